From an optimization exercise on the open Yosys and OpenROAD flow, aimed at a short achievable clock period and few clock cycles; shortcuts taken in it are not production practice.
The RTL was checked by simulation tests, not by an equivalence proof against the original design.
The runs stand in the order in which they began. Some may have run side by side, so a run need not build on the results above it, and the first need not be the original design.
The series may have gaps, and a smaller design here may also do less where the tests do not look.
Power figures rest on the tool's default switching activity, not on a simulated workload.

**constraint.sdc**
```tcl
create_clock -name core_clock -period 7.0 [get_ports {clk}]
set_input_delay 1.4000 -clock core_clock [delete_from_list [all_inputs] [get_ports {clk}]]
set_output_delay 1.4000 -clock core_clock [all_outputs]
set_load 0.01 [all_outputs]
```
**design.v**
```verilog
package data_cache_pkg;
  localparam int ADDR_W = 32;
  localparam int OFF_W  = 2;
  typedef enum logic [1:0] {
    IDLE,
    READ_MISS,
    WRITE
  } state_t;
endpackage
module cache_line_store #(
  parameter int LINES = 32,
  parameter int IB    = 5,
  parameter int TAG_W = 25
) (
  input  logic             clk,
  input  logic             rst,
  input  logic [IB-1:0]    rd_index,
  output logic             rd_valid,
  output logic [TAG_W-1:0] rd_tag,
  output logic [31:0]      rd_data,
  input  logic             wr_en,
  input  logic [IB-1:0]    wr_index,
  input  logic [TAG_W-1:0] wr_tag,
  input  logic [31:0]      wr_data
);
  logic [LINES-1:0] valid;
  logic [TAG_W-1:0] tags  [LINES];
  logic [31:0]      words [LINES];
  assign rd_valid = valid[rd_index];
  assign rd_tag   = tags[rd_index];
  assign rd_data  = words[rd_index];
  always_ff @(posedge clk or posedge rst) begin
    if (rst) begin
      valid <= '0;
    end else if (wr_en) begin
      valid[wr_index] <= 1'b1;
    end
  end
  always_ff @(posedge clk) begin
    if (wr_en) begin
      tags[wr_index]  <= wr_tag;
      words[wr_index] <= wr_data;
    end
  end
endmodule
module data_cache #(
  parameter int LINES       = 32,
  parameter int MEM_LATENCY = 4
) (
  input  logic        clk,
  input  logic        rst,
  input  logic        cpu_read,
  input  logic        cpu_write,
  input  logic [31:0] cpu_address,
  input  logic [31:0] cpu_write_data,
  output logic [31:0] cpu_read_data,
  output logic        stall,
  output logic        mem_read,
  output logic        mem_write,
  output logic [31:0] mem_address,
  output logic [31:0] mem_write_data,
  input  logic [31:0] mem_read_data,
  output logic [31:0] hit_count,
  output logic [31:0] miss_count
);
  localparam int ADDR_W = data_cache_pkg::ADDR_W;
  localparam int OFF_W  = data_cache_pkg::OFF_W;
  localparam int IB = $clog2(LINES);
  localparam int TW = ADDR_W - OFF_W - $clog2(LINES);
  localparam int CW = $clog2(MEM_LATENCY + 1);
  localparam logic [CW-1:0] LAST = CW'(MEM_LATENCY - 1);
  data_cache_pkg::state_t state, state_nx;
  logic [CW-1:0] cnt;
  logic [IB-1:0] index;
  logic [TW-1:0] tag;
  logic          line_valid;
  logic [TW-1:0] line_tag;
  logic [31:0]   line_data;
  logic          hit;
  logic          is_read;
  logic          line_we;
  logic [31:0]   line_wdata;
  logic          cnt_clr;
  logic          cnt_inc;
  logic          hit_inc;
  logic          miss_inc;
  logic          unused_ok;
  assign index     = cpu_address[OFF_W+IB-1:OFF_W];
  assign tag       = cpu_address[ADDR_W-1:OFF_W+IB];
  assign unused_ok = ^cpu_address[OFF_W-1:0];
  assign hit       = line_valid && (line_tag == tag);
  assign is_read   = cpu_read && !cpu_write;
  cache_line_store #(
    .LINES (LINES),
    .IB    (IB),
    .TAG_W (TW)
  ) u_store (
    .clk      (clk),
    .rst      (rst),
    .rd_index (index),
    .rd_valid (line_valid),
    .rd_tag   (line_tag),
    .rd_data  (line_data),
    .wr_en    (line_we),
    .wr_index (index),
    .wr_tag   (tag),
    .wr_data  (line_wdata)
  );
  always_ff @(posedge clk or posedge rst) begin
    if (rst) begin
      state <= data_cache_pkg::IDLE;
    end else begin
      state <= state_nx;
    end
  end
  always_ff @(posedge clk or posedge rst) begin
    if (rst) begin
      cnt <= '0;
    end else if (cnt_clr) begin
      cnt <= '0;
    end else if (cnt_inc) begin
      cnt <= cnt + CW'(1);
    end
  end
  always_ff @(posedge clk or posedge rst) begin
    if (rst) begin
      hit_count  <= '0;
      miss_count <= '0;
    end else begin
      if (hit_inc)  hit_count  <= hit_count + 32'd1;
      if (miss_inc) miss_count <= miss_count + 32'd1;
    end
  end
  always_comb begin
    state_nx       = state;
    stall          = 1'b0;
    mem_read       = 1'b0;
    mem_write      = 1'b0;
    mem_address    = '0;
    mem_write_data = '0;
    cpu_read_data  = '0;
    line_we        = 1'b0;
    line_wdata     = '0;
    cnt_clr        = 1'b0;
    cnt_inc        = 1'b0;
    hit_inc        = 1'b0;
    miss_inc       = 1'b0;
    unique case (state)
      data_cache_pkg::IDLE: begin
        if (cpu_write) begin
          stall    = 1'b1;
          state_nx = data_cache_pkg::WRITE;
        end else if (is_read && hit) begin
          cpu_read_data = line_data;
          hit_inc       = 1'b1;
        end else if (is_read) begin
          stall    = 1'b1;
          miss_inc = 1'b1;
          cnt_clr  = 1'b1;
          state_nx = data_cache_pkg::READ_MISS;
        end
      end
      data_cache_pkg::READ_MISS: begin
        mem_read    = 1'b1;
        mem_address = cpu_address;
        cnt_inc     = 1'b1;
        if (cnt == LAST) begin
          cpu_read_data = mem_read_data;
          line_we       = 1'b1;
          line_wdata    = mem_read_data;
          state_nx      = data_cache_pkg::IDLE;
        end else begin
          stall = 1'b1;
        end
      end
      data_cache_pkg::WRITE: begin
        mem_write      = 1'b1;
        mem_address    = cpu_address;
        mem_write_data = cpu_write_data;
        line_we        = hit;
        line_wdata     = cpu_write_data;
        state_nx       = data_cache_pkg::IDLE;
      end
      default: state_nx = data_cache_pkg::IDLE;
    endcase
    if (rst) begin
      stall         = 1'b0;
      mem_read      = 1'b0;
      mem_write     = 1'b0;
      cpu_read_data = '0;
      line_we       = 1'b0;
    end
  end
endmodule
```
**run.sh**
```bash
#!/bin/bash
# synth_recipe.tcl (not shown) runs the flow's synth.tcl, then flattens the netlist and writes it again
# the make line also repeats each setting of config.mk as NAME=value (left out here)
make -C /OpenROAD-flow-scripts/flow DESIGN_CONFIG=/design/flow/config.mk WORK_HOME=/design/flow/orfs CLKGATE_MAP_FILE= SYNTH_SCRIPT=/design/flow/synth_recipe.tcl finish
```
**config.mk**
```make
export PLATFORM = sky130hd
export DESIGN_NAME = data_cache
export DESIGN_NICKNAME = data_cache
export VERILOG_FILES = /design/flow/design.v
export SDC_FILE = /design/flow/constraint.sdc
export NUM_CORES = 4
export LEC_CHECK = 0
export CAP_MARGIN = 20
export CORE_MARGIN = 2
export CORE_UTILIZATION = 40
export SETUP_SLACK_MARGIN = 0.3
export SLEW_MARGIN = 20
```
==> flow_metrics.tcl, run 1 <==
set metrics [dict create \
    layout_worst_path_cycle_share_pct 93.4 \
    synth-edff-count 1824 \
    top_level_ports 263 \
    cp-start-kind "input port" \
    clk_pin_slew_ns 0.05 \
    routed-via-count 41300 \
    ys.flop_type "edfxtp_1" \
    vias_per_cell 5.84 \
    drive_above_1_share_pct 21.2 \
    yosys_warnings 2 \
    cts_tree "built" \
    p_total_mw 25.3 \
    final_common_cell "edfxtp_1" \
    ys_ff_latch 1925 \
    syn-num-nets 4015 \
    grt_max_degree 115 \
    gp_congestion 0.917 \
    synth.yosys.seq_area_share_pct 76.4 \
    clock-sinks 1925 \
    post_drt_wl_per_cell_microns 30.2 \
    yosysTopAreaCell "edfxtp_1" \
    syn-mean-instance-area_sq_um 19.2 \
    rr_worst_depth 14 \
    htree_levels 4 \
    rsz0062_at_grt "false" \
    setup_viol 0 \
    area_growth_pct 19.6 \
    criticalPathCategory "input port to primary output" \
    syn_inst 3904 \
    crit_chain "buf_2, or4b_4, buf_4, buf_4, o22ai_1, nor4_1, and3_1, a2111o_1, nor4_2, nand3_1, nor2_4, buf_12, buf_16, buf_4, nand2_1, a21oi_2, buf_6" \
    netlist_area_sq_um 75000 \
    max_stage_delay_ns 0.60 \
    die_w_microns 437 \
    cp_common_cell "buf_4" \
    route.detailed.drc 0 \
    start_util_pct 40.4 \
    fin_nets 4549 \
    clock.fmax_ghz 0.153 \
    die_h_microns 437 \
    grt_pass1_wl_mm 301 \
    hold_viol_final 0 \
    clock_skew_ns 0.0314 \
    rows 158 \
    firstDrtPassIters 5 \
    synth.distinct_cells 63 \
    min_delay_path_depth 1 \
    fin_crit_ns 6.54 \
    synth_top_cells_by_area "edfxtp_1, mux4_2, mux2i_1, dfrtp_1, o22ai_1" \
    worstSetupEndpointType "primary output" \
    postRouteAntennaNets 0 \
    worstPathMaxFanout 15 \
    fillCellCount 15400 \
    required_ns 5.60 \
    leakage_nw 30.2 \
    grt_pass1_vias 40700 \
    cts_max_path_buffers 3 \
    status "no timing/DRC/antenna violations" \
    slew_headroom_pct 27.8 \
    power-per-cell-area_nw_per_um2 282 \
    peakVddDrop_mv 0.351 \
    slowest_stage "or4b_4" \
    drv_cap 0 \
    wl_mm 214 \
    slew_violations 0 \
    grt-ovfl-total 0 \
    dieArea_sq_um 191000 \
    worstMarginPinSlew_ns 1.08 \
    hpwl_mm 120 \
    clk_latency_ns 0.84 \
    hp-class "register to register" \
    worstPathArrival_ns 5.14 \
    clockRootBuffer "clkbuf_16" \
    setup_tns_ns 0 \
    layout_common_cells "edfxtp_1, mux2i_1, o22ai_1" \
    ys_async_sr_fraction_pct 5.25 \
    antenna_found_initial 3 \
    synthDominantCellAreaShare_pct 73.0 \
    drt-initial-drc-count 5112 \
    core_area_sq_um 186000 \
    grt_usage_pct 22.1 \
    cts_made_buffers 191 \
    port-buffer-count 262 \
]
-- worst max-delay path: cells and delay by family --
| kind | cells | cell delay (ns) |
|---|---|---|
| AND/OR/NAND/NOR | 7 | 1.61 |
| buffers and inverters | 7 | 1.36 |
| AO/OA/AOI/OAI | 3 | 0.72 |
-- cell usage after synthesis (all sizes together) (2+ instances only) --
library cell and instances:
a21boi 35, a21o 2, a21oi 78, a31oi 3, a32oi 4, and2 39, and3 37, and3b 5
and4 4, buf 125, clkbuf 92, dfrtp 101, edfxtp 1824, ha 11, inv 47, mux2 3
mux2i 385, mux4 272, nand2 133, nand2b 4, nand3 37, nand4 29, nand4b 7, nand4bb 6
nor2 63, nor2b 5, nor3 7, nor4 83, o21ai 5, o21bai 2, o22ai 327, o31ai 31
or2 2, or3b 2, or4 7, or4b 4, xnor2 48, xor2 22
-- state kept, by name, summed over array words and instances, names as in the netlist --
signal,count
hit_count,32
state,2
u_store.words,1024
miss_count,32
cnt,3
u_store.tags,800
u_store.valid,32
-- final cells by class --
class	count	area, sq um	share of cell area (%)
Clock buffer	239	5060	5.65
Clock inverter	104	847	0.944
Antenna cell	1	2.50	0.00279
Multi-Input combinational cell	1715	17200	19.2
Inverter	47	179	0.199
Timing Repair Buffer	558	6000	6.68
Sequential cell	1925	57300	63.9
Tap cell	2480	3100	3.46
-- where the power goes --
part | total, mW | internal [mW] | switching, mW
logic | 2.53 | 0.955 | 1.57
registers | 13.0 | 13.0 | 0.0286
clock network | 9.77 | 5.49 | 4.28
total | 25.3 | 19.4 | 5.89
-- routing by layer --
metal	share of wire [%]	global-route usage, %	up-vias
met5	0.0061	0	-
met2	48	35.3	1989
met4	3.1	7.37	2
met3	8.4	4.38	342
met1	40	30.2	21800
li1	-	-	17100
-- per-stage QoR --
stage | hold WS, ns | worst slack (ns) | utilization (%) | area [sq um] | std cells
2_1_floorplan | 0.436 | -0.171 | - | 75000 | 3904
3_3_place_gp | 0.449 | -0.125 | 44.9 | 83500 | 6720
3_5_place_dp | 0.458 | -0.192 | 45.0 | 83500 | 6720
4_1_cts | 0.469 | 0.251 | 48.2 | 89500 | 7066
5_1_grt | 0.494 | 0.345 | 48.3 | 89700 | 7068
6_report | 0.466 | 0.463 | 48.3 | 89700 | 7069
-- worst paths after layout --
| check | slack, ns | from | endpoint |
|---|---|---|---|
| min | 0.47 | miss_count[31]$_DFFE_PP0P_ | miss_count[31]$_DFFE_PP0P_ |
| min reg2reg | 0.47 | miss_count[31]$_DFFE_PP0P_ | miss_count[31]$_DFFE_PP0P_ |
| max | 0.46 | cpu_address[4] | cpu_read_data[31] |
| min in group asynchronous | 1.23 | rst | miss_count[24]$_DFFE_PP0P_ |
| max reg2reg | 2.31 | u_store.tags[9][24]$_DFFE_PP_ | u_store.words[29][22]$_DFFE_PP_ |
| max in group asynchronous | 4.59 | rst | u_store.valid[5]$_DFFE_PP0P_ |
-- kinds of logic after synthesis --
family	count (synthesis)	synth area share (%)
flops	1925	76.4
mux	660	13.4
compound gates	498	4.19
simple gates	476	3.49
buf+inv	264	1.58
xor+xnor	70	0.817
fa+ha+maj	11	0.183
-- repair_timing --
item / 4_1_cts / 5_1_grt
setup buffers: 2 / 0
hold buffers: 0 / 0
pin swaps: 5 / 6
gates cloned: 1 / 2
gates resized for setup: 53 / 65
endpoints found under the setup margin: 33 / 33
Testbench counts, summed over its fixed seeds: cycles 54,714.
==> inputs of run 2 (changes only) <==
==> design.v (replaced) <==
package data_cache_pkg;
  localparam int ADDR_W = 32;
  localparam int OFF_W  = 2;
  typedef enum logic [1:0] {
    IDLE,
    READ_MISS,
    WRITE
  } state_t;
endpackage
module cache_line_store #(
  parameter int LINES = 32,
  parameter int IB    = 5,
  parameter int TAG_W = 25
) (
  input  logic             clk,
  input  logic             rst,
  input  logic [IB-1:0]    rd_index,
  input  logic [TAG_W-1:0] rd_tag,
  output logic             rd_hit,
  output logic [31:0]      rd_data,
  input  logic             fill_en,
  input  logic             wr_en,
  input  logic [IB-1:0]    wr_index,
  input  logic [TAG_W-1:0] wr_tag,
  input  logic [31:0]      wr_data
);
  logic [LINES-1:0] valid;
  logic [TAG_W-1:0] tags  [LINES];
  logic [31:0]      words [LINES];
  logic [LINES-1:0] match;
  logic [LINES-1:0] sel;
  always_comb begin
    for (int i = 0; i < LINES; i++) begin
      match[i] = valid[i] && (tags[i] == rd_tag);
      sel[i]   = (rd_index == IB'(i));
    end
  end
  assign rd_hit  = |(match & sel);
  assign rd_data = words[rd_index];
  always_ff @(posedge clk or posedge rst) begin
    if (rst) begin
      valid <= '0;
    end else if (fill_en) begin
      valid[wr_index] <= 1'b1;
    end
  end
  always_ff @(posedge clk) begin
    if (fill_en) begin
      tags[wr_index]  <= wr_tag;
    end
    if (fill_en || wr_en) begin
      words[wr_index] <= wr_data;
    end
  end
endmodule
module data_cache #(
  parameter int LINES       = 32,
  parameter int MEM_LATENCY = 4
) (
  input  logic        clk,
  input  logic        rst,
  input  logic        cpu_read,
  input  logic        cpu_write,
  input  logic [31:0] cpu_address,
  input  logic [31:0] cpu_write_data,
  output logic [31:0] cpu_read_data,
  output logic        stall,
  output logic        mem_read,
  output logic        mem_write,
  output logic [31:0] mem_address,
  output logic [31:0] mem_write_data,
  input  logic [31:0] mem_read_data,
  output logic [31:0] hit_count,
  output logic [31:0] miss_count
);
  localparam int ADDR_W = data_cache_pkg::ADDR_W;
  localparam int OFF_W  = data_cache_pkg::OFF_W;
  localparam int IB = $clog2(LINES);
  localparam int TW = ADDR_W - OFF_W - $clog2(LINES);
  localparam int WAIT = MEM_LATENCY - 1;   
  logic [WAIT-1:0] busy;
  logic            idle;
  logic            fill;
  logic [IB-1:0] index;
  logic [TW-1:0] tag;
  logic          hit;
  logic [31:0]   line_data;
  logic          is_read;
  logic          rd_hit;
  logic          rd_miss;
  logic          wr_hit;
  logic          unused_ok;
  assign index     = cpu_address[OFF_W+IB-1:OFF_W];
  assign tag       = cpu_address[ADDR_W-1:OFF_W+IB];
  assign unused_ok = ^cpu_address[OFF_W-1:0];
  assign is_read   = cpu_read && !cpu_write;
  assign idle      = ~|busy;
  assign fill      = busy[WAIT-1];
  assign rd_hit  = idle && is_read && hit;
  assign rd_miss = idle && is_read && !hit;
  assign wr_hit  = idle && cpu_write && hit;
  cache_line_store #(
    .LINES (LINES),
    .IB    (IB),
    .TAG_W (TW)
  ) u_store (
    .clk      (clk),
    .rst      (rst),
    .rd_index (index),
    .rd_tag   (tag),
    .rd_hit   (hit),
    .rd_data  (line_data),
    .fill_en  (fill),
    .wr_en    (wr_hit),
    .wr_index (index),
    .wr_tag   (tag),
    .wr_data  (fill ? mem_read_data : cpu_write_data)
  );
  always_ff @(posedge clk or posedge rst) begin
    if (rst) begin
      busy <= '0;
    end else begin
      busy <= {busy[WAIT-2:0], rd_miss};
    end
  end
  always_ff @(posedge clk or posedge rst) begin
    if (rst) begin
      hit_count  <= '0;
      miss_count <= '0;
    end else begin
      if (rd_hit) hit_count  <= hit_count + 32'd1;
      if (fill)   miss_count <= miss_count + 32'd1;
    end
  end
  assign stall          = !rst && (idle ? rd_miss : !fill);
  assign mem_read       = !rst && cpu_read && !cpu_write;
  assign mem_write      = !rst && cpu_write && idle;
  assign mem_address    = cpu_address;
  assign mem_write_data = cpu_write_data;
  assign cpu_read_data  = idle ? line_data : mem_read_data;
endmodule
==> flow_metrics.tcl, run 2 <==
set metrics [dict create \
    status "no timing/DRC/antenna violations" \
    drv_cap 0 \
    cts_made_buffers 197 \
    synth.area.mux_share_pct 9.05 \
    yosys_warnings 2 \
    hpwl_mm 116 \
    numPlacedInstances 7048 \
    worstSetupEndpointType "primary output" \
    area_growth_pct 16.6 \
    synth_simple_gate_area_share_pct 4.40 \
    crit_chain "buf_8, inv_1, ha_1, nand2_1, nor2_1, ha_1, nand3_1, or4_1, o22ai_1, nor4_1, nand4_2, nor2_1, o21a_1, clkdlybuf4s50_1" \
    power-per-cell-area_nw_per_um2 269 \
    synth.distinct_cells 53 \
    layout_common_cells "edfxtp_1, xor2_1, mux4_2" \
    clock_skew_ns 0.0384 \
    drt-initial-drc-count 3894 \
    synth_top_cells_by_area "edfxtp_1, xor2_1, mux4_2, dfrtp_1, nor4_1" \
    gp_congestion 0.785 \
    post-place-ws_ns 0.186 \
    synth_most_common_cell "edfxtp_1" \
    slew_headroom_pct 34.4 \
    r2r_start "u_store.tags[24][13]$_DFFE_PP_" \
    syn-num-nets 4350 \
    max_stage_delay_ns 0.57 \
    routed-via-count 39500 \
    postRouteAntennaNets 0 \
    slew_violations 0 \
    synth_fa_ha_area_share_pct 0.128 \
    reg_top3 "u_store.words (1024), u_store.tags (800)" \
    start_util_pct 40.2 \
    route.detailed.drc 0 \
    grt_pass1_vias 39500 \
    final_common_cell "edfxtp_1" \
    worstPathMaxFanout 17 \
    min_delay_path_depth 0 \
    synthDominantCellAreaShare_pct 69.9 \
    clk_latency_ns 0.83 \
    rrSetupSlack_ns 2.81 \
    register_area_sq_um 57300 \
    firstDrtPassIters 5 \
    fin_nets 4731 \
    cts_max_path_buffers 3 \
    dieArea_sq_um 199000 \
    wl_mm 197 \
    worst_slack_ns 0.522 \
    grt_usage_pct 19.6 \
    grt_pass1_wl_mm 285 \
    port-buffer-count 258 \
    fin_hold_ws_ns 0.393 \
    ys_ff_latch 1923 \
    ys_async_sr_fraction_pct 5.15 \
    htree_levels 4 \
    post_dp_cell_area_sq_um 85100 \
    hp-class "register to register" \
    vias_per_cell 5.32 \
    clock.fmax_ghz 0.154 \
    r2r-end "u_store.words[27][18]$_DFFE_PP_" \
    holdPathEnd "busy[2]$_DFF_PP0_" \
    grt_max_degree 118 \
    hold_viol_final 0 \
    synth-edff-count 1824 \
    required_ns 5.60 \
    setup_tns_ns 0 \
    clk_pin_slew_ns 0.06 \
    layout.cells.non_filler 7415 \
    synth_xor_area_share_pct 9.68 \
    antenna_found_initial 2 \
    syn-mean-instance-area_sq_um 18.5 \
    post_drt_wl_per_cell_microns 26.5 \
    fin_util_pct 46.9 \
    fillCellCount 16300 \
    largest_reg_flops 1024 \
    p_total_mw 24.6 \
    worstMarginPinSlew_ns 0.982 \
    top_level_ports 263 \
    netlist_area_sq_um 78400 \
    ys.flop_type "edfxtp_1" \
    min_from "busy[1]$_DFF_PP0_" \
    post-route-cell-area_sq_um 91400 \
    cp-start-kind "input port" \
    hold_buffers 0 \
    layout_worst_path_cycle_share_pct 92.5 \
    peakVddDrop_mv 0.259 \
    die_h_microns 447 \
    synth_compound_area_share_pct 1.49 \
    rr_worst_depth 11 \
    regMostFlops "u_store.words" \
    yosysTopAreaCell "edfxtp_1" \
    clock-sinks 1923 \
    rsz0062_at_grt "false" \
    synth_comb_area_leader "XOR/XNOR gates" \
    core_area_sq_um 195000 \
    die_w_microns 447 \
    worstPathArrival_ns 5.08 \
    leakage_nw 29.8 \
    multi_input_area_sq_um 19800 \
    synth.yosys.seq_area_share_pct 73.1 \
    cts_tree "built" \
    clockRootBuffer "clkbuf_16" \
    syn_inst 4242 \
    synthTopCellsByCount "edfxtp_1, xor2_1, mux4_2" \
    setup_viol 0 \
    grt-ovfl-total 0 \
    rows 162 \
    drive_above_1_share_pct 19.3 \
    fin_crit_ns 6.48 \
    slowest_stage "nor4_1" \
    criticalPathCategory "input port to primary output" \
]
run 2: cell count changes in the layout (fill, tap and decap cells not counted), moves of 33 or more:
cell	before	now
xor2_1	22	753
mux2i_1	384	18
o22ai_1	322	17
nor4_1	68	172
xnor2_1	48	113
a21oi_1	77	29
mux2_2	2	50
nand2_1	128	82
inv_1	46	4
nand3_1	31	69
nand4_1	28	65
buf_12	87	54
run 2: critical path: cells and delay by family:
| kind | cells | cell delay, ns |
|---|---|---|
| simple gates | 7 | 1.99 |
| buf+inv | 3 | 0.86 |
| fa+ha+maj | 2 | 0.55 |
| compound gates | 2 | 0.24 |
run 2: where the power goes:
| group | leakage [nW] | internal, mW | total [mW] | switching, mW |
|---|---|---|---|---|
| clock | 3.03 | 5.76 | 10.2 | 4.42 |
| sequential | 17.7 | 12.7 | 12.8 | 0.0628 |
| combinational | 9.05 | 0.617 | 1.59 | 0.973 |
| total | 29.8 | 19.1 | 24.6 | 5.46 |
run 2: cells by family after synthesis:
group	after synthesis
simple gates	627
flops	1923
xor+xnor	866
mux	350
fa+ha+maj	8
compound gates	171
buf+inv	297
run 2: final cells by class:
type,count,share of cell area [%]
flip-flops and latches,1923,62.6
inverters,6,0.0274
repair buffers,473,5.27
well taps,2624,3.59
clock buffers,255,5.72
clock inverters,110,1.10
diodes,2,0.00548
multi-input cells,2022,21.7
run 2: what timing repair did:
item / 4_1_cts / 5_1_grt
endpoints found under the hold margin: 0 / 0
endpoints found under the setup margin: 1 / 0
setup buffers: 0 / 0
gates resized for setup: 2 / 0
run 2: worst max path at each step:
stage,start,to,slack (ns),depth (start not counted)
global route,cpu_address[2],stall,0.36,14
detailed placement,cpu_address[2],stall,0.19,14
global placement,cpu_address[2],stall,-0.26,14
CTS,cpu_address[2],stall,0.42,14
floorplan,cpu_address[2],u_store.words[0][0]$_DFFE_PP_,0.44,19
finish,cpu_address[2],stall,0.52,14
run 2: metal layers:
metal / up-vias / track usage (%) / share of wire, %
met5: - / 0 / 0.0097
met1: 20900 / 26.8 / 43
met4: 2 / 4.87 / 2.1
met3: 248 / 2.93 / 5.1
met2: 1103 / 33.0 / 50
li1: 17200 / - / -
Testbench counts for the RTL of run 2, summed over its fixed seeds: cycles 41,661.
==> inputs of run 3 (changes only) <==
--- a/config.mk
+++ b/config.mk
@@ -9,4 +9,4 @@
 export CORE_MARGIN = 2
 export CORE_UTILIZATION = 40
-export SETUP_SLACK_MARGIN = 0.3
+export SETUP_SLACK_MARGIN = 3
 export SLEW_MARGIN = 20
==> flow_metrics.tcl, run 3 <==
set metrics [dict create \
    switching_share_pct 22.6 \
    hold_viol_final 0 \
    required_ns 7.54 \
    multi_input_area_sq_um 20800 \
    port-buffer-count 258 \
    hp-class "register to register" \
    routed-via-count 42600 \
    drv_cap 0 \
    switchingPower_mw 5.66 \
    largest_reg_flops 1024 \
    clk_latency_ns 0.86 \
    max_stage_delay_ns 0.60 \
    worstPathArrival_ns 5.83 \
    cts_max_path_buffers 3 \
    gp_congestion 0.792 \
    fin_util_pct 50.6 \
    grt_pass1_wl_mm 321 \
    grt_usage_pct 22.7 \
    ys_async_sr_fraction_pct 5.15 \
    setup_viol 0 \
    dieArea_sq_um 199000 \
    ys_ff_latch 1923 \
    layout_common_cells "edfxtp_1, xor2_1, mux4_2" \
    clockRootBuffer "clkbuf_16" \
    setup_tns_ns 0 \
    ys.flop_type "edfxtp_1" \
    area_growth_pct 25.7 \
    status "no timing/DRC/antenna violations" \
    reg_top3 "u_store.words (1024), u_store.tags (800)" \
    synth_most_common_cell "edfxtp_1" \
    leakage_nw 33.0 \
    fin_nets 5057 \
    cts_made_buffers 198 \
    yosysTopAreaCell "edfxtp_1" \
    peakVddDrop_mv 0.259 \
    antenna_found_initial 2 \
    clk_pin_slew_ns 0.06 \
    layout_worst_path_cycle_share_pct 75.5 \
    final_common_cell "edfxtp_1" \
    firstDrtPassIters 5 \
    post_drt_wl_per_cell_microns 29.9 \
    synthTopCellsByCount "edfxtp_1, xor2_1, mux4_2" \
    yosys_warnings 2 \
    rows 162 \
    wl_mm 232 \
    drive_above_1_share_pct 27.5 \
    cp_common_cell "buf_6" \
    synthDominantCellAreaShare_pct 69.9 \
    top_level_ports 263 \
    num_antenna_cells 0 \
    worstPathMaxFanout 7 \
    postRouteAntennaNets 0 \
    grt-ovfl-total 0 \
    syn_inst 4242 \
    clkPwrFrac_pct 41.2 \
    worstSetupEndpointType "register" \
    synth_top_cells_by_area "edfxtp_1, xor2_1, mux4_2, dfrtp_1, nor4_1" \
    grt_pass1_vias 42000 \
    clock-sinks 1923 \
    netlist_area_sq_um 78400 \
    grt_max_degree 62 \
    worstMarginPinSlew_ns 0.947 \
    slew_headroom_pct 35.9 \
    slowest_stage "or4_1" \
    synth-edff-count 1824 \
    register_area_sq_um 57300 \
    start_util_pct 40.2 \
    regMostFlops "u_store.words" \
    synth.distinct_cells 53 \
    hpwl_mm 116 \
    synth.yosys.seq_area_share_pct 73.1 \
    clock_skew_ns 0.0673 \
    vias_per_cell 5.50 \
    power_frac_comb_pct 7.7 \
    syn-mean-instance-area_sq_um 18.5 \
    die_w_microns 447 \
    syn-num-nets 4350 \
    clock.fmax_ghz 0.189 \
    route.detailed.drc 0 \
    drt-initial-drc-count 4699 \
    core_area_sq_um 195000 \
    intPower_mw 19.4 \
    die_h_microns 447 \
    hold_buffers 0 \
    fin_crit_ns 5.29 \
    fillCellCount 15500 \
    pwr-share-seq_pct 51.1 \
    htree_levels 4 \
    slew_violations 0 \
    cp-start-kind "input port" \
    power-per-cell-area_nw_per_um2 254 \
    cts_tree "built" \
    criticalPathCategory "input port to register" \
    rsz0062_at_grt "true" \
]
run 3: cell count changes in the layout (fill, tap and decap cells not counted), moves of 28 or more:
cell             delta
buf_16             +79
clkdlybuf4s50_1    -40
buf_12             +80
buf_4              +30
buf_6              +89
buf_2              +31
o21ai_0            -28
run 3: worst paths after layout:
check | from | endpoint | slack (ns) | cells past startpoint
max in group asynchronous | rst | u_store.valid[21]$_DFFE_PP0P_ | 5.41 | 3
min reg2reg | busy[0]$_DFF_PP0_ | busy[1]$_DFF_PP0_ | 0.45 | 0
max reg2reg | u_store.tags[8][24]$_DFFE_PP_ | u_store.words[9][24]$_DFFE_PP_ | 2.31 | 25
min in group asynchronous | rst | miss_count[20]$_DFFE_PP0P_ | 0.57 | 2
max | cpu_address[3] | u_store.words[9][24]$_DFFE_PP_ | 1.71 | 27
min | busy[0]$_DFF_PP0_ | busy[1]$_DFF_PP0_ | 0.45 | 0
run 3: cell families (layout without fill, tap and decap cells):
family | count (synthesis) | in the layout | synth area share (%)
buffers and inverters | 297 | 1173 | 2.19
muxes | 350 | 350 | 9.05
DFF | 1923 | 1923 | 73.1
AOI/OAI and AO/OA | 171 | 171 | 1.48
xor gates and xnor gates | 866 | 866 | 9.68
adders and majority gates | 8 | 8 | 0.128
and+or+nand+nor | 627 | 629 | 4.40
run 3: metrics by stage:
step                      power, mW  setup WS [ns]  instances  hold slack [ns]  cell area, sq um
final                          25.0           1.71       7744            0.448             98500
after global placement         14.6          0.394       7040            0.383             84900
after detailed placement       14.7          0.320       7042            0.382             85000
after CTS                      25.1           1.75       7666            0.438             97300
after global routing           25.8           1.68       7744            0.467             98500
after floorplan                13.9           1.61       4242            0.355             78700
run 3: area by class of cell:
cell class / count / area share [%]
repair inverters: 2 / 0.0178
repair buffers: 794 / 10.9
flip-flops and latches: 1923 / 58.1
multi-input cells: 2024 / 21.1
clock buffers: 255 / 5.38
well taps: 2624 / 3.33
inverters: 6 / 0.0673
clock inverters: 116 / 1.04
run 3: layer usage:
metal / GRT usage (%) / vias to the layer above / part of all wire (%)
li1: - / 17900 / -
met1: 29.7 / 22400 / 39
met2: 37.6 / 1808 / 49
met3: 3.96 / 431 / 6.9
met4: 9.29 / 0 / 4.7
met5: 0 / - / 0
run 3: what timing repair did:
| action | 4_1_cts | 5_1_grt |
|---|---|---|
| setup buffers | 170 | 70 |
| gates cloned | 83 | 8 |
| pin swaps | 67 | 49 |
| gates resized for setup | 618 | 118 |
| setup endpoints to repair | 1101 | 1048 |
run 3: power by group through the flow:
stage          registers (mW)  clock network (mW)  logic (mW)
6_report                 12.8                10.3        1.92
5_1_grt                  12.8                10.9        2.03
4_1_cts                  12.8                10.5        1.85
3_5_place_dp             13.1                   0        1.60
3_3_place_gp             13.1                   0        1.58
2_1_floorplan            13.0                   0       0.905
run 3: critical path: cells and delay by family:
family	cells	cell delay [ns]
AND/OR/NAND/NOR	6	1.65
AO/OA/AOI/OAI	2	0.34
buffers and inverters	18	2.21
adder cells (fa/ha/maj)	1	0.18
==> inputs of run 4 (changes only) <==
--- a/design.v
+++ b/design.v
@@ -20,8 +20,8 @@
   output logic [31:0]      rd_data,
   input  logic             fill_en,
+  input  logic [IB-1:0]    fill_index,
+  input  logic [TAG_W-1:0] fill_tag,
   input  logic             wr_en,
-  input  logic [IB-1:0]    wr_index,
-  input  logic [TAG_W-1:0] wr_tag,
-  input  logic [31:0]      wr_data
+  input  logic [31:0]      wr_data    
 );
   logic [LINES-1:0] valid;
@@ -30,25 +30,32 @@
   logic [LINES-1:0] match;
   logic [LINES-1:0] sel;
+  logic [LINES-1:0] fsel;
+  logic [31:0]      data_or;
   always_comb begin
+    data_or = '0;
     for (int i = 0; i < LINES; i++) begin
-      match[i] = valid[i] && (tags[i] == rd_tag);
       sel[i]   = (rd_index == IB'(i));
+      fsel[i]  = (fill_index == IB'(i));
+      match[i] = valid[i] && ~|(tags[i] ^ rd_tag);
+      data_or  = data_or | (words[i] & {32{sel[i]}});
     end
   end
   assign rd_hit  = |(match & sel);
-  assign rd_data = words[rd_index];
+  assign rd_data = data_or;
   always_ff @(posedge clk or posedge rst) begin
     if (rst) begin
       valid <= '0;
     end else if (fill_en) begin
-      valid[wr_index] <= 1'b1;
+      valid <= valid | fsel;
     end
   end
   always_ff @(posedge clk) begin
-    if (fill_en) begin
-      tags[wr_index]  <= wr_tag;
-    end
-    if (fill_en || wr_en) begin
-      words[wr_index] <= wr_data;
+    for (int i = 0; i < LINES; i++) begin
+      if (fill_en && fsel[i]) begin
+        tags[i]  <= fill_tag;
+      end
+      if ((fill_en && fsel[i]) || (wr_en && sel[i])) begin
+        words[i] <= wr_data;
+      end
     end
   end
@@ -84,4 +91,6 @@
   logic [IB-1:0] index;
   logic [TW-1:0] tag;
+  logic [IB-1:0] miss_index;   
+  logic [TW-1:0] miss_tag;
   logic          hit;
   logic [31:0]   line_data;
@@ -105,15 +114,15 @@
     .TAG_W (TW)
   ) u_store (
-    .clk      (clk),
-    .rst      (rst),
-    .rd_index (index),
-    .rd_tag   (tag),
-    .rd_hit   (hit),
-    .rd_data  (line_data),
-    .fill_en  (fill),
-    .wr_en    (wr_hit),
-    .wr_index (index),
-    .wr_tag   (tag),
-    .wr_data  (fill ? mem_read_data : cpu_write_data)
+    .clk        (clk),
+    .rst        (rst),
+    .rd_index   (index),
+    .rd_tag     (tag),
+    .rd_hit     (hit),
+    .rd_data    (line_data),
+    .fill_en    (fill),
+    .fill_index (miss_index),
+    .fill_tag   (miss_tag),
+    .wr_en      (wr_hit),
+    .wr_data    (fill ? mem_read_data : cpu_write_data)
   );
   always_ff @(posedge clk or posedge rst) begin
@@ -122,4 +131,10 @@
     end else begin
       busy <= {busy[WAIT-2:0], rd_miss};
+    end
+  end
+  always_ff @(posedge clk) begin
+    if (idle) begin
+      miss_index <= index;
+      miss_tag   <= tag;
     end
   end
@@ -133,5 +148,5 @@
     end
   end
-  assign stall          = !rst && (idle ? rd_miss : !fill);
+  assign stall          = !((idle && (cpu_write || hit)) || (!idle && fill));
   assign mem_read       = !rst && cpu_read && !cpu_write;
   assign mem_write      = !rst && cpu_write && idle;
==> flow/run.sh (new file) <==
#!/bin/bash
# Standard synthesis and layout, with two changes:
#  - optionally (flow/remap.on present) the combinational logic of the
#    standard netlist is re-mapped by ABC without slow high-fan-in cells;
#    flip-flops are kept as they are, with their names and cell types;
#  - global routing skips its incremental timing repair, which does not
#    improve this design and takes most of the run time;
#  - port buffers are plain buffers and the resizer may swap cells across
#    footprints;
#  - flow/post_dp.tcl repairs timing once more before the clock tree.
set -euo pipefail
R=orfs/results/sky130hd/data_cache/base
bash standard.sh synth > synth.log 2>&1
if [[ -f flow/remap.on ]]; then
  cp $R/1_2_yosys.v $R/1_2_yosys_std.v
  LIB=$FLOW_HOME/platforms/sky130hd/lib/sky130_fd_sc_hd__tt_025C_1v80.lib
  DU="-dont_use sky130_fd_sc_hd__probe_p_8 -dont_use sky130_fd_sc_hd__probec_p_8 -dont_use sky130_fd_sc_hd__lpflow_*"
  for c in $(cat flow/remap.on); do DU="$DU -dont_use $c"; done
  printf 'set_driving_cell sky130_fd_sc_hd__buf_1\nset_load 5\n' > remap_abc.constr
  cat > remap.ys <<Y
read_liberty -ignore_miss_func $LIB
blackbox sky130_fd_sc_hd__*df* sky130_fd_sc_hd__*dl* sky130_fd_sc_hd__conb*
read_verilog $R/1_2_yosys_std.v
hierarchy -top $FLOW_TOP
flatten
opt -purge
abc -script $FLOW_HOME/scripts/abc_speed.script -liberty $LIB $DU -constr $PWD/remap_abc.constr -D 1
opt_clean -purge
hilomap -singleton -hicell sky130_fd_sc_hd__conb_1 HI -locell sky130_fd_sc_hd__conb_1 LO
splitnets
opt_clean -purge
stat -liberty $LIB
write_verilog -noattr -noexpr -nohex -nodec $R/1_2_yosys.v
Y
  yosys -l remap.log -s remap.ys > /dev/null 2>&1
  rm -f $R/1_synth.odb
  bash standard.sh synth > synth2.log 2>&1
fi
# Ports get plain buffers (not delay cells), which the resizer may then
# size freely.
bash standard.sh SKIP_INCREMENTAL_REPAIR=1 MATCH_CELL_FOOTPRINT=0 \
  BUFFER_PORTS_ARGS="-buffer_cell sky130_fd_sc_hd__buf_4" \
  POST_DETAIL_PLACE_TCL=$PWD/flow/post_dp.tcl finish > layout.log 2>&1
==> flow/post_dp.tcl (new file) <==
# Timing repair on the detailed placement, before the clock tree is built:
# the clock-tree step's own repair then starts from a better netlist.
estimate_parasitics -placement
repair_timing -setup -setup_margin 3 -repair_tns 100 -max_iterations 5000 -verbose
detailed_placement
==> flow/remap.on (new file) <==
sky130_fd_sc_hd__nor4* sky130_fd_sc_hd__or4* sky130_fd_sc_hd__nor3* sky130_fd_sc_hd__or3* sky130_fd_sc_hd__a2111* sky130_fd_sc_hd__o2111* sky130_fd_sc_hd__a41* sky130_fd_sc_hd__o41* sky130_fd_sc_hd__o311* sky130_fd_sc_hd__o32* sky130_fd_sc_hd__and4* sky130_fd_sc_hd__and3* sky130_fd_sc_hd__a311* sky130_fd_sc_hd__a32*
==> standard.sh (new file) <==
#!/bin/bash
# synth_recipe.tcl (not shown) runs the flow's synth.tcl, then flattens the netlist and writes it again
# the make line also repeats each setting of config.mk as NAME=value (left out here)
make -C /OpenROAD-flow-scripts/flow DESIGN_CONFIG=/design/flow/config.mk WORK_HOME=/design/flow/orfs CLKGATE_MAP_FILE= SYNTH_SCRIPT=/design/flow/synth_recipe.tcl "${@:-finish}"
--- a/config.mk
+++ b/config.mk
@@ -8,5 +8,5 @@
 export CAP_MARGIN = 20
 export CORE_MARGIN = 2
-export CORE_UTILIZATION = 40
+export CORE_UTILIZATION = 55
 export SETUP_SLACK_MARGIN = 3
 export SLEW_MARGIN = 20
removed: run.sh
==> flow_metrics.tcl, run 4 <==
set metrics [dict create \
    status "aborted with a tool error" \
    lastStage "6_report" \
    error "[ERROR PSM-0069] Check connectivity failed on VDD." \
    clockRootBuffer "clkbuf_16" \
    rows 137 \
    post_dp_cell_area_sq_um 82800 \
    hold_buffers 0 \
    grt_usage_pct 39.5 \
    die_h_microns 378 \
    postRouteAntennaNets 0 \
    firstDrtPassIters 6 \
    port-buffer-count 258 \
    start_util_pct 55.3 \
    cts_made_buffers 193 \
    die_w_microns 378 \
    gp_congestion 0.985 \
    netlist_area_sq_um 77000 \
    top_level_ports 263 \
    cts_max_path_buffers 3 \
    yosys_warnings 4 \
    antenna_found_initial 11 \
    cts_setup_buffers 35 \
    grt-ovfl-total 0 \
    routed-via-count 48300 \
    wl_mm 280 \
    cts_resized 100 \
    grt_pass1_wl_mm 381 \
    grt_pass1_vias 45900 \
    drt-initial-drc-count 6643 \
    syn-num-nets 4687 \
    grt_max_degree 39 \
    hpwl_mm 147 \
    syn-mean-instance-area_sq_um 16.8 \
    syn_inst 4587 \
    htree_levels 4 \
]
run 4: power groups by stage:
stage / combinational, mW / sequential [mW] / clock (mW)
after floorplan: 0.787 / 13.4 / 0
after global placement: 1.68 / 13.4 / 0
after detailed placement: 1.69 / 13.4 / 0
after CTS: 1.97 / 13.2 / 9.91
after global routing: 2.05 / 13.2 / 10.4
run 4: worst min-delay path by stage:
stage	start	to	slack [ns]	depth (start not counted)
global route	busy[1]$_DFF_PP0_	busy[2]$_DFF_PP0_	0.46	0
CTS	busy[0]$_DFF_PP0_	busy[1]$_DFF_PP0_	0.45	0
detailed placement	busy[0]$_DFF_PP0_	busy[1]$_DFF_PP0_	0.37	0
global placement	busy[1]$_DFF_PP0_	busy[2]$_DFF_PP0_	0.36	0
floorplan	busy[1]$_DFF_PP0_	busy[2]$_DFF_PP0_	0.35	0
run 4: layer usage:
| metal | track usage, % | routed length (microns) | vias up | share of wire [%] |
|---|---|---|---|---|
| met2 | 63.9 | 134000 | 3313 | 48 |
| met3 | 7.62 | 30000 | 725 | 11 |
| met5 | 0 | 32 | - | 0.011 |
| met1 | 51.2 | 99600 | 25000 | 36 |
| met4 | 19.8 | 16300 | 6 | 5.8 |
| li1 | - | - | 19200 | - |
run 4: stage by stage:
stage | cells | setup slack (ns)
detailed placement | 6700 | 0.818
CTS | 7315 | 2.10
floorplan | 4587 | 2.34
global placement | 6698 | 0.836
global route | 7321 | 2.02
Testbench counts for the RTL of run 4, summed over its fixed seeds: cycles 41,661.
==> inputs of run 5 (changes only) <==
==> flow/post_dp.tcl (replaced) <==
# Timing repair on the detailed placement, before the clock tree is built:
# the clock-tree step's own repair then starts from a better netlist.
set_dont_use $::env(DONT_USE_CELLS)
estimate_parasitics -placement
repair_timing -setup -setup_margin 3 -repair_tns 100 -max_iterations 5000 -verbose
detailed_placement
==> flow_metrics.tcl, run 5 <==
set metrics [dict create \
    status "no timing/DRC/antenna violations" \
    hold_viol_final 0 \
    post-route-cell-area_sq_um 94300 \
    min_delay_path_depth 0 \
    drive_above_1_share_pct 24.0 \
    start_util_pct 55.3 \
    htree_levels 4 \
    use_met3_pct 8.20 \
    crit_chain "buf_12, nor2b_4, buf_8, nand2b_4, nor2_4, buf_12, a22oi_1, nand4_1, nor2_1, nand4_1, o22a_2, buf_6" \
    post_dp_cell_area_sq_um 82800 \
    clockRootBuffer "clkbuf_16" \
    worstMarginPinSlew_ns 1.24 \
    post-place-ws_ns 0.818 \
    clock-sinks 1953 \
    area_growth_pct 22.5 \
    vias_per_cell 6.62 \
    grt-ovfl-total 0 \
    hold_buffers 0 \
    clk_latency_ns 0.84 \
    slew_violations 0 \
    firstDrtPassIters 6 \
    criticalPathCategory "input port to primary output" \
    netlist_area_sq_um 77000 \
    cts_setup_buffers 38 \
    antenna_found_initial 13 \
    cts_made_buffers 193 \
    syn_inst 4587 \
    routed-via-count 48600 \
    numPlacedInstances 6700 \
    reg_top3 "u_store.words (1024), u_store.tags (800)" \
    setup_tns_ns 0 \
    max_stage_delay_ns 0.40 \
    worst_slack_ns 1.99 \
    fin_crit_ns 5.01 \
    top_usage_layer "met2" \
    gp_congestion 0.985 \
    cts_max_path_buffers 3 \
    syn-num-nets 4687 \
    power-per-cell-area_nw_per_um2 267 \
    grt_pass1_vias 46100 \
    drt-initial-drc-count 6600 \
    p_total_mw 25.1 \
    cp_num_buf_inv 4 \
    clock_skew_ns 0.0361 \
    clk_pin_slew_ns 0.06 \
    postRouteAntennaNets 0 \
    hpwl_mm 147 \
    clock.fmax_ghz 0.200 \
    fin_util_pct 67.7 \
    hp-class "register to register" \
    setup_viol 0 \
    r2r-end "miss_count[31]$_DFFE_PP0P_" \
    grt_max_degree 39 \
    layout_common_cells "edfxtp_1, xnor2_1, buf_4" \
    fin_nets 5395 \
    grt_pass1_wl_mm 383 \
    slowest_stage "o22a_2" \
    r2r_start "busy[2]$_DFF_PP0_" \
    peakVddDrop_mv 0.239 \
    worstPathArrival_ns 3.61 \
    holdPathEnd "busy[2]$_DFF_PP0_" \
    grt_usage_pct 39.7 \
    wl_mm 282 \
    met1_usage_pct 51.1 \
    slew_headroom_pct 17.1 \
    rr_worst_depth 10 \
    yosys_warnings 4 \
    min_from "busy[1]$_DFF_PP0_" \
    die_h_microns 378 \
    final_common_cell "edfxtp_1" \
    drv_cap 0 \
    worstSetupEndpointType "primary output" \
    grtUsageMet2_pct 63.7 \
    fin_hold_ws_ns 0.447 \
    die_w_microns 378 \
    layout_worst_path_cycle_share_pct 71.6 \
    regMostFlops "u_store.words" \
    core_area_sq_um 139000 \
    dieArea_sq_um 143000 \
    syn-mean-instance-area_sq_um 16.8 \
    route.detailed.drc 0 \
    top_level_ports 263 \
    leakage_nw 30.7 \
    largest_reg_flops 1024 \
    post_drt_wl_per_cell_microns 38.4 \
    port-buffer-count 258 \
    rrSetupSlack_ns 3.42 \
    required_ns 5.60 \
    critPathTopFamily "simple AND/OR/NAND/NOR gates" \
    worstPathMaxFanout 9 \
    cts_tree "built" \
    rows 137 \
    cts_resized 105 \
    cp-start-kind "input port" \
    layout.cells.non_filler 7342 \
]
[run 5: worst max-delay path by stage]
stage	from	end	slack, ns	depth (start not counted)
2_1_floorplan	cpu_address[21]	u_store.words[28][0]$_DFFE_PP_	2.34	11
3_3_place_gp	cpu_address[2]	stall	0.84	11
3_5_place_dp	cpu_address[2]	stall	0.82	11
4_1_cts	cpu_address[5]	stall	2.09	12
5_1_grt	cpu_address[5]	cpu_read_data[14]	1.97	13
6_report	cpu_address[5]	cpu_read_data[14]	1.99	12
[run 5: power by group]
part / total [mW] / leakage (nW) / internal, mW / switching, mW
registers: 13.2 / 18.0 / 13.1 / 0.126
logic: 2.01 / 9.73 / 0.700 / 1.31
clock network: 9.94 / 2.91 / 5.54 / 4.41
total: 25.1 / 30.7 / 19.3 / 5.84
[run 5: per-layer routing]
layer  share of wire (%)  wire (microns)
met4                 6.5           18300
met1                  35           98300
met3                  11           31700
met5               0.029              82
met2                  47          133000
[run 5: area by class of cell]
cell class                      count  area (sq um)
Sequential cell                  1953         58200
Fill cell                        9631         44900
Multi-Input combinational cell   2360         18900
Timing Repair Buffer              744          8740
Clock buffer                      261          5210
Tap cell                         1876          2350
Clock inverter                     96           756
Inverter                           43           178
Antenna cell                        9          22.5
==> inputs of run 6 (changes only) <==
--- a/config.mk
+++ b/config.mk
@@ -8,5 +8,5 @@
 export CAP_MARGIN = 20
 export CORE_MARGIN = 2
-export CORE_UTILIZATION = 55
+export CORE_UTILIZATION = 65
 export SETUP_SLACK_MARGIN = 3
 export SLEW_MARGIN = 20
==> flow_metrics.tcl, run 6 <==
set metrics [dict create \
    layout_worst_path_cycle_share_pct 77.4 \
    rrSetupSlack_ns 3.03 \
    worst_slack_ns 1.58 \
    netlist_area_sq_um 77000 \
    antenna_found_initial 20 \
    cts_made_buffers 189 \
    power-per-cell-area_nw_per_um2 268 \
    cts_setup_buffers 39 \
    min_delay_path_depth 0 \
    layout_common_cells "edfxtp_1, xnor2_1, buf_4" \
    grt_max_degree 66 \
    drive_above_1_share_pct 26.0 \
    core_area_sq_um 118000 \
    min_from "busy[1]$_DFF_PP0_" \
    die_h_microns 348 \
    routed-via-count 52000 \
    grt_pass1_vias 50000 \
    start_util_pct 65.4 \
    leakage_nw 31.4 \
    dieArea_sq_um 121000 \
    grt_pass1_wl_mm 408 \
    post_drt_wl_per_cell_microns 42.6 \
    worstMarginPinSlew_ns 1.24 \
    syn-num-nets 4687 \
    switching_share_pct 23.5 \
    r2r-end "u_store.words[26][30]$_DFFE_PP_" \
    cp-start-kind "input port" \
    syn_inst 4587 \
    worstSetupEndpointType "primary output" \
    peakVddDrop_mv 0.285 \
    hold_viol_final 0 \
    hp-class "register to register" \
    hold_buffers 0 \
    cts_max_path_buffers 3 \
    setup_tns_ns 0 \
    drv_cap 0 \
    grt-ovfl-total 0 \
    crit_chain "buf_16, nand3b_1, buf_6, buf_4, nor2_4, buf_12, a22oi_1, nand4_1, nor2_1, nand4_1, o22a_1, buf_4" \
    clkPwrFrac_pct 40.3 \
    setup_viol 0 \
    p_total_mw 25.6 \
    top_level_ports 263 \
    rows 126 \
    r2r_start "busy[2]$_DFF_PP0_" \
    worstPathMaxFanout 11 \
    largest_reg_flops 1024 \
    fin_crit_ns 5.42 \
    clock.fmax_ghz 0.185 \
    critPathTopFamily "simple AND/OR/NAND/NOR gates" \
    regMostFlops "u_store.words" \
    holdPathEnd "busy[2]$_DFF_PP0_" \
    fin_util_pct 81.1 \
    intPower_mw 19.6 \
    final_common_cell "edfxtp_1" \
    worstPathArrival_ns 4.02 \
    clock-sinks 1953 \
    clk_pin_slew_ns 0.06 \
    rr_worst_depth 6 \
    criticalPathCategory "input port to primary output" \
    postRouteAntennaNets 0 \
    drt-initial-drc-count 9311 \
    status "no timing/DRC/antenna violations" \
    pwr-share-seq_pct 51.4 \
    gp_congestion 1.00 \
    area_growth_pct 24.1 \
    clockRootBuffer "clkbuf_16" \
    yosys_warnings 4 \
    route.detailed.drc 0 \
    slowest_stage "nand4_1" \
    required_ns 5.60 \
    wl_mm 301 \
    vias_per_cell 7.37 \
    cts_tree "built" \
    htree_levels 4 \
    grt_usage_pct 50.1 \
    cp_num_buf_inv 5 \
    fillCellCount 5912 \
    switchingPower_mw 6.00 \
    reg_top3 "u_store.words (1024), u_store.tags (800)" \
    clk_latency_ns 0.87 \
    post_dp_cell_area_sq_um 82000 \
    syn-mean-instance-area_sq_um 16.8 \
    max_stage_delay_ns 0.60 \
    slew_violations 0 \
    fin_nets 5455 \
    hpwl_mm 135 \
    port-buffer-count 258 \
    die_w_microns 348 \
    post-route-cell-area_sq_um 95500 \
    power_frac_comb_pct 8.3 \
    slew_headroom_pct 17.1 \
    firstDrtPassIters 12 \
    cts_resized 116 \
    clock_skew_ns 0.0616 \
    post-place-ws_ns 0.904 \
]
-- run 6: changes by cell type in the layout (fill, tap and decap cells not counted), sizes merged --
cell      previous run  this run
clkinv              82        76
diode                9        11
clkbuf             300       320
or2                 39        40
buf                705       728
nand2b              14        16
bufinv               9        18
inv                 46        50
nor2               256       255
clkinvlp             2         3
-- run 6: worst register-to-register path, stage by stage (launching register included) --
cell and delay, ns:
dfrtp_2 0.36, buf_4 0.58, nand3_1 0.83, nor2_2 0.34, buf_4 0.43, a31o_2 0.72, buf_4 0.40
-- run 6: worst max-delay path by stage --
stage          slack [ns]       startpoint                        endpoint  cells after the start
3_3_place_gp         0.89   cpu_address[8]                           stall                     12
5_1_grt              1.63   cpu_address[2]                cpu_read_data[3]                     12
4_1_cts              2.11   cpu_address[2]                           stall                     12
3_5_place_dp         0.90   cpu_address[8]                           stall                     12
6_report             1.58   cpu_address[2]                cpu_read_data[3]                     12
2_1_floorplan        2.34  cpu_address[21]  u_store.words[28][0]$_DFFE_PP_                     11
-- run 6: area by class of cell --
| class | count | area (sq um) | share of cell area, % |
|---|---|---|---|
| Clock buffer | 243 | 5070 | 5.31 |
| Inverter | 43 | 166 | 0.174 |
| Multi-Input combinational cell | 2362 | 19200 | 20.1 |
| Tap cell | 1536 | 1920 | 2.01 |
| Clock inverter | 103 | 1030 | 1.08 |
| Timing Repair inverter | 1 | 5.00 | 0.00524 |
| Antenna cell | 11 | 27.5 | 0.0288 |
| Timing Repair Buffer | 805 | 9920 | 10.4 |
| Sequential cell | 1953 | 58200 | 60.9 |
-- run 6: power groups by stage --
stage	logic, mW	clock network [mW]	registers, mW
2_1_floorplan	0.787	0	13.4
3_3_place_gp	1.66	0	13.4
3_5_place_dp	1.67	0	13.4
4_1_cts	2.01	10.2	13.1
5_1_grt	2.12	10.7	13.2
6_report	2.11	10.3	13.1
-- run 6: metal layers --
metal	routed length [microns]	track usage, %
met5	442	2.24
met4	33500	41.7
met3	49100	22.1
met2	129000	72.2
met1	89000	57.9
-- run 6: metrics by stage --
step / hold slack [ns] / instances
2_1_floorplan: 0.354 / 4587
6_report: 0.446 / 7057
3_3_place_gp: 0.356 / 6338
4_1_cts: 0.448 / 7046
3_5_place_dp: 0.380 / 6338
5_1_grt: 0.455 / 7051
==> inputs of run 7 (changes only) <==
==> flow/remap.on (replaced) <==
sky130_fd_sc_hd__nor4* sky130_fd_sc_hd__or4* sky130_fd_sc_hd__nor3* sky130_fd_sc_hd__or3* sky130_fd_sc_hd__a2111* sky130_fd_sc_hd__o2111* sky130_fd_sc_hd__a41* sky130_fd_sc_hd__o41* sky130_fd_sc_hd__o311* sky130_fd_sc_hd__o32* sky130_fd_sc_hd__and4* sky130_fd_sc_hd__and3* sky130_fd_sc_hd__a311* sky130_fd_sc_hd__a32* sky130_fd_sc_hd__o21a_* sky130_fd_sc_hd__o22a_* sky130_fd_sc_hd__a21o_* sky130_fd_sc_hd__a22o_* sky130_fd_sc_hd__and2_* sky130_fd_sc_hd__and2b_* sky130_fd_sc_hd__or2_* sky130_fd_sc_hd__or2b_* sky130_fd_sc_hd__a211o_* sky130_fd_sc_hd__o211a_* sky130_fd_sc_hd__a221o_* sky130_fd_sc_hd__o221a_*
--- a/config.mk
+++ b/config.mk
@@ -8,5 +8,5 @@
 export CAP_MARGIN = 20
 export CORE_MARGIN = 2
-export CORE_UTILIZATION = 65
+export CORE_UTILIZATION = 60
 export SETUP_SLACK_MARGIN = 3
 export SLEW_MARGIN = 20
==> flow_metrics.tcl, run 7 <==
set metrics [dict create \
    worstSetupEndpointType "primary output" \
    gp_congestion 0.884 \
    intPower_mw 19.4 \
    route.detailed.drc 0 \
    core_area_sq_um 128000 \
    cts_resized 117 \
    criticalPathCategory "input port to primary output" \
    clock.fmax_ghz 0.194 \
    largest_reg_flops 1024 \
    required_ns 5.60 \
    wl_mm 313 \
    clkPwrFrac_pct 39.6 \
    peakVddDrop_mv 0.262 \
    netlist_area_sq_um 77500 \
    grt_usage_pct 47.7 \
    layout_common_cells "edfxtp_1, xnor2_1, buf_4" \
    top_level_ports 263 \
    start_util_pct 60.6 \
    clock-sinks 1953 \
    htree_levels 4 \
    pwr-share-seq_pct 51.7 \
    clk_latency_ns 0.88 \
    drv_cap 0 \
    cts_made_buffers 192 \
    hold_viol_final 0 \
    reg_top3 "u_store.words (1024), u_store.tags (800)" \
    antenna_found_initial 14 \
    cts_setup_buffers 44 \
    area_growth_pct 28.0 \
    setup_viol 0 \
    postRouteAntennaNets 0 \
    grt_max_degree 60 \
    die_h_microns 363 \
    cts_max_path_buffers 3 \
    die_w_microns 363 \
    firstDrtPassIters 10 \
    register_area_sq_um 58200 \
    cts_tree "built" \
    setup_tns_ns 0 \
    power-per-cell-area_nw_per_um2 257 \
    grt_pass1_vias 51200 \
    post_dp_cell_area_sq_um 82800 \
    routed-via-count 53600 \
    r2r-end "u_store.words[27][20]$_DFFE_PP_" \
    slew_headroom_pct 6.85 \
    drive_above_1_share_pct 28.2 \
    worstPathArrival_ns 3.75 \
    post_drt_wl_per_cell_microns 42.1 \
    clockRootBuffer "clkbuf_16" \
    syn_inst 4700 \
    worstMarginPinSlew_ns 1.39 \
    rows 131 \
    grt_pass1_wl_mm 421 \
    switching_share_pct 24.0 \
    port-buffer-count 258 \
    critical_path.startpoint "cpu_address[4]" \
    fin_crit_ns 5.15 \
    switchingPower_mw 6.14 \
    rr_worst_depth 16 \
    slew_violations 0 \
    r2r_start "u_store.valid[6]$_DFFE_PP0P_" \
    drt-initial-drc-count 10700 \
    rrSetupSlack_ns 3.36 \
    clock_skew_ns 0.0554 \
    syn-mean-instance-area_sq_um 16.5 \
    endpoint "stall" \
    status "no timing/DRC/antenna violations" \
    cp-start-kind "input port" \
    regMostFlops "u_store.words" \
    syn-num-nets 4800 \
    vias_per_cell 7.23 \
    hp-class "register to register" \
    power_frac_comb_pct 8.7 \
    hpwl_mm 138 \
    fin_hold_ws_ns 0.375 \
    dieArea_sq_um 132000 \
    clk_pin_slew_ns 0.06 \
    leakage_nw 33.0 \
    fin_nets 5703 \
    min_delay_path_depth 0 \
    fillCellCount 6929 \
    post-route-cell-area_sq_um 99200 \
    grt-ovfl-total 0 \
    final_common_cell "edfxtp_1" \
    multi_input_area_sq_um 20300 \
    worstPathMaxFanout 7 \
    layout_worst_path_cycle_share_pct 73.5 \
    yosys_warnings 4 \
    hold_buffers 0 \
]
==> run 7: power groups by stage <==
stage | clock [mW] | sequential, mW | combinational [mW]
3_3_place_gp | 0 | 13.4 | 1.69
2_1_floorplan | 0 | 13.4 | 0.839
5_1_grt | 10.5 | 13.2 | 2.23
3_5_place_dp | 0 | 13.4 | 1.70
6_report | 10.1 | 13.2 | 2.22
4_1_cts | 9.99 | 13.2 | 2.12
==> run 7: worst min-delay path by stage <==
stage                                   end  slack (ns)         startpoint
after CTS                 busy[2]$_DFF_PP0_        0.38  busy[1]$_DFF_PP0_
after floorplan           busy[2]$_DFF_PP0_        0.35  busy[1]$_DFF_PP0_
after global routing      busy[2]$_DFF_PP0_        0.39  busy[1]$_DFF_PP0_
after detailed placement  busy[2]$_DFF_PP0_        0.37  busy[1]$_DFF_PP0_
final                     busy[2]$_DFF_PP0_        0.38  busy[1]$_DFF_PP0_
after global placement    busy[1]$_DFF_PP0_        0.36  busy[0]$_DFF_PP0_
==> run 7: layer usage <==
layer  track usage [%]  up-vias  wire [microns]
li1                  -    20000               -
met1              61.7    26600          102000
met2              65.6     5560          127000
met3              23.2     1533           58600
met4              27.0       27           23700
met5              2.11        -             510
==> run 7: metrics by stage <==
stage,setup slack (ns),util (%),std cells,power [mW]
2_1_floorplan,2.46,-,4700,14.3
3_3_place_gp,1.14,64.8,6564,15.1
3_5_place_dp,1.14,64.8,6566,15.1
4_1_cts,2.07,77.6,7421,25.3
5_1_grt,1.87,77.6,7421,25.9
6_report,1.85,77.6,7423,25.5
==> run 7: critical path: stages <==
cell,delay [ns]
buf_16,0.13
buf_6,0.12
nor2b_4,0.25
buf_4,0.17
nand3_1,0.21
nor2b_1,0.22
nand4b_1,0.34
nand4_1,0.23
nor2_2,0.07
nand4_4,0.18
o21ai_1,0.10
nor2b_4,0.14
buf_6,0.15
==> run 7: cell type report <==
| class | instances | share of cell area, % |
|---|---|---|
| multi-input cells | 2455 | 20.5 |
| inverters | 70 | 0.276 |
| repair buffers | 931 | 12.5 |
| flip-flops and latches | 1953 | 58.6 |
| diodes | 2 | 0.00505 |
| clock inverters | 101 | 0.843 |
| clock buffers | 249 | 5.17 |
| well taps | 1662 | 2.10 |
==> inputs of run 8 (changes only) <==
==> flow/remap.on (replaced) <==
sky130_fd_sc_hd__nor4* sky130_fd_sc_hd__or4* sky130_fd_sc_hd__nor3* sky130_fd_sc_hd__or3* sky130_fd_sc_hd__a2111* sky130_fd_sc_hd__o2111* sky130_fd_sc_hd__a41* sky130_fd_sc_hd__o41* sky130_fd_sc_hd__o311* sky130_fd_sc_hd__o32* sky130_fd_sc_hd__and4* sky130_fd_sc_hd__and3* sky130_fd_sc_hd__a311* sky130_fd_sc_hd__a32*
--- a/config.mk
+++ b/config.mk
@@ -8,5 +8,5 @@
 export CAP_MARGIN = 20
 export CORE_MARGIN = 2
-export CORE_UTILIZATION = 60
+export CORE_UTILIZATION = 48
 export SETUP_SLACK_MARGIN = 3
 export SLEW_MARGIN = 20
==> flow_metrics.tcl, run 8 <==
set metrics [dict create \
    endpoint "u_store.words[24][11]$_DFFE_PP_" \
    gp_congestion 0.852 \
    status "no timing/DRC/antenna violations" \
    clkPwrFrac_pct 40.9 \
    layout_worst_path_cycle_share_pct 73.5 \
    cts_made_buffers 197 \
    hp-class "register to register" \
    grt_pass1_vias 46300 \
    clk_pin_slew_ns 0.06 \
    post-route-cell-area_sq_um 94300 \
    intPower_mw 19.6 \
    r2r-end "u_store.words[17][21]$_DFFE_PP_" \
    cts_resized 131 \
    rr_worst_depth 11 \
    cp-start-kind "input port" \
    port-buffer-count 258 \
    pwr-share-seq_pct 51.4 \
    vias_per_cell 6.45 \
    slew_violations 0 \
    reg_top3 "u_store.words (1024), u_store.tags (800)" \
    worstMarginPinSlew_ns 1.20 \
    clk_latency_ns 0.89 \
    clock.fmax_ghz 0.194 \
    required_ns 7.56 \
    syn-mean-instance-area_sq_um 16.8 \
    power_frac_comb_pct 7.6 \
    slew_headroom_pct 20.1 \
    grt_max_degree 38 \
    clockRootBuffer "clkbuf_16" \
    worstPathArrival_ns 5.71 \
    syn-num-nets 4687 \
    antenna_found_initial 9 \
    post_dp_cell_area_sq_um 82900 \
    dieArea_sq_um 164000 \
    route.detailed.drc 0 \
    grt-ovfl-total 0 \
    slowest_stage "buf_4" \
    core_area_sq_um 159000 \
    rows 146 \
    drv_cap 0 \
    cp_common_cell "buf_4" \
    die_h_microns 404 \
    worstSetupEndpointType "register" \
    start_util_pct 48.5 \
    hpwl_mm 143 \
    max_stage_delay_ns 0.23 \
    clock-sinks 1953 \
    switching_share_pct 23.6 \
    fin_crit_ns 5.15 \
    regMostFlops "u_store.words" \
    setup_tns_ns 0 \
    setup_viol 0 \
    postRouteAntennaNets 0 \
    firstDrtPassIters 6 \
    grt_usage_pct 33.6 \
    power-per-cell-area_nw_per_um2 272 \
    routed-via-count 48600 \
    top_level_ports 263 \
    cts_max_path_buffers 3 \
    fin_nets 5387 \
    die_w_microns 404 \
    r2r_start "u_store.tags[26][1]$_DFFE_PP_" \
    leakage_nw 30.7 \
    htree_levels 4 \
    wl_mm 275 \
    final_common_cell "edfxtp_1" \
    hold_viol_final 0 \
    peakVddDrop_mv 0.278 \
    clock_skew_ns 0.0937 \
    drt-initial-drc-count 7229 \
    yosys_warnings 4 \
    grt_pass1_wl_mm 378 \
    cts_tree "built" \
    layout_common_cells "edfxtp_1, xnor2_1, buf_4" \
    post_drt_wl_per_cell_microns 36.6 \
    critical_path.startpoint "cpu_address[5]" \
    netlist_area_sq_um 77000 \
    hold_buffers 0 \
    drive_above_1_share_pct 24.4 \
    switchingPower_mw 6.04 \
    cts_setup_buffers 77 \
    rrSetupSlack_ns 3.35 \
    syn_inst 4587 \
    criticalPathCategory "input port to register" \
    worstPathMaxFanout 10 \
    largest_reg_flops 1024 \
    area_growth_pct 22.5 \
]
## run 8: worst min path at each step
| stage | startpoint | endpoint | depth (start not counted) |
|---|---|---|---|
| floorplan | busy[1]$_DFF_PP0_ | busy[2]$_DFF_PP0_ | 0 |
| global placement | busy[0]$_DFF_PP0_ | busy[1]$_DFF_PP0_ | 0 |
| detailed placement | busy[0]$_DFF_PP0_ | busy[1]$_DFF_PP0_ | 0 |
| CTS | busy[0]$_DFF_PP0_ | busy[1]$_DFF_PP0_ | 0 |
| global route | busy[0]$_DFF_PP0_ | busy[1]$_DFF_PP0_ | 0 |
| finish | busy[0]$_DFF_PP0_ | busy[1]$_DFF_PP0_ | 0 |
## run 8: routing by layer
metal | track usage [%] | routed length [microns] | share of wire [%]
met1 | 45.2 | 101000 | 37
met2 | 53.8 | 130000 | 47
met4 | 13.6 | 12900 | 4.7
met5 | 0 | 53 | 0.019
met3 | 6.62 | 31000 | 11
## run 8: worst max-delay path, delay by kind of cell
| family | cells | cell delay (ns) |
|---|---|---|
| buf+inv | 29 | 3.75 |
| compound gates | 1 | 0.16 |
| simple gates | 2 | 0.36 |
## run 8: final cells by class
| class | count | area, sq um |
|---|---|---|
| Timing Repair Buffer | 733 | 8090 |
| Sequential cell | 1953 | 58200 |
| Clock inverter | 109 | 1190 |
| Multi-Input combinational cell | 2359 | 18800 |
| Antenna cell | 2 | 5.00 |
| Fill cell | 11700 | 64400 |
| Inverter | 43 | 168 |
| Tap cell | 2072 | 2590 |
| Clock buffer | 261 | 5290 |
## run 8: per-stage QoR
stage	cells	hold WS, ns	power [mW]	worst slack [ns]	util (%)
6_report	7532	0.380	25.6	1.85	59.4
5_1_grt	7530	0.393	26.2	1.83	59.4
4_1_cts	7530	0.381	25.7	2.06	59.4
3_5_place_dp	6887	0.368	15.1	1.07	52.2
3_3_place_gp	6885	0.356	15.1	1.10	52.2
2_1_floorplan	4587	0.354	14.2	2.34	-
## run 8: power groups by stage
| stage | Sequential, mW | Clock, mW | Combinational, mW |
|---|---|---|---|
| 2_1_floorplan | 13.4 | 0 | 0.787 |
| 3_3_place_gp | 13.4 | 0 | 1.67 |
| 3_5_place_dp | 13.4 | 0 | 1.68 |
| 4_1_cts | 13.2 | 10.5 | 1.93 |
| 5_1_grt | 13.2 | 11.0 | 2.01 |
| 6_report | 13.2 | 10.5 | 1.96 |
==> inputs of run 9 (changes only) <==
--- a/config.mk
+++ b/config.mk
@@ -8,5 +8,6 @@
 export CAP_MARGIN = 20
 export CORE_MARGIN = 2
-export CORE_UTILIZATION = 48
+export CORE_UTILIZATION = 55
 export SETUP_SLACK_MARGIN = 3
 export SLEW_MARGIN = 20
+export TNS_END_PERCENT = 10
==> flow_metrics.tcl, run 9 <==
set metrics [dict create \
    status "no timing/DRC/antenna violations" \
    power_frac_comb_pct 7.2 \
    firstDrtPassIters 6 \
    vias_per_cell 6.59 \
    worstPathMaxFanout 30 \
    route.detailed.drc 0 \
    hp-class "register to register" \
    max_stage_delay_ns 0.28 \
    top_level_ports 263 \
    die_w_microns 378 \
    grt-ovfl-total 0 \
    hold_viol_final 0 \
    slew_headroom_pct 13.1 \
    fin_hold_ws_ns 0.380 \
    slowest_stage "buf_4" \
    regMostFlops "u_store.words" \
    rr_worst_depth 5 \
    layout_common_cells "edfxtp_1, xnor2_1, buf_4" \
    syn-mean-instance-area_sq_um 16.8 \
    setup_viol 0 \
    setup_tns_ns 0 \
    fillCellCount 9853 \
    syn-num-nets 4687 \
    cts_setup_buffers 19 \
    die_h_microns 378 \
    antenna_found_initial 16 \
    layout_worst_path_cycle_share_pct 73.0 \
    fin_crit_ns 5.11 \
    clkPwrFrac_pct 40.2 \
    worstMarginPinSlew_ns 1.30 \
    grt_pass1_vias 44700 \
    rrSetupSlack_ns 3.02 \
    register_area_sq_um 58200 \
    clock-sinks 1953 \
    peakVddDrop_mv 0.240 \
    post_dp_cell_area_sq_um 82700 \
    wl_mm 268 \
    critical_path.startpoint "cpu_address[15]" \
    drv_cap 0 \
    critPathTopFamily "simple AND/OR/NAND/NOR gates" \
    grt_usage_pct 37.6 \
    reg_top3 "u_store.words (1024), u_store.tags (800)" \
    post-route-cell-area_sq_um 91700 \
    post-place-ws_ns 0.941 \
    worst_slack_ns 1.89 \
    clk_latency_ns 0.84 \
    hpwl_mm 143 \
    dieArea_sq_um 143000 \
    switching_share_pct 23.1 \
    cts_tree "built" \
    netlist_area_sq_um 77000 \
    slew_violations 0 \
    clock_skew_ns 0.0279 \
    rows 137 \
    critical_path_depth 12 \
    cts_max_path_buffers 3 \
    clockRootBuffer "clkbuf_16" \
    worstSetupEndpointType "primary output" \
    switchingPower_mw 5.80 \
    worstPathArrival_ns 3.71 \
    drt-initial-drc-count 6781 \
    leakage_nw 29.5 \
    cts_resized 26 \
    clock.fmax_ghz 0.196 \
    yosys_warnings 4 \
    criticalPathCategory "input port to primary output" \
    multi_input_area_sq_um 18200 \
    routed-via-count 47500 \
    core_area_sq_um 139000 \
    r2r_start "busy[2]$_DFF_PP0_" \
    power-per-cell-area_nw_per_um2 274 \
    drive_above_1_share_pct 20.4 \
    cp-start-kind "input port" \
    largest_reg_flops 1024 \
    hold_buffers 0 \
    r2r-end "u_store.words[8][10]$_DFFE_PP_" \
    pwr-share-seq_pct 52.6 \
    htree_levels 4 \
    start_util_pct 55.3 \
    intPower_mw 19.3 \
    gp_congestion 1.01 \
    fin_nets 5258 \
    crit_chain "buf_12, buf_4, xor2_1, nor2_1, nand4bb_1, nand4b_1, nand4_1, nor2_2, nand4_4, o21a_1, nor2_2, buf_4" \
    final_common_cell "edfxtp_1" \
    post_drt_wl_per_cell_microns 37.1 \
    clk_pin_slew_ns 0.06 \
    syn_inst 4587 \
    postRouteAntennaNets 0 \
    cts_made_buffers 196 \
    port-buffer-count 258 \
    required_ns 5.60 \
    grt_max_degree 101 \
    cp_num_buf_inv 3 \
    endpoint "stall" \
    area_growth_pct 19.1 \
    grt_pass1_wl_mm 365 \
]
## run 9: final cells by class
class	instances	area share, %
antenna	8	0.0218
clock buffer	276	5.85
clock inverter	90	0.816
inverter	43	0.182
multi-input combinational	2358	19.9
sequential	1953	63.4
tap	1876	2.56
timing repair buffer	606	7.25
## run 9: worst min path at each step
stage	startpoint	to	slack, ns	depth (start not counted)
floorplan	busy[1]$_DFF_PP0_	busy[2]$_DFF_PP0_	0.35	0
global placement	busy[1]$_DFF_PP0_	busy[2]$_DFF_PP0_	0.36	0
detailed placement	busy[0]$_DFF_PP0_	busy[1]$_DFF_PP0_	0.37	0
CTS	busy[1]$_DFF_PP0_	busy[2]$_DFF_PP0_	0.38	0
global route	busy[1]$_DFF_PP0_	busy[2]$_DFF_PP0_	0.38	0
finish	busy[0]$_DFF_PP0_	busy[1]$_DFF_PP0_	0.38	0
## run 9: per-stage QoR
step / utilization, % / instances / power, mW
floorplan: - / 4587 / 14.2
global placement: 59.4 / 6704 / 15.1
detailed placement: 59.4 / 6705 / 15.1
CTS: 65.9 / 7202 / 25.1
global route: 65.9 / 7209 / 25.6
finish: 65.9 / 7210 / 25.1
## run 9: power groups by stage
stage               sequential, mW  combinational (mW)  clock (mW)
floorplan                     13.4               0.764           0
global placement              13.4                1.66           0
detailed placement            13.4                1.67           0
CTS                           13.2                1.79        10.1
global route                  13.2                1.87        10.6
finish                        13.2                1.82        10.1
## run 9: routing by layer
layer,up-vias,track usage [%],part of all wire [%]
li1,19000,-,-
met1,24600,49.3,36
met2,3136,60.7,48
met3,736,7.06,10
met4,8,18.6,5.7
met5,-,0,0.023

separate check: timing with driven ports:
The results above use ideal ports. As a check the final layouts listed here were re-extracted and re-timed, cells and wires unchanged.
Step 1: set_driving_cell puts a clkbuf_16 on clk and a buf_2 on each other input, an assumption about the parent block.
Step 2, shift: input delay + t, output delay - t, t = (earliest + latest rising clock arrival at the registers) / 2. This alone moves slack from input paths to output paths.
Three values: ideal ports, drivers, drivers and shift; two values: the first two.
run | shift t [ns] | setup WS [ns] | worst setup path after step 2 | clock arrival spread, ns | pins driven straight from the clock port
run 1 | 0.907 | 0.463 / 0.420 / 0.420 | input to output | 0.031 / 0.031 | 1
run 2 | 0.896 | 0.522 / 0.469 / 0.469 | input to output | 0.038 / 0.038 | 1
run 3 | 0.911 | 1.714 / 1.484 / 0.649 | input to register | 0.068 / 0.067 | 1
run 5 | 0.913 | 1.990 / 1.694 / 1.694 | input to output | 0.036 / 0.036 | 1
run 6 | 0.928 | 1.584 / 1.257 / 1.257 | input to output | 0.062 / 0.062 | 1
run 7 | 0.930 | 1.853 / 1.632 / 1.632 | input to output | 0.062 / 0.061 | 1
run 8 | 0.928 | 1.852 / 1.830 / 0.940 | input to register | 0.093 / 0.093 | 1
run 9 | 0.918 | 1.887 / 1.754 / 1.754 | input to output | 0.028 / 0.028 | 1
After both steps setup and hold are still met in every run listed. For run 3, which loses most, drivers alone change the setup slack by -0.230 ns; drivers and shift together by -1.065 ns.
